This is an optimization exercise on Yosys and OpenROAD, whose aim is small area, not a production implementation.
Where RTL was checked, it was by simulation tests only, not by an equivalence proof against the original.
The runs stand in the order in which they began. Some may have run side by side, so a run need not build on the results above it, and the first need not be the original design.
Some runs may be left out. An edit can pass the tests and still lose a function that they never use.
Function not checked in runs 3 and 4: the RTL went through the layout flow alone.
No activity file was given, so power comes from the tool's default toggle rates. No driver is modelled on the clock port, so clocking that relies on it looks cheaper here than on a real chip.

<file path="design/flow/design.v">
module dmem_responder #(
  parameter int DEPTH   = 64,
  parameter int LATENCY = 2
) (
  input  logic        clk,
  input  logic        reset,
  input  logic        req,
  input  logic        we,
  input  logic [1:0]  size,
  input  logic [31:0] addr,
  input  logic [31:0] wdata,
  output logic        ready,
  output logic [31:0] rdata,
  output logic        err
);
  localparam int          AW       = $clog2(DEPTH);
  localparam logic [31:0] LIMIT    = 32'(DEPTH * 4);
  localparam logic [3:0]  CNT_INIT = (LATENCY > 0) ? 4'(LATENCY - 1) : 4'd0;
  localparam bit          NO_WAIT  = (LATENCY == 0);
  typedef enum logic [1:0] {IDLE, WAIT, RESP} state_t;
  state_t      state;
  logic [3:0]  cnt;
  logic [31:0] mem [DEPTH];
  logic        we_p0;
  logic [1:0]  size_p0;
  logic [31:0] addr_p0;
  logic [31:0] wdata_p0;
  logic          op_we;
  logic [1:0]    op_size;
  logic [31:0]   op_addr;
  logic [31:0]   op_wdata;
  logic [AW-1:0] op_idx;
  logic [3:0]    op_be;
  logic [31:0]   op_wd;
  logic          op_err;
  logic          commit;
  function automatic logic is_err(input logic [1:0] sz, input logic [31:0] a);
    logic e;
    e = 1'b0;
    if (sz == 2'b11)                         e = 1'b1;
    if (sz == 2'b01 && a[0])                 e = 1'b1;
    if (sz == 2'b10 && a[1:0] != 2'b00)      e = 1'b1;
    if (a >= LIMIT)                          e = 1'b1;
    is_err = e;
  endfunction
  function automatic logic [3:0] lane_en(input logic [1:0] sz, input logic [1:0] a);
    logic [3:0] be;
    case (sz)
      2'b00:   be = 4'b0001 << a;
      2'b01:   be = a[1] ? 4'b1100 : 4'b0011;
      default: be = 4'b1111;
    endcase
    lane_en = be;
  endfunction
  function automatic logic [31:0] lane_data(input logic [1:0] sz, input logic [31:0] d);
    logic [31:0] r;
    case (sz)
      2'b00:   r = {4{d[7:0]}};
      2'b01:   r = {2{d[15:0]}};
      default: r = d;
    endcase
    lane_data = r;
  endfunction
  always_comb begin
    op_we    = (state == IDLE) ? we    : we_p0;
    op_size  = (state == IDLE) ? size  : size_p0;
    op_addr  = (state == IDLE) ? addr  : addr_p0;
    op_wdata = (state == IDLE) ? wdata : wdata_p0;
    op_idx   = op_addr[AW+1:2];
    op_be    = lane_en(op_size, op_addr[1:0]);
    op_wd    = lane_data(op_size, op_wdata);
    op_err   = is_err(op_size, op_addr);
    commit   = 1'b0;
    if (state == IDLE && req && !op_err && NO_WAIT) commit = 1'b1;
    if (state == WAIT && cnt == 4'd0)               commit = 1'b1;
  end
  always_ff @(posedge clk) begin
    if (state == IDLE && req) begin
      we_p0    <= we;
      size_p0  <= size;
      addr_p0  <= addr;
      wdata_p0 <= wdata;
    end
  end
  always_ff @(posedge clk or negedge reset) begin
    if (!reset) begin
      for (int i = 0; i < DEPTH; i++) mem[i] <= '0;
    end else if (commit && op_we) begin
      for (int l = 0; l < 4; l++)
        if (op_be[l]) mem[op_idx][8*l +: 8] <= op_wd[8*l +: 8];
    end
  end
  always_ff @(posedge clk or negedge reset) begin
    if (!reset) begin
      state <= IDLE;
      cnt   <= 4'd0;
      ready <= 1'b0;
      err   <= 1'b0;
      rdata <= '0;
    end else begin
      case (state)
        IDLE: begin
          if (req) begin
            if (op_err) begin
              state <= RESP;
              ready <= 1'b1;
              err   <= 1'b1;
              rdata <= '0;
            end else if (NO_WAIT) begin
              state <= RESP;
              ready <= 1'b1;
              err   <= 1'b0;
              rdata <= op_we ? 32'd0 : mem[op_idx];
            end else begin
              state <= WAIT;
              cnt   <= CNT_INIT;
            end
          end
        end
        WAIT: begin
          if (cnt == 4'd0) begin
            state <= RESP;
            ready <= 1'b1;
            err   <= 1'b0;
            rdata <= op_we ? 32'd0 : mem[op_idx];
          end else begin
            cnt <= cnt - 4'd1;
          end
        end
        RESP: begin
          state <= IDLE;
          ready <= 1'b0;
          err   <= 1'b0;
          rdata <= '0;
        end
        default: state <= IDLE;
      endcase
    end
  end
endmodule
</file>
<file path="design/flow/run.sh">
#!/bin/bash
# synth_recipe.tcl (not shown) runs the flow's synth.tcl, then flattens the netlist and writes it again
# the make line also repeats each setting of config.mk as NAME=value (left out here)
make -C /OpenROAD-flow-scripts/flow DESIGN_CONFIG=/design/flow/config.mk WORK_HOME=/design/flow/orfs CLKGATE_MAP_FILE= SYNTH_SCRIPT=/design/flow/synth_recipe.tcl finish
</file>
<file path="design/flow/config.mk">
export PLATFORM = sky130hd
export DESIGN_NAME = dmem_responder
export DESIGN_NICKNAME = dmem_responder
export VERILOG_FILES = /design/flow/design.v
export SDC_FILE = /design/flow/constraint.sdc
export NUM_CORES = 4
export LEC_CHECK = 0
export CAP_MARGIN = 20
export CORE_MARGIN = 2
export CORE_UTILIZATION = 30
export PLACE_DENSITY = 0.45
export SLEW_MARGIN = 20
</file>
<file path="design/flow/constraint.sdc">
create_clock -name core_clock -period 6.0 [get_ports {clk}]
set_input_delay 1.2000 -clock core_clock [delete_from_list [all_inputs] [get_ports {clk}]]
set_output_delay 1.2000 -clock core_clock [all_outputs]
set_load 0.01 [all_outputs]
</file>
==> results.toml, run 1 <==
[sta]
max-slew-margin-rel_pct = 19.01
worst_slew_pin_slew_ns = 1.215
report.final.slew_viol_count = 0
fin_hold_ws_ns = 0.2978
final-hold-violation-count = 0
rsz0062_at_grt = "no"
final.setup.tns_ns = 0
min_period_ns = 5.353
fin_skew_ns = 0.06163
period_share_pct = 89.22
setup_violations = 0
clock.fmax_mhz = 186.8

[cts]
cts_setup_buffers = 0
cts_hold_buf = 0
tritoncts = "done"
clk_latency_ns = 0.94
clock_sinks = 2155
clkTransAtPathRegs_ns = 0.06
clock-root-buffer = "clkbuf_16"
clock_path_buffers = 4
cts_buffers = 238
cts_resized = 0
htreeDepth = 4

[critical_path]
slowest_stage = "a222oi_1"
crit_path_frequent_cell = "buf_4"
cp-startpoint = "state[1]$_DFFE_PN0P_"
arrival_ns = 6.18
critPathMaxFanout = 61
cp-start-kind = "register"
end_kind = "register"
r2r_start = "state[1]$_DFFE_PN0P_"
path_cells = "inv_1 -> ha_4 -> nand3_1 -> buf_4 -> a222oi_1 -> buf_4 -> buf_4 -> a22oi_1 -> and4_1 -> nand4_1 -> nor4_1 -> buf_4 -> o221ai_1"
path_class = "register to register"
cpLargestDelayFamily = "buffers and inverters"
cp_num_buf_inv = 5
required_ns = 6.83
cpPeakStageDelay_ns = 0.88

[route]
wl_per_cell_um = 33.80
dr.pass1.iters = 13
vias = 76480
drt_iter0_markers = 9665
wirelength_um = 451400
antenna_left = 0
via_per_inst = 5.727
drcViolationCount = 0

[flow_run]
maxCapViolations = 0

[yosys]
syn-mean-instance-area_um2 = 9.862
async_flop_share_pct = 96.89
synth-seq-cells = 2155
synth.area.mux_share_pct = 0.8483
syn_nets = 9288
synth_cell_types = 81
synth_cells = 9213
synth_adder_area_share_pct = 0.06886
netlist_area_um2 = 90860
synth_xor_area_share_pct = 0
synth_flop_cell = "dfrtp_1"
synth-simple-area-share_pct = 12.53
synth-compound-area-share_pct = 22.79
synth_comb_area_leader = "compound AO/OA/AOI/OAI gates"
seq_area_frac_synth_pct = 59.72
yosys_warnings = 2
synth-edff-count = 67

[global_routing]
grt_pass1_vias = 73120
gr-usage-all-layers_pct = 28.90
grt-ovfl-total = 0
antenna_found_initial = 25
grt_max_degree = 176
grt_pass1_wl_um = 624300

[pwr]
vdd_ir_drop_max_v = 0.0003587
power_density_nw_per_um2 = 344.8
total_power_mw = 36.61
leakagePower_nw = 45.16

[die]
start_util_pct = 30.08
fp.dieArea_um2 = 307300
core_um2 = 302000
fp-row-count = 202
die_height_um = 554.3
fp.dieW_um = 554.3
ios = 104

[place]
dpl.hpwl_um = 297300
numPortBuffers = 103
gp_congestion = 0.9257
placedCellCount = 12910

[cells_and_area]
instances_no_fill = 13350
seq_area_um2 = 54260
layout-area-overhead-vs-synth_pct = 16.85
drive_gt1_share_pct = 9.825
final_nets = 9249
final_core_util_pct = 35.15
fillers = 30380
multiInputGateArea_um2 = 33400

[status]
status = "finished clean"

[min_path]
min_path_type = "primary input to async pin"
## stage by stage
step | instance area, µm² | worst slack (ns)
floorplan | 90860 | 1.641
global placement | 97970 | 0.3277
detailed placement | 98000 | 0.2615
CTS | 106100 | 0.7894
global route | 106100 | 0.6048
finish | 106200 | 0.6470
## cells in the mapped netlist (24+ instances only)
library cell / instances / area [µm²]
buf_2: 218 / 1091
o21ai_0: 2059 / 10300
a22oi_1: 392 / 2943
o21ai_1: 83 / 415.4
a221oi_1: 228 / 1997
a211oi_1: 25 / 187.7
buf_1: 35 / 131.4
inv_1: 42 / 157.7
nor4_1: 51 / 319.1
mux2i_1: 62 / 620.6
nand3_1: 24 / 120.1
nand2_1: 2410 / 9046
dfrtp_1: 2088 / 52250
nand4_1: 117 / 732.0
clkbuf_1: 533 / 2001
edfxtp_1: 67 / 2012
a222oi_1: 79 / 790.8
a21oi_1: 47 / 235.2
a22o_1: 287 / 2514
nor2_1: 36 / 135.1
## power by group
part           switching (mW)  internal [mW]
combinational            5.47          0.932
clock                    6.39           9.04
sequential             0.0547           14.7
total                    11.9           24.7
## final timing paths
path                                            to  slack (ns)  cells after the start
setup / recovery             rdata[21]$_DFFE_PN0P_        0.65                     13
hold / removal             mem[27][20]$_DFFE_PN0P_        0.30                      1
setup reg to reg             rdata[21]$_DFFE_PN0P_        0.65                     13
hold reg to reg             mem[18][5]$_DFFE_PN0P_        0.47                      2
max in group asynchronous  mem[60][24]$_DFFE_PN0P_        4.02                      2
min in group core_clock     mem[18][5]$_DFFE_PN0P_        0.47                      2
## logic make-up after synthesis
| group | count (synthesis) |
|---|---|
| compound gates | 3348 |
| fa+ha+maj | 5 |
| buf+inv | 860 |
| simple gates | 2770 |
| mux | 75 |
| flops | 2155 |
## registers in the layout (all words and copies together), names as in the netlist
name / count
mem: 2048
cnt: 4
wdata_p0: 32
rdata: 32
state: 2
size_p0: 2
ready: 1
err: 1
addr_p0: 32
we_p0: 1
## area by class of cell
| cell class | count | area share (%) |
|---|---|---|
| Antenna cell | 11 | 0.02593 |
| Clock buffer | 366 | 6.869 |
| Clock inverter | 64 | 0.7661 |
| Inverter | 42 | 0.1485 |
| Multi-Input combinational cell | 6198 | 31.46 |
| Sequential cell | 2155 | 51.11 |
| Tap cell | 3978 | 4.688 |
| Timing Repair Buffer | 539 | 4.926 |
## metal layers
layer | wire [µm] | global-route usage (%)
met5 | 103 | 0
met2 | 197200 | 43.60
met1 | 191300 | 39.78
met3 | 38880 | 5.834
met4 | 23940 | 13.29
## cells in the final DEF (no fill, tap or decap), drive strengths merged, types with 32 or more instances in the layout
master and instances:
o221ai 32, a221oi 228, a222oi 79, clkbuf 366, nand4 117, mux2i 62, dfrtp 2088, edfxtp 67
o21ai 2142, a22o 287, nor4 52, clkinv 38, nor2 38, clkdlybuf4s50 102, a21oi 51, a22oi 392
inv 49, nand2 2422, buf 436
==> inputs of run 2 (changes only) <==
==> design/flow/design.v (replaced) <==
module dmem_responder #(
  parameter int DEPTH   = 64,
  parameter int LATENCY = 2
) (
  input  logic        clk,
  input  logic        reset,
  input  logic        req,
  input  logic        we,
  input  logic [1:0]  size,
  input  logic [31:0] addr,
  input  logic [31:0] wdata,
  output logic        ready,
  output logic [31:0] rdata,
  output logic        err
);
  localparam int NR = 16;   
  localparam int NS = 4;    
  logic       w1, w2, rdy, er;   
  logic [1:0] rot;               
  logic       swept;             
  logic       wv;                
  logic       rd;                
  logic [5:0]  idx;              
  logic [3:0]  be;               
  logic [31:0] rbuf;             
  logic idle, acc, errin;
  logic [3:0] be_in;
  logic [31:0] wd_in;
  assign idle  = ~(w1 | w2 | rdy);
  assign acc   = idle & req;
  assign errin = (size == 2'b11) | (size == 2'b01 & addr[0]) |
                 (size == 2'b10 & (addr[1:0] != 2'b00)) | (addr[31:8] != 24'd0);
  always_comb begin
    case (size)
      2'b00:   be_in = 4'b0001 << addr[1:0];
      2'b01:   be_in = addr[1] ? 4'b1100 : 4'b0011;
      default: be_in = 4'b1111;
    endcase
    case (size)
      2'b00:   wd_in = {4{wdata[7:0]}};
      2'b01:   wd_in = {2{wdata[15:0]}};
      default: wd_in = wdata;
    endcase
  end
  always_ff @(posedge clk or negedge reset) begin
    if (!reset) begin
      w1    <= 1'b0;
      w2    <= 1'b0;
      rdy   <= 1'b0;
      er    <= 1'b0;
      rot   <= 2'd0;
      swept <= 1'b0;
      wv    <= 1'b0;
      rd    <= 1'b0;
    end else begin
      w1  <= acc & ~errin;
      w2  <= w1;
      rdy <= w2 | (acc & errin);
      er  <= acc & errin;
      rot <= rot + 2'd1;
      if (rot == 2'd3) swept <= 1'b1;
      if (idle) begin
        wv <= req & we & ~errin;
        rd <= req & ~we & ~errin & swept;
      end
    end
  end
  logic [31:0] slot [NR][NS];
  logic [31:0] tap;
  logic [NR-1:0] rsel;
  logic [3:0] rc;
  logic [1:0] jc;
  logic hit, wnow;
  assign rc   = idle ? addr[7:4] : idx[5:2];
  assign jc   = idle ? addr[3:2] : idx[1:0];
  assign hit  = (jc + rot) == 2'd0;                
  assign wnow = wv & ((idx[1:0] + rot) == 2'd3);   
  always_comb begin
    for (int r = 0; r < NR; r++) rsel[r] = (rc == 4'(r));
    tap = '0;
    for (int r = 0; r < NR; r++) tap = tap | ({32{rsel[r]}} & slot[r][0]);
  end
  for (genvar r = 0; r < NR; r++) begin : g_ring
    logic [3:0] selw, hold;
    logic [31:0] sw, sh;
    always_comb begin
      for (int l = 0; l < 4; l++) begin
        selw[l] = wnow & (idx[5:2] == 4'(r)) & be[l];
        hold[l] = ~selw[l] & swept;
      end
      for (int b = 0; b < 32; b++) begin
        sw[b] = selw[b/8];
        sh[b] = hold[b/8];
      end
    end
    always_ff @(posedge clk) begin
      slot[r][0] <= (rbuf & sw) | (slot[r][NS-1] & sh);
      for (int p = 1; p < NS; p++) slot[r][p] <= slot[r][p-1];
    end
  end
  always_ff @(posedge clk) begin
    if (idle) begin
      idx <= addr[7:2];
      be  <= be_in;
    end
    if (idle & we)
      rbuf <= wd_in;
    else if (hit & ~(~idle & wv))
      rbuf <= tap;
  end
  assign ready = rdy;
  assign err   = er;
  assign rdata = (rdy & rd) ? (hit ? tap : rbuf) : 32'd0;
endmodule
==> run 2 against run 1 <==
  * Setup slack got worse by 0.45 ns
  * Largest cell class unchanged
  * Fmax is 7.8% lower
  * Clock-buffer cell count down 67
  * Combinational power is 89% lower
  * Register-to-register slack gained 1.8 ns
  * Highest routed layer unchanged
==> results.toml, run 2 <==
[status]
status = "finished clean"

[cts]
htreeDepth = 4
cts_hold_buf = 0
cts_setup_buffers = 0
clock-root-buffer = "clkbuf_16"
tritoncts = "done"
clock_path_buffers = 3
clk_latency_ns = 0.85
cts_resized = 0
clock_sinks = 2099
clkTransAtPathRegs_ns = 0.06
cts_buffers = 200

[sta]
worst_slew_pin_slew_ns = 1.147
max-slew-margin-rel_pct = 23.52
report.final.slew_viol_count = 0
min_period_ns = 5.805
final.setup.tns_ns = 0
final-hold-violation-count = 0
clock.fmax_mhz = 172.3
rsz0062_at_grt = "no"
period_share_pct = 96.74
setup_violations = 0
fin_skew_ns = 0.04862

[yosys]
synth-seq-cells = 2099
yosysTopAreaCellShare_pct = 73.13
synth-edff-count = 42
yosys-top-cells-area = "dfxtp_1, o21ai_0, nand2_1, nand3_1, mux2i_1"
netlist_area_um2 = 56060
yosys_warnings = 2
async_flop_share_pct = 0.4288
synth_most_common_cell = "dfxtp_1"
seq_area_frac_synth_pct = 75.78
synth_flop_cell = "dfxtp_1"
synth_largest_area_cell = "dfxtp_1"
ys_top_cells_by_count = "dfxtp_1, nand2_1, o21ai_0"
syn-mean-instance-area_um2 = 12.23
syn_nets = 4658
synth_cell_types = 59
synth_cells = 4585

[route]
wl_met3_um = 5941
dr.max_layer_used = "met5"
drcViolationCount = 0
wl_met2_um = 73840
met1Wirelength_um = 73870
vias = 32760
wirelength_um = 160300
drt_iter0_markers = 2374
dr.pass1.iters = 6
antenna_left = 0
via_per_inst = 4.484
wl_per_cell_um = 21.94

[critical_path]
cpLargestDelayFamily = "buffers and inverters"
critPathMaxFanout = 34
end_kind = "output port"
cp_num_buf_inv = 5
crit_path_frequent_cell = "buf_4"
required_ns = 4.80
slowest_stage = "buf_4"
cp-start-kind = "register"
arrival_ns = 4.60
path_cells = "or3_4 -> inv_2 -> buf_4 -> buf_4 -> o221ai_1 -> a222oi_1 -> nand3_1 -> nor2_2 -> a21oi_1 -> buf_4 -> clkdlybuf4s50_1"
path_class = "register to output port"
cpPeakStageDelay_ns = 0.56

[cells_and_area]
final_nets = 4734
layout-area-overhead-vs-synth_pct = 19.08
final_core_util_pct = 35.96
layout_common_cells = "dfxtp_1, nand2_1, o21ai_0"
drive_gt1_share_pct = 10.16
instances_no_fill = 7306
largest_reg_flops = 2048
top_regs = "slot x2048, rbuf x32, idx x6"
regMostFlops = "slot"
layout_commonest_cell = "dfxtp_1"

[global_routing]
grt_max_degree = 179
grt_pass1_wl_um = 231900
grt-ovfl-total = 0
antenna_found_initial = 8
grt_pass1_vias = 32540
gr-usage-all-layers_pct = 16.57

[pwr]
total_power_mw = 27.72
power_density_nw_per_um2 = 415.3
leakagePower_nw = 24.66
vdd_ir_drop_max_v = 0.0002612

[place]
gp_congestion = 0.7897
numPortBuffers = 103
placedCellCount = 6935
dpl.hpwl_um = 99490

[die]
fp-row-count = 158
core_um2 = 185600
fp.dieArea_um2 = 190300
die_height_um = 436.3
fp.dieW_um = 436.3
start_util_pct = 30.20
ios = 104

[min_path]
min_path_type = "register to register"

[flow_run]
maxCapViolations = 0
-- run 2: cell count changes in the layout (fill, tap and decap cells not counted), sizes merged, moves of 283 or more --
cell,previous run,this run
buf,436,93
nand3,25,308
o21ai,2142,552
dfxtp,0,2048
nand2,2422,532
dfrtp,2088,9
a22o,287,3
-- run 2: logic make-up (layout without fill, tap and decap cells) --
logic type	count (synthesis)	in the layout	synth area share (%)
AO/OA/AOI/OAI	937	937	10.08
AND/OR/NAND/NOR	1030	1030	8.568
adder cells (fa/ha/maj)	3	3	0.06696
buffers and inverters	360	599	2.687
multiplexers	152	152	2.752
XOR/XNOR	4	4	0.06250
flip-flops	2099	2099	75.78
other	0	2	0
-- run 2: layout make-up --
| class | count | area (µm²) |
|---|---|---|
| Timing Repair Buffer | 193 | 1902 |
| Clock inverter | 66 | 839.6 |
| Sequential cell | 2099 | 42490 |
| Multi-Input combinational cell | 2126 | 12240 |
| Tap cell | 2480 | 3103 |
| Antenna cell | 2 | 5.005 |
| Fill cell | 18020 | 118900 |
| Inverter | 41 | 153.9 |
| Clock buffer | 299 | 6026 |
-- run 2: path summary, 6_finish.rpt --
check                      cells past startpoint            startpoint                   end  slack, ns
max reg2reg                                   11          w2$_DFF_PN0_    rbuf[11]$_DFFE_PP_       2.44
min                                            0  slot[42][29]$_DFF_P_  slot[43][29]$_DFF_P_       0.29
min in group asynchronous                      1                 reset          er$_DFF_PN0_       0.67
max in group asynchronous                      1                 reset     swept$_DFFE_PN0N_       4.99
max                                           11          w2$_DFF_PN0_              rdata[9]       0.20
min reg2reg                                    0  slot[42][29]$_DFF_P_  slot[43][29]$_DFF_P_       0.29
-- run 2: report_power, final --
group | internal, mW | switching, mW
combinational | 0.198 | 0.534
clock | 7.42 | 5.43
sequential | 14.0 | 0.116
total | 21.6 | 6.08
-- run 2: metal layers --
metal  global-route usage, %  vias up
met5                       0        -
met4                   7.350        2
met3                   2.777      246
met2                   26.72      663
met1                   21.78    15940
li1                        -    15920
-- run 2: metrics by stage --
step                hold WS, ns  area, µm²  worst slack, ns
floorplan                0.3096      56060            1.380
global placement         0.3095      59810           0.3686
detailed placement       0.3121      59830           0.3635
CTS                      0.2897      66690           0.1012
global route             0.3005      66760          0.02306
finish                   0.2949      66760           0.1954
==> inputs of run 3 (changes only) <==
--- a/design/flow/design.v
+++ b/design/flow/design.v
@@ -76,8 +76,12 @@
   assign hit  = (jc + rot) == 2'd0;                
   assign wnow = wv & ((idx[1:0] + rot) == 2'd3);   
-  always_comb begin
+  always_comb
     for (int r = 0; r < NR; r++) rsel[r] = (rc == 4'(r));
-    tap = '0;
-    for (int r = 0; r < NR; r++) tap = tap | ({32{rsel[r]}} & slot[r][0]);
+  for (genvar b = 0; b < 32; b++) begin : g_tap
+    logic [NR-1:0] col;
+    for (genvar r = 0; r < NR; r++) begin : g_col
+      assign col[r] = slot[r][0][b];
+    end
+    dmem_sel16 u_sel (.d(col), .s(rsel), .y(tap[b]));
   end
   for (genvar r = 0; r < NR; r++) begin : g_ring
@@ -94,6 +98,10 @@
       end
     end
+    logic [31:0] nxt;
+    for (genvar b = 0; b < 32; b++) begin : g_bit
+      dmem_port u_port (.d(rbuf[b]), .s(sw[b]), .q(slot[r][NS-1][b]), .h(sh[b]), .y(nxt[b]));
+    end
     always_ff @(posedge clk) begin
-      slot[r][0] <= (rbuf & sw) | (slot[r][NS-1] & sh);
+      slot[r][0] <= nxt;
       for (int p = 1; p < NS; p++) slot[r][p] <= slot[r][p-1];
     end
@@ -113,2 +121,43 @@
   assign rdata = (rdy & rd) ? (hit ? tap : rbuf) : 32'd0;
 endmodule
+module dmem_port (
+  input  logic d,
+  input  logic s,
+  input  logic q,
+  input  logic h,
+  output logic y
+);
+  assign y = (d & s) | (q & h);
+endmodule
+module dmem_sel16 (
+  input  logic [15:0] d,
+  input  logic [15:0] s,
+  output logic        y
+);
+  logic [5:0] n;   
+  for (genvar g = 0; g < 5; g++) begin : g_aoi
+    dmem_aoi3 u_aoi (.d(d[3*g +: 3]), .s(s[3*g +: 3]), .y(n[g]));
+  end
+  dmem_nand2 u_last (.a(d[15]), .b(s[15]), .y(n[5]));
+  dmem_nand6 u_or (.a(n), .y(y));
+endmodule
+module dmem_aoi3 (
+  input  logic [2:0] d,
+  input  logic [2:0] s,
+  output logic       y
+);
+  assign y = ~|(d & s);
+endmodule
+module dmem_nand2 (
+  input  logic a,
+  input  logic b,
+  output logic y
+);
+  assign y = ~(a & b);
+endmodule
+module dmem_nand6 (
+  input  logic [5:0] a,
+  output logic       y
+);
+  assign y = ~&a;
+endmodule
--- a/design/flow/config.mk
+++ b/design/flow/config.mk
@@ -8,5 +8,10 @@
 export CAP_MARGIN = 20
 export CORE_MARGIN = 2
-export CORE_UTILIZATION = 30
-export PLACE_DENSITY = 0.45
+export CORE_UTILIZATION = 55
+export CTS_BUF_LIST = sky130_fd_sc_hd__clkbuf_16
+export CTS_CLUSTER_DIAMETER = 50
+export CTS_CLUSTER_SIZE = 32
+export PLACE_DENSITY = 0.65
+export SETUP_SLACK_MARGIN = 0.15
 export SLEW_MARGIN = 20
+export SYNTH_HIERARCHICAL = 1
==> run 3 against run 2 <==
  * Clock power shrank 22%
  * First-iteration DRC count increased by 53%
  * Critical path depth rose by 2
  * Global-route usage up 10 points
  * Flip-flop and latch count unchanged
  * Fmax is essentially flat
  * Cell count down 32%
  * Setup slack gained 0.00087 ns
  * Combinational power fell by 44%
  * Clock skew is 0.012 ns lower
  * Synthesized cell count fell by 27%
  * Register-to-register slack worse by 0.08 ns
==> results.toml, run 3 <==
[status]
status = "finished clean"

[route]
wl_per_cell_um = 26.33
dr.pass1.iters = 10
vias = 28930
wirelength_um = 131700
via_per_inst = 5.785
antenna_left = 0
drt_iter0_markers = 3641
drcViolationCount = 0

[die]
fp.dieArea_um2 = 96670
fp.dieW_um = 310.9
core_um2 = 93330
ios = 104
die_height_um = 310.9
fp-row-count = 112
start_util_pct = 55.51

[critical_path]
r2r_start = "w1$_DFF_PN0_"
rrSetupSlack_ns = 2.36
cp-start-kind = "register"
reg2regPathDepth = 13
arrival_ns = 4.60
end_kind = "output port"
path_class = "register to output port"
required_ns = 4.80
r2r_end = "rbuf[24]$_DFFE_PP_"
critPathMaxFanout = 12

[yosys]
seq_area_frac_synth_pct = 82.01
synth_cell_types = 47
netlist_area_um2 = 51810
synth-edff-count = 42
synth_flop_cell = "dfxtp_1"
synth-seq-cells = 2099
yosysTopAreaCellShare_pct = 79.14
yosys-top-cells-area = "dfxtp_1, a22o_1, a222oi_1, edfxtp_1, o21a_1"
synth_cells = 3367
synth_largest_area_cell = "dfxtp_1"
syn_nets = 3440
yosys_warnings = 9
synth_most_common_cell = "dfxtp_1"
ys_top_cells_by_count = "dfxtp_1, a22o_1, a222oi_1"
async_flop_share_pct = 0.4288
syn-mean-instance-area_um2 = 15.39

[cts]
tritoncts = "done"
htreeDepth = 4
clkTransAtPathRegs_ns = 0.09
clock-root-buffer = "clkbuf_16"
cts_buffers = 134
clock_path_buffers = 3
clk_latency_ns = 0.77
clock_sinks = 2099

[cells_and_area]
postLayoutCellArea_um2 = 59880
drive_gt1_share_pct = 9.426
regMostFlops = "slot"
layout_commonest_cell = "dfxtp_1"
layout-area-overhead-vs-synth_pct = 15.59
instances_no_fill = 5001
final_core_util_pct = 64.16
layout_common_cells = "dfxtp_1, a22o_1, a222oi_1"
top_regs = "slot x2048, rbuf x32, idx x6"
largest_reg_flops = 2048
final_nets = 3711

[place]
dp_slack_ns = 0.2371
numPortBuffers = 103
gp_congestion = 0.9099
placed_area_um2 = 54960
dpl.hpwl_um = 84700
placedCellCount = 4743

[min_path]
min_path_type = "register to register"
holdPathEnd = "slot[35][9]$_DFF_P_"
min_from = "slot[34][9]$_DFF_P_"
whs_path_depth = 0

[sta]
fin_skew_ns = 0.03677
final.setup.tns_ns = 0
rsz0062_at_grt = "no"
fin_hold_ws_ns = 0.3116
report.final.slew_viol_count = 0
setup_violations = 0
finalWorstSetupSlack_ns = 0.1963
period_share_pct = 96.73
worst_slew_pin_slew_ns = 1.208
max-slew-margin-rel_pct = 17.18
final-hold-violation-count = 0
clock.fmax_mhz = 172.3
min_period_ns = 5.804

[global_routing]
gr-usage-all-layers_pct = 26.87
grt-ovfl-total = 0
grt_pass1_wl_um = 192200
grt_max_degree = 55
antenna_found_initial = 3
grt_pass1_vias = 28700

[pwr]
total_power_mw = 24.55
power_density_nw_per_um2 = 410.0
vdd_ir_drop_max_v = 0.0002817
leakagePower_nw = 22.97

[flow_run]
maxCapViolations = 0
## run 3: cell types whose count changed in the layout (fill, tap and decap cells not counted), moves of 110 or more
| cell | previous run | this run |
|---|---|---|
| a222oi_1 | 30 | 160 |
| a22o_1 | 3 | 512 |
| a22oi_1 | 155 | 0 |
| mux2i_1 | 131 | 21 |
| nand2_1 | 531 | 128 |
| nand3_1 | 307 | 34 |
| o21ai_0 | 411 | 29 |
| o21ai_1 | 141 | 28 |
## run 3: cell families (layout without fill, tap and decap cells)
family                     count (synthesis)  after routing  share of synthesized area (%)
other                                      0              2                              0
DFF                                     2099           2099                          82.01
AOI/OAI and AO/OA                        821            821                          13.57
xor gates and xnor gates                   3              3                        0.07729
muxes                                     24             24                         0.4637
adders and majority gates                  3              3                        0.07246
buffers and inverters                     62            440                         0.4709
and+or+nand+nor                          355            355                          3.340
## run 3: worst max path at each step
| stage | start | end | slack, ns |
|---|---|---|---|
| 6_report | w1$_DFF_PN0_ | rdata[13] | 0.20 |
| 5_1_grt | w1$_DFF_PN0_ | rdata[27] | 0.15 |
| 4_1_cts | w2$_DFF_PN0_ | rdata[24] | 0.20 |
| 3_5_place_dp | addr[7] | rdata[24] | 0.24 |
| 3_3_place_gp | addr[7] | rdata[24] | 0.22 |
| 2_1_floorplan | w2$_DFF_PN0_ | rdata[0] | 1.20 |
## run 3: final cells by class
type                            instances  area, µm²
Sequential cell                      2099      42490
Fill cell                            6779      33450
Multi-Input combinational cell       1206       9254
Clock buffer                          142       3553
Timing Repair Buffer                  192       1804
Tap cell                             1254       1569
Clock inverter                        101       1189
Inverter                                5      22.52
Antenna cell                            2      5.005
## run 3: timing repair
| action | in CTS | in global routing |
|---|---|---|
| pin swaps | 2 | 5 |
| hold buffers | 0 | 0 |
| setup buffers | 4 | 7 |
| setup endpoints to repair | 24 | 12 |
| gates resized for setup | 4 | 4 |
| gates cloned | 0 | 0 |
## run 3: report_power, final
part	internal (mW)	total, mW	switching, mW
logic	0.119	0.409	0.290
clock network	4.91	9.95	5.03
registers	14.0	14.2	0.193
total	19.0	24.6	5.52
## run 3: routing by layer
layer  vias to the layer above  part of all wire (%)  GRT usage [%]
li1                      12910                     -              -
met1                     14430                    45          39.66
met2                      1373                    43          39.37
met3                       221                   9.4          6.165
met4                         0                   2.6          8.300
met5                         -                     0              0
## run 3: modules after synthesis (local to each module, per instance), excerpt
module / cell area (µm²) / cells / flip-flops and latches
dmem_aoi3: 10.01 / 1 / 0
dmem_nand2: 3.754 / 1 / 0
dmem_port: 8.758 / 1 / 0
dmem_nand6: 13.76 / 2 / 0
dmem_responder: 45160 / 2599 / 2099
## run 3: worst max-delay path: stages, from the launching register on
cell	delay (ns)
dfrtp_1	0.41
or3_4	0.49
clkinvlp_4	0.17
buf_4	0.17
a31oi_1	0.10
buf_4	0.19
nor2_4	0.34
buf_4	0.28
a222oi_1	0.12
and4_1	0.25
nand3_1	0.12
nand2_1	0.07
o21ai_1	0.50
clkdlybuf4s50_1	0.65
==> inputs of run 4 (changes only) <==
--- a/design/flow/config.mk
+++ b/design/flow/config.mk
@@ -9,7 +9,7 @@
 export CORE_MARGIN = 2
 export CORE_UTILIZATION = 55
-export CTS_BUF_LIST = sky130_fd_sc_hd__clkbuf_16
-export CTS_CLUSTER_DIAMETER = 50
-export CTS_CLUSTER_SIZE = 32
+export CTS_BUF_LIST = sky130_fd_sc_hd__clkbuf_8
+export CTS_CLUSTER_DIAMETER = 45
+export CTS_CLUSTER_SIZE = 20
 export PLACE_DENSITY = 0.65
 export SETUP_SLACK_MARGIN = 0.15
==> run 4 against run 3 <==
  * Still clean on timing, DRC and antenna
  * Clock-buffer cell count up 24
  * Non-clock buffer count up 1
  * Register-to-register slack better by 0.10 ns
  * Die area unchanged
  * Final area down 2.5%
  * Clock power down 23%
  * Cell count up 0.36%
  * Global-route usage down 0.15 points
  * Setup slack worse by 0.015 ns
  * Critical endpoint unchanged
  * Largest cell class unchanged
==> results.toml, run 4 <==
[sta]
max-slew-margin-rel_pct = 13.55
period_share_pct = 96.98
report.final.slew_viol_count = 0
fin_skew_ns = 0.04331
rsz0062_at_grt = "yes"
final-hold-violation-count = 0
min_period_ns = 5.819
clock.fmax_mhz = 171.9
fin_hold_ws_ns = 0.3071
worst_slew_pin_slew_ns = 1.261
setup_violations = 0
final.setup.tns_ns = 0

[pwr]
leakagePower_nw = 22.35
vdd_ir_drop_max_v = 0.0002168
power_density_nw_per_um2 = 381.2

[yosys]
synth-seq-cells = 2099
seq_area_frac_synth_pct = 82.01
yosysTopAreaCellShare_pct = 79.14
synth_flop_cell = "dfxtp_1"
synth_most_common_cell = "dfxtp_1"
async_flop_share_pct = 0.4288
synth_largest_area_cell = "dfxtp_1"
ys_top_cells_by_count = "dfxtp_1, a22o_1, a222oi_1"
syn_nets = 3440
synth_cell_types = 47
yosys-top-cells-area = "dfxtp_1, a22o_1, a222oi_1, edfxtp_1, o21a_1"
synth-edff-count = 42
yosys_warnings = 9
syn-mean-instance-area_um2 = 15.39
synth_cells = 3367
netlist_area_um2 = 51810

[route]
drt_iter0_markers = 3438
antenna_left = 0
via_per_inst = 5.768
wirelength_um = 131100
wl_per_cell_um = 26.11
vias = 28950
dr.pass1.iters = 9
drcViolationCount = 0

[die]
fp-row-count = 112
start_util_pct = 55.51
fp.dieArea_um2 = 96670
core_um2 = 93330
die_height_um = 310.9
ios = 104
fp.dieW_um = 310.9

[min_path]
min_from = "slot[53][7]$_DFF_P_"
holdPathEnd = "slot[54][7]$_DFF_P_"
min_path_type = "register to register"
whs_path_depth = 0

[cells_and_area]
final_nets = 3729
instances_no_fill = 5019
regMostFlops = "slot"
layout_commonest_cell = "dfxtp_1"
final_core_util_pct = 62.56
drive_gt1_share_pct = 9.809
layout_common_cells = "dfxtp_1, a22o_1, clkbuf_8"
layout-area-overhead-vs-synth_pct = 12.69
largest_reg_flops = 2048
top_regs = "slot x2048, rbuf x32, idx x6"

[critical_path]
rrSetupSlack_ns = 2.46
cp-start-kind = "register"
required_ns = 4.80
r2r_end = "rbuf[24]$_DFFE_PP_"
path_class = "register to output port"
reg2regPathDepth = 13
r2r_start = "w1$_DFF_PN0_"
arrival_ns = 4.62
end_kind = "output port"
critPathMaxFanout = 11

[status]
status = "finished clean"

[cts]
clock_path_buffers = 3
clk_latency_ns = 0.88
clkTransAtPathRegs_ns = 0.11
clock-root-buffer = "clkbuf_8"
clock_sinks = 2099
htreeDepth = 4
tritoncts = "done"
cts_buffers = 151

[global_routing]
grt_pass1_wl_um = 191500
grt_pass1_vias = 28660
gr-usage-all-layers_pct = 26.71
grt-ovfl-total = 0
antenna_found_initial = 6
grt_max_degree = 55

[flow_run]
maxCapViolations = 0

[place]
dpl.hpwl_um = 84700
placedCellCount = 4743
numPortBuffers = 103
gp_congestion = 0.9099
[run 4: cell types whose count changed in the layout (fill, tap and decap cells not counted), sizes merged]
cell,before,now
buf,89,90
clkinvlp,9,10
diode,2,3
clkdlybuf4s50,102,101
dlygate4sd2,0,1
inv,54,42
bufinv,8,7
clkbuf,142,166
clkinv,35,39
[run 4: routing by layer]
layer / wire length, µm / vias up / track usage (%) / part of all wire, %
met5: 13 / - / 0 / 0.0099
met4: 3276 / 2 / 7.762 / 2.5
met3: 11880 / 229 / 6.292 / 9.1
met2: 55780 / 1388 / 39.05 / 43
met1: 60120 / 14410 / 39.60 / 46
li1: - / 12920 / - / -
[run 4: worst max-delay path by stage]
stage | start | end | slack (ns) | cells past startpoint
floorplan | w2$_DFF_PN0_ | rdata[0] | 1.20 | 10
global placement | addr[7] | rdata[24] | 0.22 | 13
detailed placement | addr[7] | rdata[24] | 0.24 | 13
CTS | w1$_DFF_PN0_ | rdata[7] | 0.16 | 12
global route | w1$_DFF_PN0_ | rdata[13] | 0.08 | 11
finish | w1$_DFF_PN0_ | rdata[13] | 0.18 | 11
[run 4: cell type report]
type                    count  area, µm²
diodes                      3      7.507
clock buffers             166       2285
clock inverters            93      950.9
fillers                  6976      34950
inverters                   5      22.52
multi-input cells        1206       9254
flip-flops and latches   2099      42490
well taps                1254       1569
repair buffers            193       1807
[run 4: report_power, final]
part | total, mW | leakage, nW | switching, mW | internal (mW)
clock | 7.64 | 1.68 | 4.60 | 3.04
combinational | 0.409 | 3.63 | 0.290 | 0.119
sequential | 14.2 | 17.0 | 0.191 | 14.0
total | 22.3 | 22.3 | 5.08 | 17.2
[run 4: Yosys stat by module (local to each module, per instance), excerpt]
module          copies in the design  cell area, µm²
dmem_aoi3                        160           10.01
dmem_nand2                        32           3.754
dmem_nand6                        32           13.76
dmem_port                        512           8.758
dmem_responder                     1           45160
[run 4: cell families after synthesis]
family	share of synthesized area, %
DFF	82.01
AOI/OAI and AO/OA	13.57
and+or+nand+nor	3.340
buffers and inverters	0.4709
muxes	0.4637
xor gates and xnor gates	0.07729
adders and majority gates	0.07246
[run 4: repair_timing]
item | CTS | global route
pin swaps | 4 | 5
setup endpoints to repair | 32 | 23
hold buffers | 0 | 0
setup buffers | 7 | 6
resized for setup | 7 | 5
endpoints found under the hold margin | 0 | 0
[run 4: per-stage QoR]
| stage | power, mW | area (µm²) | worst slack (ns) |
|---|---|---|---|
| after global routing | 22.92 | 58380 | 0.07671 |
| after CTS | 22.34 | 58270 | 0.1580 |
| after floorplan | 14.55 | 51810 | 1.198 |
| after detailed placement | 14.90 | 54960 | 0.2371 |
| final | 22.26 | 58380 | 0.1812 |
| after global placement | 14.89 | 54960 | 0.2175 |
[run 4: worst max-delay path, cell delays in order (launching register included)]
cell and delay, ns:
dfrtp_1 0.42, or3_4 0.44, buf_4 0.18, nor3b_1 0.23, a21oi_1 0.06, buf_4 0.18
nor2_4 0.50, a222oi_1 0.32, nand3_1 0.20, nand2_1 0.08, o21ai_1 0.47, clkdlybuf4s50_1 0.65
==> inputs of run 5 (changes only) <==
--- a/design/flow/design.v
+++ b/design/flow/design.v
@@ -76,4 +76,9 @@
   assign hit  = (jc + rot) == 2'd0;                
   assign wnow = wv & ((idx[1:0] + rot) == 2'd3);   
+  logic [NR-1:0] rwn;
+  logic [3:0]    ben;
+  always_comb
+    for (int r = 0; r < NR; r++) rwn[r] = ~(wnow & (idx[5:2] == 4'(r)));
+  assign ben = ~be;
   always_comb
     for (int r = 0; r < NR; r++) rsel[r] = (rc == 4'(r));
@@ -88,9 +93,8 @@
     logic [3:0] selw, hold;
     logic [31:0] sw, sh;
+    for (genvar l = 0; l < 4; l++) begin : g_lane
+      dmem_lanesel u_ls (.rn(rwn[r]), .bn(ben[l]), .cn(~swept), .s(selw[l]), .h(hold[l]));
+    end
     always_comb begin
-      for (int l = 0; l < 4; l++) begin
-        selw[l] = wnow & (idx[5:2] == 4'(r)) & be[l];
-        hold[l] = ~selw[l] & swept;
-      end
       for (int b = 0; b < 32; b++) begin
         sw[b] = selw[b/8];
@@ -162,2 +166,19 @@
   assign y = ~&a;
 endmodule
+module dmem_lanesel (
+  input  logic rn,
+  input  logic bn,
+  input  logic cn,
+  output logic s,
+  output logic h
+);
+  dmem_nor2 u_s (.a(rn), .b(bn), .y(s));
+  dmem_nor2 u_h (.a(s), .b(cn), .y(h));
+endmodule
+module dmem_nor2 (
+  input  logic a,
+  input  logic b,
+  output logic y
+);
+  assign y = ~(a | b);
+endmodule
==> run 5 against run 4 <==
  * Total power about the same
  * First-iteration DRC count increased by 4.4%
  * Fmax decreased by 0.13%
  * Hold slack got worse by 0.0061 ns
  * Synthesized cell count decreased by 0.56%
  * Sequential share of layout area increased by 0.57 points
  * Still clean on timing, DRC and antenna
  * Register-to-register slack got worse by 0.87 ns
  * Flip-flop and latch count unchanged
  * Non-clock buffer count decreased by 26
==> results.toml, run 5 <==
[die]
fp.dieArea_um2 = 96070
ios = 104
die_height_um = 310.0
fp-row-count = 112
start_util_pct = 55.33
fp.dieW_um = 310.0
core_um2 = 93050

[sta]
rsz0062_at_grt = "no"
report.final.slew_viol_count = 0
fin_skew_ns = 0.04960
clock.fmax_mhz = 171.6
final.setup.tns_ns = 0
period_share_pct = 97.10
worst_slew_pin_slew_ns = 1.264
max-slew-margin-rel_pct = 13.35
setup_violations = 0
min_period_ns = 5.826
fin_hold_ws_ns = 0.3010
final-hold-violation-count = 0

[pwr]
leakagePower_nw = 22.23
vdd_ir_drop_max_v = 0.0002470
total_power_mw = 22.26
p_int_mw = 17.23
p_switching_mw = 5.025
seqPwrFrac_pct = 63.9
power_density_nw_per_um2 = 384.2
clkPwrFrac_pct = 34.4
comb_power_share_pct = 1.8
swShare_pct = 22.58

[global_routing]
grt_max_degree = 65
grt-ovfl-total = 0
grt_pass1_vias = 28540
gr-usage-all-layers_pct = 27.10
grt_pass1_wl_um = 189400
antenna_found_initial = 12

[cts]
clock_path_buffers = 3
clock_sinks = 2099
tritoncts = "done"
clk_latency_ns = 0.87
clock-root-buffer = "clkbuf_8"
htreeDepth = 4
cts_hold_buf = 0
cts_buffers = 149
clkTransAtPathRegs_ns = 0.12

[route]
wl_per_cell_um = 26.28
antenna_left = 0
drt_iter0_markers = 3588
vias = 28710
drcViolationCount = 0
via_per_inst = 5.741
wirelength_um = 131500
dr.pass1.iters = 13

[cells_and_area]
final_core_util_pct = 62.26
final_nets = 3715
layout-area-overhead-vs-synth_pct = 12.52
layout_common_cells = "dfxtp_1, a22o_1, clkbuf_8"
regMostFlops = "slot"
largest_reg_flops = 2048
layout_commonest_cell = "dfxtp_1"
top_regs = "slot x2048, rbuf x32, idx x6"
drive_gt1_share_pct = 9.086

[min_path]
min_path_type = "register to register"

[yosys]
seq_area_frac_synth_pct = 82.52
yosys_warnings = 9
syn_nets = 3421
synth-edff-count = 42
synth_most_common_cell = "dfxtp_1"
netlist_area_um2 = 51480
yosys-top-cells-area = "dfxtp_1, a22o_1, a222oi_1, edfxtp_1, nor2_1"
async_flop_share_pct = 0.4288
synth_flop_cell = "dfxtp_1"
yosysTopAreaCellShare_pct = 79.64
syn-mean-instance-area_um2 = 15.38
synth_cells = 3348
synth-seq-cells = 2099
synth_cell_types = 46
ys_top_cells_by_count = "dfxtp_1, a22o_1, nor2_1"
synth_largest_area_cell = "dfxtp_1"

[flow_run]
maxCapViolations = 0

[critical_path]
cp-start-kind = "register"
arrival_ns = 4.63
end_kind = "output port"
critPathMaxFanout = 16
path_class = "register to output port"
required_ns = 4.80

[status]
status = "finished clean"

[place]
dpl.hpwl_um = 83700
gp_congestion = 0.9106
numPortBuffers = 103
run 5: final timing paths:
check	start	to	slack (ns)	depth (start not counted)
setup / recovery	w1$_DFF_PN0_	rdata[0]	0.17	12
setup reg to reg	rot[0]$_DFF_PN0_	slot[12][27]$_DFF_P_	1.59	8
hold reg to reg	slot[13][29]$_DFF_P_	slot[14][29]$_DFF_P_	0.30	0
hold / removal	slot[13][29]$_DFF_P_	slot[14][29]$_DFF_P_	0.30	0
max in group asynchronous	reset	w1$_DFF_PN0_	5.03	1
min in group asynchronous	reset	rdy$_DFF_PN0_	0.65	1
run 5: power by group through the flow:
stage	logic, mW	registers (mW)	clock network (mW)
floorplan	0.119	14.4	0
global placement	0.330	14.5	0
detailed placement	0.348	14.5	0
CTS	0.359	14.2	7.76
global route	0.394	14.2	8.28
finish	0.390	14.2	7.65
run 5: critical path, cell delays in order (launching register included):
cell and delay, ns:
dfrtp_2 0.45, or3_4 0.50, nor3b_1 0.26, a21oi_1 0.14
buf_4 0.21, nor2_4 0.39, buf_12 0.22, a222oi_1 0.15
and4_1 0.26, nand3_1 0.14, nand2_1 0.07, o21ai_0 0.35
clkdlybuf4s50_1 0.62
run 5: cell families (layout without fill, tap and decap cells):
kind of cell,Yosys count,count (layout),synth area share [%]
simple gates,423,428,3.803
other cells,0,6,0
mux,24,24,0.4666
compound gates,757,757,12.73
buf+inv,39,428,0.3281
flops,2099,2099,82.52
fa+ha+maj,3,3,0.07292
xor+xnor,3,3,0.08020
run 5: layer usage:
| layer | share of wire [%] | global-route usage (%) | up-vias |
|---|---|---|---|
| li1 | - | - | 12820 |
| met1 | 43 | 37.46 | 14180 |
| met2 | 43 | 40.19 | 1405 |
| met3 | 10 | 8.201 | 300 |
| met4 | 3.7 | 10.39 | 10 |
| met5 | 0.23 | 0 | - |
run 5: per-module statistics from Yosys (local to each module, per instance), a selection:
module | flip-flops and latches | cells | copies in the design
dmem_port | 0 | 1 | 512
dmem_nor2 | 0 | 1 | 128
dmem_aoi3 | 0 | 1 | 160
dmem_nand2 | 0 | 1 | 32
dmem_responder | 2099 | 2452 | 1
dmem_nand6 | 0 | 2 | 32
run 5: repair_timing:
item                                    CTS  global route
pin swaps                                 4             7
resized for setup                         6             8
gates cloned                              3             2
hold endpoints to repair                  0             0
setup buffers                             2             3
endpoints found under the setup margin   32             9
run 5: stage by stage:
| step | cell area, µm² | setup WS (ns) | instances |
|---|---|---|---|
| after floorplan | 51480 | 1.237 | 3348 |
| after global placement | 54540 | 0.1411 | 4733 |
| after detailed placement | 54570 | 0.09309 | 4735 |
| after CTS | 57840 | 0.1582 | 4991 |
| after global routing | 57920 | 0.1520 | 4999 |
| final | 57930 | 0.1738 | 5002 |
run 5: area by class of cell:
cell class / instances / area [µm²]
Antenna cell: 6 / 15.01
Clock buffer: 167 / 2298
Multi-Input combinational cell: 1215 / 9049
Timing Repair Buffer: 167 / 1570
Clock inverter: 84 / 894.6
Tap cell: 1254 / 1569
Sequential cell: 2099 / 42490
Inverter: 10 / 45.04
Fill cell: 6953 / 35120
==> inputs of run 6 (changes only) <==
==> design/flow/flow/run.sh (new file) <==
#!/bin/bash
# Layout flow: the standard flow (standard.sh) with the clock tree built
# without dummy loads and the ports buffered with a plain buffer cell.
set -euo pipefail
export CTS_ARGS="-sink_clustering_enable -repair_clock_nets -dont_use_dummy_load -buf_list sky130_fd_sc_hd__clkbuf_8 -sink_clustering_size 20 -sink_clustering_max_diameter 45"
export BUFFER_PORTS_ARGS="-buffer_cell sky130_fd_sc_hd__buf_2"
bash standard.sh > standard.log 2>&1
==> design/flow/standard.sh (new file) <==
#!/bin/bash
# synth_recipe.tcl (not shown) runs the flow's synth.tcl, then flattens the netlist and writes it again
# the make line also repeats each setting of config.mk as NAME=value (left out here)
make -C /OpenROAD-flow-scripts/flow DESIGN_CONFIG=/design/flow/config.mk WORK_HOME=/design/flow/orfs CLKGATE_MAP_FILE= SYNTH_SCRIPT=/design/flow/synth_recipe.tcl "${@:-finish}"
removed: design/flow/run.sh
==> run 6 against run 5 <==
  * First-iteration DRC count up 11%
  * Cell count down 2.6%
  * Register-to-register slack better by 0.17 ns
  * Core utilization down 1.9 points
  * Sequential power about the same
  * Critical endpoint is now rdata[13]
==> results.toml, run 6 <==
[status]
status = "finished clean"

[yosys]
netlist_area_um2 = 51480
synth_largest_area_cell = "dfxtp_1"
async_flop_share_pct = 0.4288
seq_area_frac_synth_pct = 82.52
syn-mean-instance-area_um2 = 15.38
ys_top_cells_by_count = "dfxtp_1, a22o_1, nor2_1"
synth-seq-cells = 2099
synth_cell_types = 46
yosys_warnings = 9
yosysTopAreaCellShare_pct = 79.64
yosys-top-cells-area = "dfxtp_1, a22o_1, a222oi_1, edfxtp_1, nor2_1"
synth-edff-count = 42
synth_flop_cell = "dfxtp_1"
synth_most_common_cell = "dfxtp_1"
syn_nets = 3421
synth_cells = 3348

[die]
fp.dieW_um = 310.0
die_height_um = 310.0
fp-row-count = 112
core_um2 = 93050
start_util_pct = 55.33
fp.dieArea_um2 = 96070
ios = 104

[cts]
tritoncts = "done"
clkTransAtPathRegs_ns = 0.06
clock_sinks = 2099
clk_latency_ns = 0.86
clock_path_buffers = 3
cts_hold_buf = 0
htreeDepth = 4
cts_buffers = 149
clock-root-buffer = "clkbuf_8"

[global_routing]
antenna_found_initial = 6
grt_pass1_wl_um = 189500
grt-ovfl-total = 0
grt_pass1_vias = 28320
grt_max_degree = 65
gr-usage-all-layers_pct = 27.23

[sta]
min_period_ns = 5.614
worst_slew_pin_slew_ns = 1.343
max-slew-margin-rel_pct = 10.36
rsz0062_at_grt = "no"
clock.fmax_mhz = 178.1
final.setup.tns_ns = 0
final-hold-violation-count = 0
report.final.slew_viol_count = 0
finalWorstSetupSlack_ns = 0.3863
setup_violations = 0
fin_skew_ns = 0.1163
period_share_pct = 93.56

[critical_path]
arrival_ns = 4.41
critPathMaxFanout = 17
reg2regPathDepth = 12
cpPeakStageDelay_ns = 0.61
cp-start-kind = "register"
required_ns = 4.80
end_kind = "output port"
path_cells = "or3_4 -> nor3_1 -> a21oi_4 -> nor2_4 -> buf_4 -> a222oi_1 -> and4_1 -> nand3_1 -> nand2_1 -> o21ai_1 -> buf_2"
slowest_stage = "nor2_4"
path_class = "register to output port"

[flow_run]
maxCapViolations = 0

[place]
dp_slack_ns = 0.6263
placed_area_um2 = 53750
dpl.hpwl_um = 84360
gp_congestion = 0.8983
numPortBuffers = 103

[route]
wl_per_cell_um = 27.62
dr.pass1.iters = 14
drcViolationCount = 0
via_per_inst = 5.910
wirelength_um = 134500
vias = 28790
antenna_left = 0
drt_iter0_markers = 3981

[pwr]
vdd_ir_drop_max_v = 0.0002678
power_density_nw_per_um2 = 370.0
leakagePower_nw = 21.60

[cells_and_area]
final_nets = 3689
drive_gt1_share_pct = 9.214
postLayoutCellArea_um2 = 56170
final_core_util_pct = 60.36
layout-area-overhead-vs-synth_pct = 9.102
top_regs = "slot x2048, rbuf x32, idx x6"
regMostFlops = "slot"
layout_common_cells = "dfxtp_1, a22o_1, a222oi_1"
largest_reg_flops = 2048
layout_commonest_cell = "dfxtp_1"

[min_path]
min_path_type = "primary input to async pin"
-- run 6: cell counts after synthesis --
No cell type changed its count.
-- run 6: cell families after synthesis --
family / share of synthesized area, %
buffers and inverters: 0.3281
xor gates and xnor gates: 0.08020
AOI/OAI and AO/OA: 12.73
and+or+nand+nor: 3.803
adders and majority gates: 0.07292
muxes: 0.4666
DFF: 82.52
-- run 6: critical path, delay by kind of cell (launching register included) --
family                 cells  cell delay (ns)
buffers and inverters      2             0.58
AOI/OAI and AO/OA          3             0.58
and+or+nand+nor            6             2.02
DFF                        1             0.41
-- run 6: routing by layer --
metal	wire length (µm)	global-route usage (%)
met5	0	0
met4	5707	12.08
met3	14430	6.750
met2	55940	39.11
met1	58470	39.10
-- run 6: cell type report --
cell class,instances,area (µm²)
tap,1254,1569
inverter,10,40.04
antenna,3,7.507
multi-input combinational,1220,9221
fill,7129,36880
timing repair buffer,136,794.5
clock buffer,149,2051
sequential,2099,42490
-- run 6: worst paths after layout --
kind	startpoint	end	slack [ns]
setup reg to reg	w2$_DFF_PN0_	rbuf[7]$_DFFE_PP_	1.76
setup / recovery	w2$_DFF_PN0_	rdata[13]	0.39
min in group core_clock	slot[1][23]$_DFF_P_	slot[2][23]$_DFF_P_	0.27
hold reg to reg	slot[1][23]$_DFF_P_	slot[2][23]$_DFF_P_	0.27
hold / removal	reset	rdy$_DFF_PN0_	0.24
max in group asynchronous	reset	swept$_DFFE_PN0N_	5.54
-- run 6: power breakdown --
part           internal, mW  total (mW)  switching, mW
logic                0.0741       0.344          0.270
clock network          2.23        6.21           3.98
registers              14.0        14.2          0.220
total                  16.3        20.8           4.47
-- run 6: Yosys stat by module, one instance, submodules excluded, a selection --
module / flip-flops and latches / area, µm² / cells
dmem_port: 0 / 8.758 / 1
dmem_aoi3: 0 / 10.01 / 1
dmem_nor2: 0 / 3.754 / 1
dmem_responder: 2099 / 44360 / 2452
dmem_nand6: 0 / 13.76 / 2
dmem_nand2: 0 / 3.754 / 1
-- run 6: metrics by stage --
step	hold slack (ns)	power (mW)	cells
2_1_floorplan	0.3096	14.54	3348
3_3_place_gp	0.3096	14.81	4697
3_5_place_dp	0.3121	14.82	4698
4_1_cts	0.1889	20.83	4852
5_1_grt	0.2269	21.38	4869
6_report	0.2410	20.78	4871
-- run 6: timing repair --
item,in CTS,in global routing
setup buffers,0,10
cloned,5,5
setup endpoints to repair,32,30
gates resized for setup,18,17
pin swaps,5,9
==> inputs of run 7 (changes only) <==
==> design/flow/flow/run.sh (replaced) <==
#!/bin/bash
# Layout flow: the standard flow (standard.sh) with the clock tree built
# without dummy loads and the ports buffered with a plain buffer cell.
set -euo pipefail
export CTS_ARGS="-sink_clustering_enable -repair_clock_nets -dont_use_dummy_load -buf_list sky130_fd_sc_hd__clkbuf_16 -sink_clustering_size 30 -sink_clustering_max_diameter 80"
export BUFFER_PORTS_ARGS="-buffer_cell sky130_fd_sc_hd__buf_1"
bash standard.sh > standard.log 2>&1
--- a/design/flow/config.mk
+++ b/design/flow/config.mk
@@ -8,9 +8,6 @@
 export CAP_MARGIN = 20
 export CORE_MARGIN = 2
-export CORE_UTILIZATION = 55
-export CTS_BUF_LIST = sky130_fd_sc_hd__clkbuf_8
-export CTS_CLUSTER_DIAMETER = 45
-export CTS_CLUSTER_SIZE = 20
-export PLACE_DENSITY = 0.65
+export CORE_UTILIZATION = 70
+export PLACE_DENSITY = 0.78
 export SETUP_SLACK_MARGIN = 0.15
 export SLEW_MARGIN = 20
==> run 7 against run 6 <==
  * Still clean on timing, DRC and antenna
  * Die area decreased by 21%
  * Sequential share of layout area increased by 1.1 points
  * Total power increased by 0.12%
  * Clock power increased by 1%
  * Fmax decreased by 0.30%
  * Area after synthesis unchanged
  * Synthesized cell count unchanged
  * Global-route usage increased by 5.7 points
  * Cell count decreased by 7.6%
  * Non-clock buffer count increased by 2
  * First-iteration DRC count increased by 10%
  * Critical path type unchanged
  * Largest cell class unchanged
==> results.toml, run 7 <==
[status]
status = "finished clean"

[pwr]
leakagePower_nw = 21.13
vdd_ir_drop_max_v = 0.0003518
power_density_nw_per_um2 = 376.0
total_power_mw = 20.81

[sta]
clock.fmax_mhz = 177.6
final-hold-violation-count = 0
worst_slew_pin_slew_ns = 1.146
rsz0062_at_grt = "no"
max-slew-margin-rel_pct = 23.57
fin_hold_ws_ns = 0.2833
setup_violations = 0
final.setup.tns_ns = 0
period_share_pct = 93.85
min_period_ns = 5.631
fin_skew_ns = 0.03624
report.final.slew_viol_count = 0

[yosys]
async_flop_share_pct = 0.4288
syn-mean-instance-area_um2 = 15.38
synth_cell_types = 46
synth_flop_cell = "dfxtp_1"
yosys_warnings = 9
synth_largest_area_cell = "dfxtp_1"
seq_area_frac_synth_pct = 82.52
ys_top_cells_by_count = "dfxtp_1, a22o_1, nor2_1"
yosysTopAreaCellShare_pct = 79.64
synth-edff-count = 42
syn_nets = 3421
synth_most_common_cell = "dfxtp_1"
netlist_area_um2 = 51480
synth-seq-cells = 2099
yosys-top-cells-area = "dfxtp_1, a22o_1, a222oi_1, edfxtp_1, nor2_1"
synth_cells = 3348

[place]
dpl.hpwl_um = 81660
placedCellCount = 4416
placed_area_um2 = 53280
gp_congestion = 0.9296
numPortBuffers = 103

[cells_and_area]
drive_gt1_share_pct = 4.098
multiInputGateArea_um2 = 8956
seq_area_um2 = 42490
layout_commonest_cell = "dfxtp_1"
largest_reg_flops = 2048
layout_common_cells = "dfxtp_1, a22o_1, a222oi_1"
top_regs = "slot x2048, rbuf x32, idx x6"
instances_no_fill = 4500
fillers = 4317
final_nets = 3613
postLayoutCellArea_um2 = 55340
layout-area-overhead-vs-synth_pct = 7.490
regMostFlops = "slot"

[min_path]
whs_path_depth = 0
min_path_type = "register to register"
min_from = "slot[5][9]$_DFF_P_"

[die]
start_util_pct = 70.68
die_height_um = 275.2
fp.dieArea_um2 = 75730
fp-row-count = 99
fp.dieW_um = 275.2
ios = 104
core_um2 = 72830

[critical_path]
reg2regPathDepth = 11
end_kind = "output port"
cp-start-kind = "register"
r2r_start = "w2$_DFF_PN0_"
arrival_ns = 4.43
critPathMaxFanout = 17
cp-startpoint = "w2$_DFF_PN0_"
path_class = "register to output port"
required_ns = 4.80

[global_routing]
grt_max_degree = 65
grt_pass1_wl_um = 181900
gr-usage-all-layers_pct = 32.95
antenna_found_initial = 5
grt_pass1_vias = 28030
grt-ovfl-total = 0

[cts]
cts_setup_buffers = 0
tritoncts = "done"
clk_latency_ns = 0.65
cts_buffers = 80
clock-root-buffer = "clkbuf_16"
htreeDepth = 3
clock_path_buffers = 3
clock_sinks = 2099
clkTransAtPathRegs_ns = 0.11

[route]
wl_per_cell_um = 28.13
antenna_left = 0
wirelength_um = 126600
drcViolationCount = 0
drt_iter0_markers = 4380
vias = 28870
via_per_inst = 6.416
dr.pass1.iters = 17

[flow_run]
maxCapViolations = 0
==> run 7: worst max-delay path, stage by stage, from the launching register on <==
cell and delay (ns):
dfrtp_1 0.44, or3_4 0.51, inv_2 0.21, nor2_1 0.09, a31oi_2 0.41, nor2_2 0.30
buf_4 0.32, a222oi_1 0.63, and4_1 0.31, nand3_1 0.12, nand2_1 0.13, o21ai_1 0.11
buf_1 0.17
==> run 7: layout make-up <==
cell class | instances | share of cell area [%]
multi-input combinational | 1211 | 16.18
sequential | 2099 | 76.77
antenna | 3 | 0.01357
inverter | 10 | 0.06783
clock buffer | 80 | 3.618
timing repair buffer | 138 | 1.176
tap | 959 | 2.168
==> run 7: where the power goes <==
part | total, mW | internal, mW | switching [mW] | leakage (nW)
Clock | 6.28 | 2.42 | 3.87 | 0.986
Combinational | 0.325 | 0.0631 | 0.262 | 3.11
Sequential | 14.2 | 14.0 | 0.188 | 17.0
==> run 7: metal layers <==
metal | track usage, % | part of all wire (%) | up-vias | routed length, µm
met5 | 0 | 0.0079 | - | 10
met3 | 7.698 | 11 | 316 | 13850
met1 | 47.19 | 41 | 14250 | 52390
met4 | 12.52 | 4.3 | 2 | 5391
met2 | 49.31 | 43 | 1774 | 54950
li1 | - | - | 12530 | -
==> run 7: cell families after synthesis <==
kind of cell	synth area share, %
xor gates and xnor gates	0.08020
adders and majority gates	0.07292
AOI/OAI and AO/OA	12.73
and+or+nand+nor	3.803
DFF	82.52
muxes	0.4666
buffers and inverters	0.3281
==> run 7: path summary, 6_finish.rpt <==
check | to | slack [ns]
max reg2reg | rbuf[30]$_DFFE_PP_ | 1.96
min reg2reg | slot[6][9]$_DFF_P_ | 0.28
max in group asynchronous | swept$_DFFE_PN0N_ | 5.19
min in group asynchronous | w2$_DFF_PN0_ | 0.46
max | rdata[29] | 0.37
min | slot[6][9]$_DFF_P_ | 0.28
==> run 7: per-stage QoR <==
step / utilization, % / worst slack [ns]
final: 75.98 / 0.3693
after detailed placement: 73.15 / 0.8114
after global placement: 73.15 / 0.8770
after floorplan: - / 1.237
after global routing: 75.97 / 0.2684
after CTS: 75.90 / 0.1920
==> run 7: timing repair <==
item,in CTS,in global routing
hold endpoints to repair,0,0
resized for setup,0,8
setup endpoints to repair,0,32
hold buffers,0,0
==> run 7: per-module statistics from Yosys, one instance, submodules excluded, a selection <==
module / times used / area [µm²] / cells
dmem_port: 512 / 8.758 / 1
dmem_responder: 1 / 44360 / 2452
dmem_nand2: 32 / 3.754 / 1
dmem_nor2: 128 / 3.754 / 1
dmem_aoi3: 160 / 10.01 / 1
dmem_nand6: 32 / 13.76 / 2
==> inputs of run 8 (changes only) <==
==> design/flow/flow/run.sh (replaced) <==
#!/bin/bash
set -euo pipefail
export CTS_ARGS="-sink_clustering_enable -repair_clock_nets -dont_use_dummy_load -buf_list sky130_fd_sc_hd__clkbuf_16 -sink_clustering_size 30 -sink_clustering_max_diameter 80"
export BUFFER_PORTS_ARGS="-buffer_cell sky130_fd_sc_hd__buf_1"
bash standard.sh > standard.log 2>&1
==> run 8 against run 7 <==
  * Critical path depth stayed put
  * Clock power about the same
  * Critical endpoint unchanged
  * Core utilization stayed put
  * Clock-buffer cell count unchanged
  * Non-clock buffer count did not move
  * Final area did not move
  * Die area unchanged
  * Still clean on timing, DRC and antenna
==> results.toml, run 8 <==
[sta]
final.setup.tns_ns = 0
final-hold-violation-count = 0
fin_skew_ns = 0.03624
report.final.slew_viol_count = 0
max-slew-margin-rel_pct = 23.57
setup_violations = 0
clock.fmax_mhz = 177.6
rsz0062_at_grt = "no"
min_period_ns = 5.631
worst_slew_pin_slew_ns = 1.146
period_share_pct = 93.85

[critical_path]
critPathMaxFanout = 17
path_class = "register to output port"
cpPeakStageDelay_ns = 0.63
path_cells = "or3_4 -> inv_2 -> nor2_1 -> a31oi_2 -> nor2_2 -> buf_4 -> a222oi_1 -> and4_1 -> nand3_1 -> nand2_1 -> o21ai_1 -> buf_1"
arrival_ns = 4.43
cp-start-kind = "register"
slowest_stage = "a222oi_1"
required_ns = 4.80
end_kind = "output port"

[place]
dpl.hpwl_um = 81660
gp_congestion = 0.9296
numPortBuffers = 103
placedCellCount = 4416

[die]
ios = 104
core_um2 = 72830
start_util_pct = 70.68
fp-row-count = 99
die_height_um = 275.2
fp.dieW_um = 275.2
fp.dieArea_um2 = 75730

[cells_and_area]
drive_gt1_share_pct = 4.098
instances_no_fill = 4500
final_nets = 3613
layout-area-overhead-vs-synth_pct = 7.490
regMostFlops = "slot"
layout_commonest_cell = "dfxtp_1"
largest_reg_flops = 2048
layout_common_cells = "dfxtp_1, a22o_1, a222oi_1"
multiInputGateArea_um2 = 8956
top_regs = "slot x2048, rbuf x32, idx x6"
fillers = 4317
seq_area_um2 = 42490

[route]
wl_per_cell_um = 28.13
wirelength_um = 126600
antenna_left = 0
vias = 28870
drcViolationCount = 0
dr.pass1.iters = 17
drt_iter0_markers = 4380
via_per_inst = 6.416

[yosys]
async_flop_share_pct = 0.4288
seq_area_frac_synth_pct = 82.52
synth_most_common_cell = "dfxtp_1"
syn_nets = 3421
synth_cells = 3348
yosys_warnings = 9
synth-seq-cells = 2099
synth_flop_cell = "dfxtp_1"
synth_cell_types = 46
yosysTopAreaCellShare_pct = 79.64
synth_largest_area_cell = "dfxtp_1"
yosys-top-cells-area = "dfxtp_1, a22o_1, a222oi_1, edfxtp_1, nor2_1"
syn-mean-instance-area_um2 = 15.38
netlist_area_um2 = 51480
ys_top_cells_by_count = "dfxtp_1, a22o_1, nor2_1"
synth-edff-count = 42

[global_routing]
grt-ovfl-total = 0
grt_pass1_wl_um = 181900
antenna_found_initial = 5
gr-usage-all-layers_pct = 32.95
grt_pass1_vias = 28030
grt_max_degree = 65

[cts]
cts_buffers = 80
clkTransAtPathRegs_ns = 0.11
clock_path_buffers = 3
clock-root-buffer = "clkbuf_16"
cts_hold_buf = 0
tritoncts = "done"
clock_sinks = 2099
clk_latency_ns = 0.65
htreeDepth = 3

[pwr]
leakagePower_nw = 21.13
vdd_ir_drop_max_v = 0.0003518
p_int_mw = 16.49
swShare_pct = 20.74
p_switching_mw = 4.315
clkPwrFrac_pct = 30.2
power_density_nw_per_um2 = 376.0
total_power_mw = 20.81
comb_power_share_pct = 1.6
seqPwrFrac_pct = 68.2

[min_path]
min_path_type = "register to register"

[status]
status = "finished clean"

[flow_run]
maxCapViolations = 0
[run 8: timing repair]
action | in CTS | in global routing
endpoints found under the setup margin | 0 | 32
setup buffers | 0 | 0
resized for setup | 0 | 8
[run 8: layout make-up]
class | instances | area share [%]
multi-input cells | 1211 | 16.18
diodes | 3 | 0.01357
clock buffers | 80 | 3.618
inverters | 10 | 0.06783
flip-flops and latches | 2099 | 76.77
repair buffers | 138 | 1.176
well taps | 959 | 2.168
[run 8: worst max-delay path: cells and delay by family, from the launching register on]
kind / cells / cell delay, ns
DFF: 1 / 0.44
AOI/OAI and AO/OA: 3 / 1.15
and+or+nand+nor: 6 / 1.46
buffers and inverters: 3 / 0.70
[run 8: worst paths after layout]
path / cells after the start / from / slack (ns) / to
setup / recovery: 12 / w2$_DFF_PN0_ / 0.37 / rdata[29]
hold / removal: 0 / slot[5][9]$_DFF_P_ / 0.28 / slot[6][9]$_DFF_P_
setup reg to reg: 11 / w2$_DFF_PN0_ / 1.96 / rbuf[30]$_DFFE_PP_
hold reg to reg: 0 / slot[5][9]$_DFF_P_ / 0.28 / slot[6][9]$_DFF_P_
max in group asynchronous: 1 / reset / 5.19 / swept$_DFFE_PN0N_
min in group asynchronous: 1 / reset / 0.46 / w2$_DFF_PN0_
[run 8: metrics by stage]
step	cell area [µm²]	hold WS, ns	worst slack [ns]	util, %
floorplan	51480	0.3096	1.237	-
global placement	53280	0.3095	0.8770	73.15
detailed placement	53280	0.3121	0.8114	73.15
CTS	55280	0.2872	0.1920	75.90
global route	55330	0.2929	0.2684	75.97
finish	55340	0.2833	0.3693	75.98
[run 8: kinds of logic after synthesis]
logic type / share of synthesized area [%]
DFF: 82.52
AOI/OAI and AO/OA: 12.73
and+or+nand+nor: 3.803
buffers and inverters: 0.3281
muxes: 0.4666
xor gates and xnor gates: 0.08020
adders and majority gates: 0.07292
[run 8: power groups by stage]
stage	Sequential (mW)	Clock (mW)	Combinational [mW]
finish	14.2	6.28	0.325
global route	14.2	6.76	0.331
CTS	14.2	6.29	0.302
detailed placement	14.5	0	0.300
global placement	14.5	0	0.292
floorplan	14.4	0	0.119
[run 8: routing by layer]
layer  vias to the layer above  wire (µm)  global-route usage, %
li1                      12530          -                      -
met4                         2       5391                  12.52
met3                       316      13850                  7.698
met5                         -         10                      0
met1                     14250      52390                  47.19
met2                      1774      54950                  49.31
[run 8: Yosys stat by module, one instance, submodules excluded, a selection]
| module | times used | area [µm²] |
|---|---|---|
| dmem_nand6 | 32 | 13.76 |
| dmem_port | 512 | 8.758 |
| dmem_aoi3 | 160 | 10.01 |
| dmem_nor2 | 128 | 3.754 |
| dmem_responder | 1 | 44360 |
| dmem_nand2 | 32 | 3.754 |
==> inputs of run 9 (changes only) <==
==> design/flow/flow/run.sh (replaced) <==
#!/bin/bash
set -euo pipefail
export CTS_ARGS="-sink_clustering_enable -repair_clock_nets -dont_use_dummy_load -buf_list sky130_fd_sc_hd__clkbuf_16 -sink_clustering_size 34 -sink_clustering_max_diameter 85"
export BUFFER_PORTS_ARGS="-buffer_cell sky130_fd_sc_hd__buf_1"
bash standard.sh > standard.log 2>&1
--- a/design/flow/config.mk
+++ b/design/flow/config.mk
@@ -10,5 +10,4 @@
 export CORE_UTILIZATION = 70
 export PLACE_DENSITY = 0.78
-export SETUP_SLACK_MARGIN = 0.15
 export SLEW_MARGIN = 20
 export SYNTH_HIERARCHICAL = 1
==> run 9 against run 8 <==
  * Global-route usage shrank 0.29 points
  * Hold slack gained 0.032 ns
  * Non-clock buffer count is the same
  * Die area is the same
  * Sequential share of layout area grew 0.38 points
  * Final area shrank 0.49%
  * Total power shrank 1.7%
  * Fmax shrank 0.82%
  * Setup slack lost 0.046 ns
==> results.toml, run 9 <==
[yosys]
yosys-top-cells-area = "dfxtp_1, a22o_1, a222oi_1, edfxtp_1, nor2_1"
synth_largest_area_cell = "dfxtp_1"
yosysTopAreaCellShare_pct = 79.64
yosys_warnings = 9
synth_cells = 3348
syn_nets = 3421
seq_area_frac_synth_pct = 82.52
synth_cell_types = 46
synth-seq-cells = 2099
synth-edff-count = 42
async_flop_share_pct = 0.4288
synth_flop_cell = "dfxtp_1"
syn-mean-instance-area_um2 = 15.38
netlist_area_um2 = 51480
ys_top_cells_by_count = "dfxtp_1, a22o_1, nor2_1"
synth_most_common_cell = "dfxtp_1"

[route]
drcViolationCount = 0
vias = 28450
wirelength_um = 125200
antenna_left = 0
dr.pass1.iters = 14
wl_per_cell_um = 27.90
via_per_inst = 6.340
drt_iter0_markers = 4349

[die]
core_um2 = 72830
fp.dieArea_um2 = 75730
ios = 104
fp.dieW_um = 275.2
die_height_um = 275.2
start_util_pct = 70.68
fp-row-count = 99

[flow_run]
maxCapViolations = 0

[place]
dp_slack_ns = 0.8114
placedCellCount = 4416
placed_area_um2 = 53280
dpl.hpwl_um = 81660
numPortBuffers = 103
gp_congestion = 0.9296

[critical_path]
path_class = "register to output port"
reg2regPathDepth = 11
rrSetupSlack_ns = 1.97
critPathMaxFanout = 17
end_kind = "output port"
arrival_ns = 4.48
required_ns = 4.80
cp-start-kind = "register"

[cts]
clock_sinks = 2099
tritoncts = "done"
clock-root-buffer = "clkbuf_16"
clock_path_buffers = 3
htreeDepth = 3
clkTransAtPathRegs_ns = 0.12
clk_latency_ns = 0.66
cts_buffers = 71
cts_setup_buffers = 0

[cells_and_area]
layout-area-overhead-vs-synth_pct = 6.963
drive_gt1_share_pct = 3.770
top_regs = "slot x2048, rbuf x32, idx x6"
final_core_util_pct = 75.61
regMostFlops = "slot"
final_nets = 3603
largest_reg_flops = 2048
layout_common_cells = "dfxtp_1, a22o_1, a222oi_1"
layout_commonest_cell = "dfxtp_1"
postLayoutCellArea_um2 = 55070
instances_no_fill = 4487
diodes = 0

[sta]
period_share_pct = 94.62
fin_hold_ws_ns = 0.3153
worst_slew_pin_slew_ns = 1.168
rsz0062_at_grt = "no"
fin_skew_ns = 0.03005
finalWorstSetupSlack_ns = 0.3229
clock.fmax_mhz = 176.1
min_period_ns = 5.677
max-slew-margin-rel_pct = 22.08
final-hold-violation-count = 0
setup_violations = 0
report.final.slew_viol_count = 0
final.setup.tns_ns = 0

[global_routing]
grt-ovfl-total = 0
gr-usage-all-layers_pct = 32.66
antenna_found_initial = 7
grt_max_degree = 65
grt_pass1_wl_um = 180200
grt_pass1_vias = 27830

[min_path]
whs_path_depth = 0
min_path_type = "register to register"

[pwr]
vdd_ir_drop_max_v = 0.0003820
total_power_mw = 20.46
power_density_nw_per_um2 = 371.6
leakagePower_nw = 21.02

[status]
status = "finished clean"
-- run 9: final timing paths --
path / from / endpoint
setup / recovery: w2$_DFF_PN0_ / rdata[10]
hold / removal: slot[41][30]$_DFF_P_ / slot[42][30]$_DFF_P_
setup reg to reg: w2$_DFF_PN0_ / rbuf[26]$_DFFE_PP_
hold reg to reg: slot[41][30]$_DFF_P_ / slot[42][30]$_DFF_P_
max in group asynchronous: reset / rd$_DFFE_PN0N_
min in group asynchronous: reset / w2$_DFF_PN0_
-- run 9: per-module statistics from Yosys (local to each module, per instance), a selection --
| module | cells inside | cell area (µm²) |
|---|---|---|
| dmem_responder | 2452 | 44360 |
| dmem_nand6 | 2 | 13.76 |
| dmem_nand2 | 1 | 3.754 |
| dmem_nor2 | 1 | 3.754 |
| dmem_aoi3 | 1 | 10.01 |
| dmem_port | 1 | 8.758 |
-- run 9: area by class of cell --
type / count / area (µm²)
flip-flops and latches: 2099 / 42490
fillers: 4366 / 17770
multi-input cells: 1210 / 8917
clock buffers: 71 / 1777
well taps: 959 / 1200
repair buffers: 138 / 650.6
inverters: 10 / 37.54
-- run 9: cells by family (layout without fill, tap and decap cells) --
logic type | Yosys count | in the layout | share of synthesized area (%)
fa+ha+maj | 3 | 3 | 0.07292
buf+inv | 39 | 219 | 0.3281
compound gates | 757 | 757 | 12.73
flops | 2099 | 2099 | 82.52
xor+xnor | 3 | 3 | 0.08020
mux | 24 | 24 | 0.4666
simple gates | 423 | 423 | 3.803
-- run 9: timing repair --
item                                    4_1_cts  5_1_grt
endpoints found under the setup margin        0        4
resized for setup                             0        2
hold buffers                                  0        0
-- run 9: routing by layer --
layer / vias to the layer above / share of wire (%) / GRT usage [%] / wire [µm]
met5: - / 0.030 / 0 / 37
met4: 6 / 4.8 / 14.67 / 6030
met3: 309 / 11 / 7.227 / 13490
met2: 1679 / 43 / 48.10 / 53430
met1: 13970 / 42 / 46.78 / 52200
li1: 12480 / - / - / -
-- run 9: report_power, final --
part           internal [mW]  switching, mW
Clock                   2.16           3.78
Combinational         0.0622          0.256
Sequential              14.0          0.188
Total                   16.2           4.22
-- run 9: worst max-delay path: stages (launching register included) --
cell,delay (ns)
dfrtp_1,0.44
or3_4,0.51
inv_2,0.20
nor2_1,0.08
a31oi_1,0.51
nor2_2,0.38
buf_4,0.32
a222oi_1,0.47
and4_1,0.37
nand3_1,0.15
nand2_1,0.11
o21ai_1,0.09
buf_1,0.16
==> inputs of run 10 (changes only) <==
--- a/design/flow/config.mk
+++ b/design/flow/config.mk
@@ -6,8 +6,8 @@
 export NUM_CORES = 4
 export LEC_CHECK = 0
-export CAP_MARGIN = 20
+export CAP_MARGIN = 5
 export CORE_MARGIN = 2
 export CORE_UTILIZATION = 70
 export PLACE_DENSITY = 0.78
-export SLEW_MARGIN = 20
+export SLEW_MARGIN = 5
 export SYNTH_HIERARCHICAL = 1
==> run 10 against run 9 <==
  * Still clean
  * Register-to-register slack about the same
  * Routed wire length did not move
  * Setup slack unchanged
  * Core utilization did not move
  * Hold slack stayed put
  * Via count unchanged
  * Cell count is the same
  * Flip-flop and latch count unchanged
  * Die area is the same
  * Sequential power about the same
  * Synthesized cell count stayed put
  * Global-route usage unchanged
  * Highest routed layer unchanged
==> results.toml, run 10 <==
[critical_path]
arrival_ns = 4.48
slowest_stage = "or3_4"
end_kind = "output port"
cp-start-kind = "register"
path_cells = "or3_4 -> inv_2 -> nor2_1 -> a31oi_1 -> nor2_2 -> buf_4 -> a222oi_1 -> and4_1 -> nand3_1 -> nand2_1 -> o21ai_1 -> buf_1"
path_class = "register to output port"
critPathMaxFanout = 17
required_ns = 4.80
cpPeakStageDelay_ns = 0.51

[sta]
report.final.slew_viol_count = 0
rsz0062_at_grt = "no"
clock.fmax_mhz = 176.1
finalWorstSetupSlack_ns = 0.3229
final-hold-violation-count = 0
max-slew-margin-rel_pct = 22.08
fin_skew_ns = 0.03005
worst_slew_pin_slew_ns = 1.168
setup_violations = 0
min_period_ns = 5.677
final.setup.tns_ns = 0
period_share_pct = 94.62

[yosys]
synth.area.mux_share_pct = 0.4666
synth-seq-cells = 2099
synth_flop_cell = "dfxtp_1"
synth_adder_area_share_pct = 0.07291
synth_cells = 3348
syn-mean-instance-area_um2 = 15.38
syn_nets = 3421
yosysTopAreaCellShare_pct = 79.64
synth_cell_types = 46
synth-edff-count = 42
netlist_area_um2 = 51480
synth_most_common_cell = "dfxtp_1"
synth-simple-area-share_pct = 3.803
yosys-top-cells-area = "dfxtp_1, a22o_1, a222oi_1, edfxtp_1, nor2_1"
synth-compound-area-share_pct = 12.73
synth_comb_area_leader = "compound AO/OA/AOI/OAI gates"
async_flop_share_pct = 0.4288
ys_top_cells_by_count = "dfxtp_1, a22o_1, nor2_1"
yosys_warnings = 9
synth_xor_area_share_pct = 0.08020
synth_largest_area_cell = "dfxtp_1"
seq_area_frac_synth_pct = 82.52

[cells_and_area]
largest_reg_flops = 2048
diodes = 0
final_nets = 3603
regMostFlops = "slot"
layout-area-overhead-vs-synth_pct = 6.963
drive_gt1_share_pct = 3.770
top_regs = "slot x2048, rbuf x32, idx x6"
layout_common_cells = "dfxtp_1, a22o_1, a222oi_1"
layout_commonest_cell = "dfxtp_1"

[route]
vias = 28450
via_per_inst = 6.340
wirelength_um = 125200
drcViolationCount = 0
wl_per_cell_um = 27.90
antenna_left = 0
dr.pass1.iters = 14
drt_iter0_markers = 4349

[cts]
cts_buffers = 71
clkTransAtPathRegs_ns = 0.12
cts_hold_buf = 0
clock_path_buffers = 3
clock_sinks = 2099
cts_resized = 0
tritoncts = "done"
clk_latency_ns = 0.66
htreeDepth = 3
cts_setup_buffers = 0
clock-root-buffer = "clkbuf_16"

[pwr]
leakagePower_nw = 21.02
vdd_ir_drop_max_v = 0.0003820
total_power_mw = 20.46
power_density_nw_per_um2 = 371.6

[global_routing]
grt_pass1_wl_um = 180200
grt_pass1_vias = 27830
grt-ovfl-total = 0
antenna_found_initial = 7
grt_max_degree = 65
gr-usage-all-layers_pct = 32.66

[status]
status = "finished clean"

[die]
start_util_pct = 70.68
core_um2 = 72830
ios = 104
fp.dieArea_um2 = 75730
die_height_um = 275.2
fp-row-count = 99
fp.dieW_um = 275.2

[place]
gp_congestion = 0.9296
dpl.hpwl_um = 81660
numPortBuffers = 103
dp_slack_ns = 0.8114

[min_path]
min_path_type = "register to register"

[flow_run]
maxCapViolations = 0
-- run 10: cell counts after synthesis --
Identical to the previous run, type by type.
-- run 10: final cells by class --
type	count	area, µm²
Clock buffer	71	1777
Inverter	10	37.54
Fill cell	4366	17770
Timing Repair Buffer	138	650.6
Multi-Input combinational cell	1210	8917
Sequential cell	2099	42490
Tap cell	959	1200
-- run 10: cell families after synthesis --
kind of cell / Yosys count
flip-flops: 2099
multiplexers: 24
XOR/XNOR: 3
buffers and inverters: 39
AND/OR/NAND/NOR: 423
AO/OA/AOI/OAI: 757
adder cells (fa/ha/maj): 3
-- run 10: final timing paths --
kind,end,slack [ns],from,depth (start not counted)
setup / recovery,rdata[10],0.32,w2$_DFF_PN0_,12
hold / removal,slot[42][30]$_DFF_P_,0.32,slot[41][30]$_DFF_P_,0
setup reg to reg,rbuf[26]$_DFFE_PP_,1.97,w2$_DFF_PN0_,11
hold reg to reg,slot[42][30]$_DFF_P_,0.32,slot[41][30]$_DFF_P_,0
max in group asynchronous,rd$_DFFE_PN0N_,5.20,reset,1
min in group asynchronous,w2$_DFF_PN0_,0.46,reset,1
-- run 10: critical path: cells and delay by family (launching register included) --
| family | cells | cell delay, ns |
|---|---|---|
| and+or+nand+nor | 6 | 1.60 |
| AOI/OAI and AO/OA | 3 | 1.07 |
| buffers and inverters | 3 | 0.68 |
| DFF | 1 | 0.44 |
-- run 10: Yosys stat by module (local to each module, per instance), excerpt --
module	times used	flops+latches	area, µm²	cells inside
dmem_aoi3	160	0	10.01	1
dmem_nand2	32	0	3.754	1
dmem_nand6	32	0	13.76	2
dmem_nor2	128	0	3.754	1
dmem_port	512	0	8.758	1
dmem_responder	1	2099	44360	2452
-- run 10: metal layers --
layer / vias up / track usage (%) / routed length, µm
li1: 12480 / - / -
met3: 309 / 7.227 / 13490
met2: 1679 / 48.10 / 53430
met5: - / 0 / 37
met1: 13970 / 46.78 / 52200
met4: 6 / 14.67 / 6030
-- run 10: power breakdown --
group          total, mW  internal, mW  switching (mW)
sequential          14.2          14.0           0.188
clock               5.94          2.16            3.78
combinational      0.318        0.0622           0.256
-- run 10: per-stage QoR --
| stage | cell area, µm² | util [%] | instances | hold WS (ns) |
|---|---|---|---|---|
| finish | 55070 | 75.61 | 4487 | 0.3153 |
| global route | 55070 | 75.61 | 4487 | 0.3171 |
| CTS | 55060 | 75.59 | 4487 | 0.3135 |
| detailed placement | 53280 | 73.15 | 4416 | 0.3121 |
| global placement | 53280 | 73.15 | 4416 | 0.3095 |
| floorplan | 51480 | - | 3348 | 0.3096 |

## static timing again, ports no longer ideal
The flow's constraints put no driver on any port. The routed layouts listed below were extracted and timed again, unchanged, in two steps. Step 1 (the two cells are an assumption about what drives the block):
set clk [get_ports {clk}]
set_driving_cell -lib_cell sky130_fd_sc_hd__clkbuf_16 $clk
set_driving_cell -lib_cell sky130_fd_sc_hd__buf_2 [delete_from_list [all_inputs] $clk]
Step 2, shift: input delay + t, output delay - t, t = (earliest + latest rising clock arrival at the registers) / 2. This alone moves slack from input paths to output paths. a / b / c = ideal / step 1 / step 2; a / b = the first two.
run | shift t [ns] | setup WS [ns] | worst hold slack (ns) | clock arrival spread, ns
run 1 | 1.002 | 0.647 / 0.647 / 0.047 | 0.298 / 0.293 / 0.474 | 0.061 / 0.061
run 2 | 0.903 | 0.195 / 0.113 / 0.264 | 0.295 / 0.295 / 0.295 | 0.050 / 0.050
run 3 | 0.825 | 0.196 / 0.123 / 0.169 | 0.312 / 0.312 / 0.312 | 0.040 / 0.040
run 4 | 0.919 | 0.181 / 0.116 / 0.235 | 0.307 / 0.307 / 0.307 | 0.049 / 0.049
run 5 | 0.917 | 0.174 / 0.106 / 0.108 | 0.301 / 0.301 / 0.301 | 0.050 / 0.050
run 6 | 0.879 | 0.386 / 0.320 / 0.690 | 0.241 / 0.201 / 0.268 | 0.128 / 0.128
run 7 | 0.711 | 0.369 / 0.301 / 0.536 | 0.283 / 0.283 / 0.283 | 0.059 / 0.059
run 8 | 0.711 | 0.369 / 0.301 / 0.536 | 0.283 / 0.283 / 0.283 | 0.059 / 0.059
run 9 | 0.716 | 0.323 / 0.256 / 0.540 | 0.315 / 0.315 / 0.315 | 0.035 / 0.035
run 10 | 0.716 | 0.323 / 0.256 / 0.540 | 0.315 / 0.315 / 0.315 | 0.035 / 0.035
After both steps setup and hold are still met in every run listed. For run 1, which loses most, drivers alone change the setup slack by 0.000 ns; drivers and shift together by -0.600 ns.
